Source: an optimization exercise on an open RTL-to-GDS flow (aim: small area and a short achievable clock period). Production flows keep margins and buffers that such runs may drop.
The RTL was checked by simulation tests, not by an equivalence proof against the original design.
Order is by start time. A run may have started before the one above it ended, and the first run may already hold edits.
Not every run is shown, and edits may drop behaviour that the tests do not exercise.
Power and IR drop assume default switching activity.

File: flow/run.sh
#!/bin/bash
# synth_recipe.tcl (not shown) runs the flow's synth.tcl, then flattens the netlist and writes it again
# the make line also repeats each setting of config.mk as NAME=value (left out here)
make -C /OpenROAD-flow-scripts/flow DESIGN_CONFIG=/design/flow/config.mk WORK_HOME=/design/flow/orfs CLKGATE_MAP_FILE= SYNTH_SCRIPT=/design/flow/synth_recipe.tcl finish
File: flow/config.mk
export PLATFORM = sky130hd
export DESIGN_NAME = matrix_mul
export DESIGN_NICKNAME = matrix_mul
export VERILOG_FILES = /design/flow/design.v
export SDC_FILE = /design/flow/constraint.sdc
export NUM_CORES = 4
export LEC_CHECK = 0
export CAP_MARGIN = 20
export CORE_MARGIN = 2
export CORE_UTILIZATION = 40
export SLEW_MARGIN = 20
File: flow/constraint.sdc
create_clock -name core_clock -period 8.5 [get_ports {clk}]
set_input_delay 1.7000 -clock core_clock [delete_from_list [all_inputs] [get_ports {clk}]]
set_output_delay 1.7000 -clock core_clock [all_outputs]
set_load 0.01 [all_outputs]
File: flow/design.v
package matrix_mul_pkg;
  localparam int N  = 4;
  localparam int DW = 8;
  localparam int OW = 16;
  typedef logic [DW-1:0] elem_t;
  typedef logic [OW-1:0] res_t;
  function automatic integer idx(input integer i, input integer j);
    idx = i * N + j;
  endfunction
endpackage
module matrix_mul_dot
#(
  parameter int N  = matrix_mul_pkg::N,
  parameter int DW = matrix_mul_pkg::DW,
  parameter int OW = matrix_mul_pkg::OW
) (
  input  logic [N*DW-1:0] row_i,
  input  logic [N*DW-1:0] col_i,
  output logic [OW-1:0]   dot_o
);
  always_comb begin
    dot_o = '0;
    for (int k = 0; k < N; k++)
      dot_o = dot_o + OW'({{DW{1'b0}}, row_i[k*DW +: DW]} * {{DW{1'b0}}, col_i[k*DW +: DW]});
  end
endmodule
module matrix_mul
#(
  parameter int N  = matrix_mul_pkg::N,
  parameter int DW = matrix_mul_pkg::DW,
  parameter int OW = matrix_mul_pkg::OW
) (
  input  logic              clk,
  input  logic              rst_n,
  input  logic              in_valid,
  input  logic [N*N*DW-1:0] a_i,
  input  logic [N*N*DW-1:0] b_i,
  output logic              out_valid,
  output logic [N*N*OW-1:0] y_o
);
  localparam int MW = N * N * DW;
  localparam int YW = N * N * OW;
  logic          v1_q, v2_q;
  logic [MW-1:0] a_q, b_q;
  logic [YW-1:0] y_d, y2_q;
  always_ff @(posedge clk or negedge rst_n) begin
    if (!rst_n) begin
      v1_q <= 1'b0;
      v2_q <= 1'b0;
      a_q  <= '0;
      b_q  <= '0;
      y2_q <= '0;
    end else begin
      v1_q <= in_valid;
      v2_q <= v1_q;
      if (in_valid) begin
        a_q <= a_i;
        b_q <= b_i;
      end
      if (v1_q) y2_q <= y_d;
    end
  end
  for (genvar i = 0; i < N; i++) begin : g_row
    for (genvar j = 0; j < N; j++) begin : g_col
      logic [N*DW-1:0] col;
      for (genvar k = 0; k < N; k++) begin : g_k
        assign col[k*DW +: DW] = b_q[(k*N+j)*DW +: DW];
      end
      matrix_mul_dot #(.N(N), .DW(DW), .OW(OW)) u_dot (
        .row_i(a_q[i*N*DW +: N*DW]),
        .col_i(col),
        .dot_o(y_d[(i*N+j)*OW +: OW])
      );
    end
  end
  assign out_valid = v2_q;
  assign y_o       = y2_q;
endmodule
==> impl_metrics.csv, run 1 <==
group,metric,value,unit
grt,grt_overflow,0,
route,antenna_left,0,
grt,grt_pass1_wl,912000,um
timing,setup-violations-final,0,
place,pre_cts_ws,0.904,ns
final_layout,drive_gt1_share,7.07,%
worst_setup_path,start_kind,"register",
floorplanning,ios,516,
yosys,ys_top_cells_by_area,"fa_1, ha_1, inv_1",
route,vias,119931,
floorplanning,dieArea,408000,um^2
place,place.gp.congestion,1.01,
yosys,synth_edf_count,0,
cts,cts_buffers,84,
yosys,syn_avg_cell_area,9.44,um^2
cts,clockBufferDepth,4,
yosys,syn-num-nets,22702,
final_layout,nets,23021,
timing,fin_tns_setup,0,ns
grt,grt_max_degree,130,
worst_setup_path,arrival,8.81,ns
worst_setup_path,crit_fanout,9,
timing,fin_ws,0.485,ns
yosys,ys_ff_latch,514,
yosys,syn_inst,17083,
floorplanning,die_h,639,um
floorplanning,core,402000,um^2
yosys,ys_types,61,
route,drt_pass1_iterations,5,
floorplanning,dieWidth,639,um
flow_run,max-cap-violations,0,
cts,cts_setup_buffers,0,
cts,clk_pin_slew,0.06,ns
final_layout,synthToLayoutAreaGrowth,10.3,%
final_layout,fillCellCount,39112,
timing,tightest_slew,1.24,ns
timing,skew,0.0784,ns
cts,cts-root-buf,"clkbuf_16",
timing,period_minus_slack,8.02,ns
route,drt-total-wl,630000,um
route,vias_per_cell,5.25,
timing,drv_slew,0,
hold_path,hold_class,"reg2reg",
place,port_buffers,515,
cts,ctsResizeCount,0,
yosys,synthArstFlopShare,100,%
cts,cts_max_level,3,
route,drc,0,
final_layout,final_area,178000,um^2
timing,rsz0062_at_grt,"false",
yosys,synthFlopType,"dfrtp_1",
cts,tritoncts,"done",
status,status,"complete, no violations",
grt,grt_usage,31.4,%
floorplanning,fp-row-count,233,
grt,antenna_found_initial,122,
final_layout,mostFrequentLayoutCell,"inv_1",
final_layout,final_cell_mix,"inv_1, fa_1, and2_1",
place,placedInstanceArea,175000,um^2
yosys,synth_top_area_share,43.3,%
yosys,synth_area_leader_cell,"fa_1",
route,drt-wirelength-per-cell,27.6,um
cts,clock_latency,0.91,ns
place,hpwl,514000,um
worst_setup_path,cp-end-kind,"register",
timing,finalCritPeriodShare,94.3,%
timing,hold_violations,0,
yosys,synth_warnings,2,
route,drtIter0Drc,8405,
floorplanning,start_util,40.1,%
worst_setup_path,cp_data_required_time,9.29,ns
cts,cts-hold-fix-buffers,0,
yosys,ys_seq_area_share,7.97,%
timing,max_freq,125,MHz
cts,cts_sinks,514,
grt,grt_pass1_vias,130859,
worst_setup_path,crit_type,"reg2reg",
yosys,syn_area,161000,um^2
timing,max_slew_margin,16.8,%
[final timing paths]
path                            cells after the start        end  slack [ns]  startpoint
worst max-delay path                               20  y2_q[137]        0.48      b_q[4]
worst min-delay path                                1  y2_q[231]        0.48   y2_q[231]
worst max register to register                     20  y2_q[137]        0.48      b_q[4]
worst min register to register                      1  y2_q[231]        0.48   y2_q[231]
max in group asynchronous                           3    a_q[69]        5.70       rst_n
min in group asynchronous                           1  y2_q[246]        0.84       rst_n
[metal layers]
metal / track usage, % / part of all wire [%]
met1: 34.1 / 34
met2: 54.0 / 49
met3: 6.36 / 7.6
met4: 23.8 / 9.1
met5: 0 / 0.031
[synthesized netlist by cell type (all sizes together) (29+ instances only)]
master / count
a21oi: 100
dfrtp: 514
a21o: 106
a21boi: 29
nand2: 1646
and2: 2519
nand2b: 31
o21ai: 119
xor2: 31
nor2: 79
ha: 1872
fa: 3488
clkbuf: 832
inv: 4641
nor3: 44
xnor2: 254
o211ai: 34
mux2: 403
[state kept, by name, indices dropped and copies added (netlist names)]
name  flops
b_q     128
a_q     128
y2_q    256
v2_q      1
v1_q      1
[critical path: stages (launching register included)]
cell	delay (ns)
dfrtp_1	0.99
nand2_1	0.16
fa_1	0.52
inv_1	0.05
fa_1	0.48
inv_1	0.05
fa_1	0.50
fa_1	0.55
inv_1	0.05
fa_1	0.48
fa_1	0.52
fa_1	0.58
fa_1	0.49
ha_1	0.37
o21ai_0	0.11
a21oi_1	0.30
o21ai_0	0.17
nor3b_1	0.17
nor3_1	0.94
buf_4	0.30
a21o_1	0.09
[layout make-up]
class                   count  area, um^2  area share [%]
multi-input cells       11080      128000            71.8
inverters                4642       17400            9.79
flip-flops and latches    514       13000            7.33
repair buffers           1080       10100            5.66
well taps                5287        6620            3.72
clock buffers             102        2240            1.26
clock inverters            47         484           0.272
diodes                     99         248           0.139
[stage by stage]
stage,hold WS (ns),utilization [%],std cells
2_1_floorplan,0.352,-,17083
3_3_place_gp,0.462,43.5,22599
3_5_place_dp,0.471,43.5,22602
4_1_cts,0.486,44.2,22751
5_1_grt,0.503,44.2,22781
6_report,0.481,44.3,22851
[kinds of logic (layout without fill, tap and decap cells)]
logic type                 after synthesis  after routing  share of synthesized area [%]
AOI/OAI and AO/OA                      566            566                           2.38
xor gates and xnor gates               285            285                           1.55
adders and majority gates             5360           5360                           57.8
buffers and inverters                 5489           5871                           12.8
DFF                                    514            514                           7.97
muxes                                  414            414                           2.90
other                                    0             99                              0
and+or+nand+nor                       4455           4455                           14.6
Power of run 1 is left out: the tool's default activity adds up to more than one toggle a clock period on the data nets, which glitch-free logic cannot reach.
==> inputs of run 2 (changes only) <==
==> flow/design.v (replaced) <==
package matrix_mul_pkg;
  localparam int N  = 4;
  localparam int DW = 8;
  localparam int OW = 16;
  typedef logic [DW-1:0] elem_t;
  typedef logic [OW-1:0] res_t;
  function automatic integer idx(input integer i, input integer j);
    idx = i * N + j;
  endfunction
endpackage
module matrix_mul_fa (
  input  logic a,
  input  logic b,
  input  logic c,
  output logic s,
  output logic co
);
  assign s  = a ^ b ^ c;
  assign co = (a & b) | (a & c) | (b & c);
endmodule
module matrix_mul_xnor (
  input  logic a,
  input  logic b,
  output logic y
);
  assign y = ~(a ^ b);
endmodule
module matrix_mul_or (
  input  logic a,
  input  logic b,
  output logic y
);
  assign y = a | b;
endmodule
module matrix_mul_dot_a (
  input  logic [31:0] r,      
  input  logic [35:0] rt,     
  input  logic [47:0] cs,     
  output logic [42:0] x_o
);
  logic p0_0_0;
  logic p0_0_1;
  logic p0_0_2;
  logic p0_0_3;
  logic p0_0_4;
  logic p0_0_5;
  logic p0_0_6;
  logic p0_0_7;
  logic p0_0_8;
  logic p0_0_9;
  logic p0_1_0;
  logic p0_1_1;
  logic p0_1_2;
  logic p0_1_3;
  logic p0_1_4;
  logic p0_1_5;
  logic p0_1_6;
  logic p0_1_7;
  logic p0_1_8;
  logic p0_1_9;
  logic p0_2_0;
  logic p0_2_1;
  logic p0_2_2;
  logic p0_2_3;
  logic p0_2_4;
  logic p0_2_5;
  logic p0_2_6;
  logic p0_2_7;
  logic p0_2_8;
  logic p0_2_9;
  logic p0_3_0;
  logic p0_3_1;
  logic p0_3_2;
  logic p0_3_3;
  logic p0_3_4;
  logic p0_3_5;
  logic p0_3_6;
  logic p0_3_7;
  logic p0_3_8;
  logic p0_3_9;
  logic p1_0_0;
  logic p1_0_1;
  logic p1_0_2;
  logic p1_0_3;
  logic p1_0_4;
  logic p1_0_5;
  logic p1_0_6;
  logic p1_0_7;
  logic p1_0_8;
  logic p1_0_9;
  logic p1_1_0;
  logic p1_1_1;
  logic p1_1_2;
  logic p1_1_3;
  logic p1_1_4;
  logic p1_1_5;
  logic p1_1_6;
  logic p1_1_7;
  logic p1_1_8;
  logic p1_1_9;
  logic p1_2_0;
  logic p1_2_1;
  logic p1_2_2;
  logic p1_2_3;
  logic p1_2_4;
  logic p1_2_5;
  logic p1_2_6;
  logic p1_2_7;
  logic p1_2_8;
  logic p1_2_9;
  logic p1_3_0;
  logic p1_3_1;
  logic p1_3_2;
  logic p1_3_3;
  logic p1_3_4;
  logic p1_3_5;
  logic p1_3_6;
  logic p1_3_7;
  logic p1_3_8;
  logic p1_3_9;
  logic p2_0_0;
  logic p2_0_1;
  logic p2_0_2;
  logic p2_0_3;
  logic p2_0_4;
  logic p2_0_5;
  logic p2_0_6;
  logic p2_0_7;
  logic p2_0_8;
  logic p2_0_9;
  logic p2_1_0;
  logic p2_1_1;
  logic p2_1_2;
  logic p2_1_3;
  logic p2_1_4;
  logic p2_1_5;
  logic p2_1_6;
  logic p2_1_7;
  logic p2_1_8;
  logic p2_1_9;
  logic p2_2_0;
  logic p2_2_1;
  logic p2_2_2;
  logic p2_2_3;
  logic p2_2_4;
  logic p2_2_5;
  logic p2_2_6;
  logic p2_2_7;
  logic p2_2_8;
  logic p2_2_9;
  logic p2_3_0;
  logic p2_3_1;
  logic p2_3_2;
  logic p2_3_3;
  logic p2_3_4;
  logic p2_3_5;
  logic p2_3_6;
  logic p2_3_7;
  logic p2_3_8;
  logic p2_3_9;
  logic p3_0_0;
  logic p3_0_1;
  logic p3_0_2;
  logic p3_0_3;
  logic p3_0_4;
  logic p3_0_5;
  logic p3_0_6;
  logic p3_0_7;
  logic p3_0_8;
  logic p3_0_9;
  logic p3_1_0;
  logic p3_1_1;
  logic p3_1_2;
  logic p3_1_3;
  logic p3_1_4;
  logic p3_1_5;
  logic p3_1_6;
  logic p3_1_7;
  logic p3_1_8;
  logic p3_1_9;
  logic p3_2_0;
  logic p3_2_1;
  logic p3_2_2;
  logic p3_2_3;
  logic p3_2_4;
  logic p3_2_5;
  logic p3_2_6;
  logic p3_2_7;
  logic p3_2_8;
  logic p3_2_9;
  logic p3_3_0;
  logic p3_3_1;
  logic p3_3_2;
  logic p3_3_3;
  logic p3_3_4;
  logic p3_3_5;
  logic p3_3_6;
  logic p3_3_7;
  logic p3_3_8;
  logic p3_3_9;
  logic t1;
  logic t2;
  logic t3;
  logic t4;
  logic t5;
  logic t6;
  logic t7;
  logic t8;
  logic t9;
  logic t10;
  logic t11;
  logic t12;
  logic t13;
  logic t14;
  logic t15;
  logic t16;
  logic t17;
  logic t18;
  logic t19;
  logic t20;
  logic t21;
  logic t22;
  logic t23;
  logic t24;
  logic t25;
  logic t26;
  logic t27;
  logic t28;
  logic t29;
  logic t30;
  logic t31;
  logic t32;
  logic t33;
  logic t34;
  logic t35;
  logic t36;
  logic t37;
  logic t38;
  logic t39;
  logic t40;
  logic t41;
  logic t42;
  logic t43;
  logic t44;
  logic t45;
  logic t46;
  logic t47;
  logic t48;
  logic t49;
  logic t50;
  logic t51;
  logic t52;
  logic t53;
  logic t54;
  logic t55;
  logic t56;
  logic t57;
  logic t58;
  logic t59;
  logic t60;
  logic t61;
  logic t62;
  logic t63;
  logic t64;
  logic t65;
  logic t66;
  logic t67;
  logic t68;
  logic t69;
  logic t70;
  logic t71;
  logic t72;
  logic t73;
  logic t74;
  logic t75;
  logic t76;
  logic t77;
  logic t78;
  logic t79;
  logic t80;
  logic t81;
  logic t82;
  logic t83;
  logic t84;
  logic t85;
  logic t86;
  logic t87;
  logic t88;
  logic t89;
  logic t90;
  logic t91;
  logic t92;
  logic t93;
  logic t94;
  logic t95;
  logic t96;
  logic t97;
  logic t98;
  logic t99;
  logic t100;
  logic t101;
  logic t102;
  logic t103;
  logic t104;
  logic t105;
  logic t106;
  logic t107;
  logic t108;
  logic t109;
  logic t110;
  logic t111;
  logic t112;
  logic t113;
  logic t114;
  logic t115;
  logic t116;
  logic t117;
  logic t118;
  logic t119;
  logic t120;
  logic t121;
  logic t122;
  logic t123;
  logic t124;
  logic t125;
  logic t126;
  logic t127;
  logic t128;
  logic t129;
  logic t130;
  logic t131;
  logic t132;
  logic t133;
  logic t134;
  logic t135;
  logic t136;
  logic t137;
  logic t138;
  logic t139;
  logic t140;
  logic t141;
  logic t142;
  logic t143;
  logic t144;
  logic t145;
  logic t146;
  logic t147;
  logic t148;
  logic t149;
  logic t150;
  logic t151;
  logic t152;
  logic t153;
  logic t154;
  logic t155;
  logic t156;
  logic t157;
  logic t158;
  logic t159;
  logic t160;
  logic t161;
  logic t162;
  logic t163;
  logic t164;
  logic t165;
  logic t166;
  logic t167;
  logic t168;
  logic t169;
  logic t170;
  logic t171;
  logic t172;
  logic t173;
  logic t174;
  logic t175;
  logic t176;
  logic t177;
  logic t178;
  logic t179;
  logic t180;
  logic t181;
  logic t182;
  logic t183;
  logic t184;
  logic t185;
  logic t186;
  logic t187;
  logic t188;
  logic t189;
  logic t190;
  logic t191;
  logic t192;
  logic t193;
  logic t194;
  logic t195;
  logic t196;
  logic t197;
  logic t198;
  logic t199;
  logic t200;
  logic t201;
  logic t202;
  logic t203;
  logic t204;
  logic t205;
  logic t206;
  logic t207;
  logic t208;
  logic t209;
  logic t210;
  logic t211;
  logic t212;
  logic t213;
  logic t214;
  logic t215;
  logic t216;
  logic t217;
  logic t218;
  logic t219;
  logic t220;
  logic t221;
  logic t222;
  logic t223;
  logic t224;
  logic t225;
  logic t226;
  logic t227;
  logic t228;
  logic t229;
  assign p0_0_0 = ~((cs[0] & r[0]) | (cs[2] & r[0]));
  assign p0_0_1 = ~((cs[0] & r[1]) | (cs[1] & r[0]) | (cs[2] & rt[0]));
  assign p0_0_2 = ~((cs[0] & r[2]) | (cs[1] & r[1]) | (cs[2] & rt[1]));
  assign p0_0_3 = ~((cs[0] & r[3]) | (cs[1] & r[2]) | (cs[2] & rt[2]));
  assign p0_0_4 = ~((cs[0] & r[4]) | (cs[1] & r[3]) | (cs[2] & rt[3]));
  assign p0_0_5 = ~((cs[0] & r[5]) | (cs[1] & r[4]) | (cs[2] & rt[4]));
  assign p0_0_6 = ~((cs[0] & r[6]) | (cs[1] & r[5]) | (cs[2] & rt[5]));
  assign p0_0_7 = ~((cs[0] & r[7]) | (cs[1] & r[6]) | (cs[2] & rt[6]));
  assign p0_0_8 = ~((cs[1] & r[7]) | (cs[2] & rt[7]));
  assign p0_0_9 = ~((cs[2] & rt[8]));
  assign p0_1_0 = ~((cs[3] & r[0]) | (cs[5] & r[0]));
  assign p0_1_1 = ~((cs[3] & r[1]) | (cs[4] & r[0]) | (cs[5] & rt[0]));
  assign p0_1_2 = ~((cs[3] & r[2]) | (cs[4] & r[1]) | (cs[5] & rt[1]));
  assign p0_1_3 = ~((cs[3] & r[3]) | (cs[4] & r[2]) | (cs[5] & rt[2]));
  assign p0_1_4 = ~((cs[3] & r[4]) | (cs[4] & r[3]) | (cs[5] & rt[3]));
  assign p0_1_5 = ~((cs[3] & r[5]) | (cs[4] & r[4]) | (cs[5] & rt[4]));
  assign p0_1_6 = ~((cs[3] & r[6]) | (cs[4] & r[5]) | (cs[5] & rt[5]));
  assign p0_1_7 = ~((cs[3] & r[7]) | (cs[4] & r[6]) | (cs[5] & rt[6]));
  assign p0_1_8 = ~((cs[4] & r[7]) | (cs[5] & rt[7]));
  assign p0_1_9 = ~((cs[5] & rt[8]));
  assign p0_2_0 = ~((cs[6] & r[0]) | (cs[8] & r[0]));
  assign p0_2_1 = ~((cs[6] & r[1]) | (cs[7] & r[0]) | (cs[8] & rt[0]));
  assign p0_2_2 = ~((cs[6] & r[2]) | (cs[7] & r[1]) | (cs[8] & rt[1]));
  assign p0_2_3 = ~((cs[6] & r[3]) | (cs[7] & r[2]) | (cs[8] & rt[2]));
  assign p0_2_4 = ~((cs[6] & r[4]) | (cs[7] & r[3]) | (cs[8] & rt[3]));
  assign p0_2_5 = ~((cs[6] & r[5]) | (cs[7] & r[4]) | (cs[8] & rt[4]));
  assign p0_2_6 = ~((cs[6] & r[6]) | (cs[7] & r[5]) | (cs[8] & rt[5]));
  assign p0_2_7 = ~((cs[6] & r[7]) | (cs[7] & r[6]) | (cs[8] & rt[6]));
  assign p0_2_8 = ~((cs[7] & r[7]) | (cs[8] & rt[7]));
  assign p0_2_9 = ~((cs[8] & rt[8]));
  assign p0_3_0 = ~((cs[9] & r[0]) | (cs[11] & r[0]));
  assign p0_3_1 = ~((cs[9] & r[1]) | (cs[10] & r[0]) | (cs[11] & rt[0]));
  assign p0_3_2 = ~((cs[9] & r[2]) | (cs[10] & r[1]) | (cs[11] & rt[1]));
  assign p0_3_3 = ~((cs[9] & r[3]) | (cs[10] & r[2]) | (cs[11] & rt[2]));
  assign p0_3_4 = ~((cs[9] & r[4]) | (cs[10] & r[3]) | (cs[11] & rt[3]));
  assign p0_3_5 = ~((cs[9] & r[5]) | (cs[10] & r[4]) | (cs[11] & rt[4]));
  assign p0_3_6 = ~((cs[9] & r[6]) | (cs[10] & r[5]) | (cs[11] & rt[5]));
  assign p0_3_7 = ~((cs[9] & r[7]) | (cs[10] & r[6]) | (cs[11] & rt[6]));
  assign p0_3_8 = ~((cs[10] & r[7]) | (cs[11] & rt[7]));
  assign p0_3_9 = ~((cs[11] & rt[8]));
  assign p1_0_0 = ~((cs[12] & r[8]) | (cs[14] & r[8]));
  assign p1_0_1 = ~((cs[12] & r[9]) | (cs[13] & r[8]) | (cs[14] & rt[9]));
  assign p1_0_2 = ~((cs[12] & r[10]) | (cs[13] & r[9]) | (cs[14] & rt[10]));
  assign p1_0_3 = ~((cs[12] & r[11]) | (cs[13] & r[10]) | (cs[14] & rt[11]));
  assign p1_0_4 = ~((cs[12] & r[12]) | (cs[13] & r[11]) | (cs[14] & rt[12]));
  assign p1_0_5 = ~((cs[12] & r[13]) | (cs[13] & r[12]) | (cs[14] & rt[13]));
  assign p1_0_6 = ~((cs[12] & r[14]) | (cs[13] & r[13]) | (cs[14] & rt[14]));
  assign p1_0_7 = ~((cs[12] & r[15]) | (cs[13] & r[14]) | (cs[14] & rt[15]));
  assign p1_0_8 = ~((cs[13] & r[15]) | (cs[14] & rt[16]));
  assign p1_0_9 = ~((cs[14] & rt[17]));
  assign p1_1_0 = ~((cs[15] & r[8]) | (cs[17] & r[8]));
  assign p1_1_1 = ~((cs[15] & r[9]) | (cs[16] & r[8]) | (cs[17] & rt[9]));
  assign p1_1_2 = ~((cs[15] & r[10]) | (cs[16] & r[9]) | (cs[17] & rt[10]));
  assign p1_1_3 = ~((cs[15] & r[11]) | (cs[16] & r[10]) | (cs[17] & rt[11]));
  assign p1_1_4 = ~((cs[15] & r[12]) | (cs[16] & r[11]) | (cs[17] & rt[12]));
  assign p1_1_5 = ~((cs[15] & r[13]) | (cs[16] & r[12]) | (cs[17] & rt[13]));
  assign p1_1_6 = ~((cs[15] & r[14]) | (cs[16] & r[13]) | (cs[17] & rt[14]));
  assign p1_1_7 = ~((cs[15] & r[15]) | (cs[16] & r[14]) | (cs[17] & rt[15]));
  assign p1_1_8 = ~((cs[16] & r[15]) | (cs[17] & rt[16]));
  assign p1_1_9 = ~((cs[17] & rt[17]));
  assign p1_2_0 = ~((cs[18] & r[8]) | (cs[20] & r[8]));
  assign p1_2_1 = ~((cs[18] & r[9]) | (cs[19] & r[8]) | (cs[20] & rt[9]));
  assign p1_2_2 = ~((cs[18] & r[10]) | (cs[19] & r[9]) | (cs[20] & rt[10]));
  assign p1_2_3 = ~((cs[18] & r[11]) | (cs[19] & r[10]) | (cs[20] & rt[11]));
  assign p1_2_4 = ~((cs[18] & r[12]) | (cs[19] & r[11]) | (cs[20] & rt[12]));
  assign p1_2_5 = ~((cs[18] & r[13]) | (cs[19] & r[12]) | (cs[20] & rt[13]));
  assign p1_2_6 = ~((cs[18] & r[14]) | (cs[19] & r[13]) | (cs[20] & rt[14]));
  assign p1_2_7 = ~((cs[18] & r[15]) | (cs[19] & r[14]) | (cs[20] & rt[15]));
  assign p1_2_8 = ~((cs[19] & r[15]) | (cs[20] & rt[16]));
  assign p1_2_9 = ~((cs[20] & rt[17]));
  assign p1_3_0 = ~((cs[21] & r[8]) | (cs[23] & r[8]));
  assign p1_3_1 = ~((cs[21] & r[9]) | (cs[22] & r[8]) | (cs[23] & rt[9]));
  assign p1_3_2 = ~((cs[21] & r[10]) | (cs[22] & r[9]) | (cs[23] & rt[10]));
  assign p1_3_3 = ~((cs[21] & r[11]) | (cs[22] & r[10]) | (cs[23] & rt[11]));
  assign p1_3_4 = ~((cs[21] & r[12]) | (cs[22] & r[11]) | (cs[23] & rt[12]));
  assign p1_3_5 = ~((cs[21] & r[13]) | (cs[22] & r[12]) | (cs[23] & rt[13]));
  assign p1_3_6 = ~((cs[21] & r[14]) | (cs[22] & r[13]) | (cs[23] & rt[14]));
  assign p1_3_7 = ~((cs[21] & r[15]) | (cs[22] & r[14]) | (cs[23] & rt[15]));
  assign p1_3_8 = ~((cs[22] & r[15]) | (cs[23] & rt[16]));
  assign p1_3_9 = ~((cs[23] & rt[17]));
  assign p2_0_0 = ~((cs[24] & r[16]) | (cs[26] & r[16]));
  assign p2_0_1 = ~((cs[24] & r[17]) | (cs[25] & r[16]) | (cs[26] & rt[18]));
  assign p2_0_2 = ~((cs[24] & r[18]) | (cs[25] & r[17]) | (cs[26] & rt[19]));
  assign p2_0_3 = ~((cs[24] & r[19]) | (cs[25] & r[18]) | (cs[26] & rt[20]));
  assign p2_0_4 = ~((cs[24] & r[20]) | (cs[25] & r[19]) | (cs[26] & rt[21]));
  assign p2_0_5 = ~((cs[24] & r[21]) | (cs[25] & r[20]) | (cs[26] & rt[22]));
  assign p2_0_6 = ~((cs[24] & r[22]) | (cs[25] & r[21]) | (cs[26] & rt[23]));
  assign p2_0_7 = ~((cs[24] & r[23]) | (cs[25] & r[22]) | (cs[26] & rt[24]));
  assign p2_0_8 = ~((cs[25] & r[23]) | (cs[26] & rt[25]));
  assign p2_0_9 = ~((cs[26] & rt[26]));
  assign p2_1_0 = ~((cs[27] & r[16]) | (cs[29] & r[16]));
  assign p2_1_1 = ~((cs[27] & r[17]) | (cs[28] & r[16]) | (cs[29] & rt[18]));
  assign p2_1_2 = ~((cs[27] & r[18]) | (cs[28] & r[17]) | (cs[29] & rt[19]));
  assign p2_1_3 = ~((cs[27] & r[19]) | (cs[28] & r[18]) | (cs[29] & rt[20]));
  assign p2_1_4 = ~((cs[27] & r[20]) | (cs[28] & r[19]) | (cs[29] & rt[21]));
  assign p2_1_5 = ~((cs[27] & r[21]) | (cs[28] & r[20]) | (cs[29] & rt[22]));
  assign p2_1_6 = ~((cs[27] & r[22]) | (cs[28] & r[21]) | (cs[29] & rt[23]));
  assign p2_1_7 = ~((cs[27] & r[23]) | (cs[28] & r[22]) | (cs[29] & rt[24]));
  assign p2_1_8 = ~((cs[28] & r[23]) | (cs[29] & rt[25]));
  assign p2_1_9 = ~((cs[29] & rt[26]));
  assign p2_2_0 = ~((cs[30] & r[16]) | (cs[32] & r[16]));
  assign p2_2_1 = ~((cs[30] & r[17]) | (cs[31] & r[16]) | (cs[32] & rt[18]));
  assign p2_2_2 = ~((cs[30] & r[18]) | (cs[31] & r[17]) | (cs[32] & rt[19]));
  assign p2_2_3 = ~((cs[30] & r[19]) | (cs[31] & r[18]) | (cs[32] & rt[20]));
  assign p2_2_4 = ~((cs[30] & r[20]) | (cs[31] & r[19]) | (cs[32] & rt[21]));
  assign p2_2_5 = ~((cs[30] & r[21]) | (cs[31] & r[20]) | (cs[32] & rt[22]));
  assign p2_2_6 = ~((cs[30] & r[22]) | (cs[31] & r[21]) | (cs[32] & rt[23]));
  assign p2_2_7 = ~((cs[30] & r[23]) | (cs[31] & r[22]) | (cs[32] & rt[24]));
  assign p2_2_8 = ~((cs[31] & r[23]) | (cs[32] & rt[25]));
  assign p2_2_9 = ~((cs[32] & rt[26]));
  assign p2_3_0 = ~((cs[33] & r[16]) | (cs[35] & r[16]));
  assign p2_3_1 = ~((cs[33] & r[17]) | (cs[34] & r[16]) | (cs[35] & rt[18]));
  assign p2_3_2 = ~((cs[33] & r[18]) | (cs[34] & r[17]) | (cs[35] & rt[19]));
  assign p2_3_3 = ~((cs[33] & r[19]) | (cs[34] & r[18]) | (cs[35] & rt[20]));
  assign p2_3_4 = ~((cs[33] & r[20]) | (cs[34] & r[19]) | (cs[35] & rt[21]));
  assign p2_3_5 = ~((cs[33] & r[21]) | (cs[34] & r[20]) | (cs[35] & rt[22]));
  assign p2_3_6 = ~((cs[33] & r[22]) | (cs[34] & r[21]) | (cs[35] & rt[23]));
  assign p2_3_7 = ~((cs[33] & r[23]) | (cs[34] & r[22]) | (cs[35] & rt[24]));
  assign p2_3_8 = ~((cs[34] & r[23]) | (cs[35] & rt[25]));
  assign p2_3_9 = ~((cs[35] & rt[26]));
  assign p3_0_0 = ~((cs[36] & r[24]) | (cs[38] & r[24]));
  assign p3_0_1 = ~((cs[36] & r[25]) | (cs[37] & r[24]) | (cs[38] & rt[27]));
  assign p3_0_2 = ~((cs[36] & r[26]) | (cs[37] & r[25]) | (cs[38] & rt[28]));
  assign p3_0_3 = ~((cs[36] & r[27]) | (cs[37] & r[26]) | (cs[38] & rt[29]));
  assign p3_0_4 = ~((cs[36] & r[28]) | (cs[37] & r[27]) | (cs[38] & rt[30]));
  assign p3_0_5 = ~((cs[36] & r[29]) | (cs[37] & r[28]) | (cs[38] & rt[31]));
  assign p3_0_6 = ~((cs[36] & r[30]) | (cs[37] & r[29]) | (cs[38] & rt[32]));
  assign p3_0_7 = ~((cs[36] & r[31]) | (cs[37] & r[30]) | (cs[38] & rt[33]));
  assign p3_0_8 = ~((cs[37] & r[31]) | (cs[38] & rt[34]));
  assign p3_0_9 = ~((cs[38] & rt[35]));
  assign p3_1_0 = ~((cs[39] & r[24]) | (cs[41] & r[24]));
  assign p3_1_1 = ~((cs[39] & r[25]) | (cs[40] & r[24]) | (cs[41] & rt[27]));
  assign p3_1_2 = ~((cs[39] & r[26]) | (cs[40] & r[25]) | (cs[41] & rt[28]));
  assign p3_1_3 = ~((cs[39] & r[27]) | (cs[40] & r[26]) | (cs[41] & rt[29]));
  assign p3_1_4 = ~((cs[39] & r[28]) | (cs[40] & r[27]) | (cs[41] & rt[30]));
  assign p3_1_5 = ~((cs[39] & r[29]) | (cs[40] & r[28]) | (cs[41] & rt[31]));
  assign p3_1_6 = ~((cs[39] & r[30]) | (cs[40] & r[29]) | (cs[41] & rt[32]));
  assign p3_1_7 = ~((cs[39] & r[31]) | (cs[40] & r[30]) | (cs[41] & rt[33]));
  assign p3_1_8 = ~((cs[40] & r[31]) | (cs[41] & rt[34]));
  assign p3_1_9 = ~((cs[41] & rt[35]));
  assign p3_2_0 = ~((cs[42] & r[24]) | (cs[44] & r[24]));
  assign p3_2_1 = ~((cs[42] & r[25]) | (cs[43] & r[24]) | (cs[44] & rt[27]));
  assign p3_2_2 = ~((cs[42] & r[26]) | (cs[43] & r[25]) | (cs[44] & rt[28]));
  assign p3_2_3 = ~((cs[42] & r[27]) | (cs[43] & r[26]) | (cs[44] & rt[29]));
  assign p3_2_4 = ~((cs[42] & r[28]) | (cs[43] & r[27]) | (cs[44] & rt[30]));
  assign p3_2_5 = ~((cs[42] & r[29]) | (cs[43] & r[28]) | (cs[44] & rt[31]));
  assign p3_2_6 = ~((cs[42] & r[30]) | (cs[43] & r[29]) | (cs[44] & rt[32]));
  assign p3_2_7 = ~((cs[42] & r[31]) | (cs[43] & r[30]) | (cs[44] & rt[33]));
  assign p3_2_8 = ~((cs[43] & r[31]) | (cs[44] & rt[34]));
  assign p3_2_9 = ~((cs[44] & rt[35]));
  assign p3_3_0 = ~((cs[45] & r[24]) | (cs[47] & r[24]));
  assign p3_3_1 = ~((cs[45] & r[25]) | (cs[46] & r[24]) | (cs[47] & rt[27]));
  assign p3_3_2 = ~((cs[45] & r[26]) | (cs[46] & r[25]) | (cs[47] & rt[28]));
  assign p3_3_3 = ~((cs[45] & r[27]) | (cs[46] & r[26]) | (cs[47] & rt[29]));
  assign p3_3_4 = ~((cs[45] & r[28]) | (cs[46] & r[27]) | (cs[47] & rt[30]));
  assign p3_3_5 = ~((cs[45] & r[29]) | (cs[46] & r[28]) | (cs[47] & rt[31]));
  assign p3_3_6 = ~((cs[45] & r[30]) | (cs[46] & r[29]) | (cs[47] & rt[32]));
  assign p3_3_7 = ~((cs[45] & r[31]) | (cs[46] & r[30]) | (cs[47] & rt[33]));
  assign p3_3_8 = ~((cs[46] & r[31]) | (cs[47] & rt[34]));
  assign p3_3_9 = ~((cs[47] & rt[35]));
  matrix_mul_fa u_t1 (.a(p0_0_0), .b(p1_0_0), .c(p2_0_0), .s(t1), .co(t2));
  matrix_mul_xnor u_t3 (.a(p3_0_0), .b(t1), .y(t3));
  matrix_mul_or u_t4 (.a(p3_0_0), .b(t1), .y(t4));
  matrix_mul_fa u_t5 (.a(p0_0_1), .b(p1_0_1), .c(p2_0_1), .s(t5), .co(t6));
  matrix_mul_fa u_t7 (.a(p3_0_1), .b(t2), .c(t5), .s(t7), .co(t8));
  matrix_mul_xnor u_t9 (.a(t4), .b(t7), .y(t9));
  matrix_mul_or u_t10 (.a(t4), .b(t7), .y(t10));
  matrix_mul_fa u_t11 (.a(p0_0_2), .b(p0_1_0), .c(p1_0_2), .s(t11), .co(t12));
  matrix_mul_fa u_t13 (.a(p1_1_0), .b(p2_0_2), .c(p2_1_0), .s(t13), .co(t14));
  matrix_mul_fa u_t15 (.a(p3_0_2), .b(p3_1_0), .c(t6), .s(t15), .co(t16));
  matrix_mul_fa u_t17 (.a(t11), .b(t13), .c(t15), .s(t17), .co(t18));
  matrix_mul_fa u_t19 (.a(t8), .b(t10), .c(t17), .s(t19), .co(t20));
  matrix_mul_fa u_t21 (.a(p0_0_3), .b(p0_1_1), .c(p1_0_3), .s(t21), .co(t22));
  matrix_mul_fa u_t23 (.a(p1_1_1), .b(p2_0_3), .c(p2_1_1), .s(t23), .co(t24));
  matrix_mul_fa u_t25 (.a(p3_0_3), .b(p3_1_1), .c(t12), .s(t25), .co(t26));
  matrix_mul_fa u_t27 (.a(t14), .b(t21), .c(t23), .s(t27), .co(t28));
  matrix_mul_fa u_t29 (.a(t16), .b(t25), .c(t27), .s(t29), .co(t30));
  matrix_mul_fa u_t31 (.a(p0_0_4), .b(p0_1_2), .c(p0_2_0), .s(t31), .co(t32));
  matrix_mul_fa u_t33 (.a(p1_0_4), .b(p1_1_2), .c(p1_2_0), .s(t33), .co(t34));
  matrix_mul_fa u_t35 (.a(p2_0_4), .b(p2_1_2), .c(p2_2_0), .s(t35), .co(t36));
  matrix_mul_fa u_t37 (.a(p3_0_4), .b(p3_1_2), .c(p3_2_0), .s(t37), .co(t38));
  matrix_mul_fa u_t39 (.a(t22), .b(t24), .c(t31), .s(t39), .co(t40));
  matrix_mul_fa u_t41 (.a(t33), .b(t35), .c(t37), .s(t41), .co(t42));
  matrix_mul_fa u_t43 (.a(t26), .b(t28), .c(t39), .s(t43), .co(t44));
  matrix_mul_fa u_t45 (.a(p0_0_5), .b(p0_1_3), .c(p0_2_1), .s(t45), .co(t46));
  matrix_mul_fa u_t47 (.a(p1_0_5), .b(p1_1_3), .c(p1_2_1), .s(t47), .co(t48));
  matrix_mul_fa u_t49 (.a(p2_0_5), .b(p2_1_3), .c(p2_2_1), .s(t49), .co(t50));
  matrix_mul_fa u_t51 (.a(p3_0_5), .b(p3_1_3), .c(p3_2_1), .s(t51), .co(t52));
  matrix_mul_fa u_t53 (.a(t32), .b(t34), .c(t36), .s(t53), .co(t54));
  matrix_mul_fa u_t55 (.a(t38), .b(t45), .c(t47), .s(t55), .co(t56));
  matrix_mul_fa u_t57 (.a(t49), .b(t51), .c(t40), .s(t57), .co(t58));
  matrix_mul_fa u_t59 (.a(t42), .b(t53), .c(t55), .s(t59), .co(t60));
  matrix_mul_fa u_t61 (.a(p0_0_6), .b(p0_1_4), .c(p0_2_2), .s(t61), .co(t62));
  matrix_mul_fa u_t63 (.a(p0_3_0), .b(p1_0_6), .c(p1_1_4), .s(t63), .co(t64));
  matrix_mul_fa u_t65 (.a(p1_2_2), .b(p1_3_0), .c(p2_0_6), .s(t65), .co(t66));
  matrix_mul_fa u_t67 (.a(p2_1_4), .b(p2_2_2), .c(p2_3_0), .s(t67), .co(t68));
  matrix_mul_fa u_t69 (.a(p3_0_6), .b(p3_1_4), .c(p3_2_2), .s(t69), .co(t70));
  matrix_mul_fa u_t71 (.a(p3_3_0), .b(t46), .c(t48), .s(t71), .co(t72));
  matrix_mul_fa u_t73 (.a(t50), .b(t52), .c(t61), .s(t73), .co(t74));
  matrix_mul_fa u_t75 (.a(t63), .b(t65), .c(t67), .s(t75), .co(t76));
  matrix_mul_fa u_t77 (.a(t69), .b(t54), .c(t56), .s(t77), .co(t78));
  matrix_mul_fa u_t79 (.a(t71), .b(t73), .c(t75), .s(t79), .co(t80));
  matrix_mul_fa u_t81 (.a(t58), .b(t60), .c(t77), .s(t81), .co(t82));
  matrix_mul_fa u_t83 (.a(p0_0_7), .b(p0_1_5), .c(p0_2_3), .s(t83), .co(t84));
  matrix_mul_fa u_t85 (.a(p0_3_1), .b(p1_0_7), .c(p1_1_5), .s(t85), .co(t86));
  matrix_mul_fa u_t87 (.a(p1_2_3), .b(p1_3_1), .c(p2_0_7), .s(t87), .co(t88));
  matrix_mul_fa u_t89 (.a(p2_1_5), .b(p2_2_3), .c(p2_3_1), .s(t89), .co(t90));
  matrix_mul_fa u_t91 (.a(p3_0_7), .b(p3_1_5), .c(p3_2_3), .s(t91), .co(t92));
  matrix_mul_fa u_t93 (.a(p3_3_1), .b(t62), .c(t64), .s(t93), .co(t94));
  matrix_mul_fa u_t95 (.a(t66), .b(t68), .c(t70), .s(t95), .co(t96));
  matrix_mul_fa u_t97 (.a(t83), .b(t85), .c(t87), .s(t97), .co(t98));
  matrix_mul_fa u_t99 (.a(t89), .b(t91), .c(t72), .s(t99), .co(t100));
  matrix_mul_fa u_t101 (.a(t74), .b(t76), .c(t93), .s(t101), .co(t102));
  matrix_mul_fa u_t103 (.a(t95), .b(t97), .c(t78), .s(t103), .co(t104));
  matrix_mul_fa u_t105 (.a(t99), .b(t101), .c(t80), .s(t105), .co(t106));
  matrix_mul_fa u_t107 (.a(p0_0_8), .b(p0_1_6), .c(p0_2_4), .s(t107), .co(t108));
  matrix_mul_fa u_t109 (.a(p0_3_2), .b(p1_0_8), .c(p1_1_6), .s(t109), .co(t110));
  matrix_mul_fa u_t111 (.a(p1_2_4), .b(p1_3_2), .c(p2_0_8), .s(t111), .co(t112));
  matrix_mul_fa u_t113 (.a(p2_1_6), .b(p2_2_4), .c(p2_3_2), .s(t113), .co(t114));
  matrix_mul_fa u_t115 (.a(p3_0_8), .b(p3_1_6), .c(p3_2_4), .s(t115), .co(t116));
  matrix_mul_fa u_t117 (.a(p3_3_2), .b(t84), .c(t86), .s(t117), .co(t118));
  matrix_mul_fa u_t119 (.a(t88), .b(t90), .c(t92), .s(t119), .co(t120));
  matrix_mul_fa u_t121 (.a(t107), .b(t109), .c(t111), .s(t121), .co(t122));
  matrix_mul_fa u_t123 (.a(t113), .b(t115), .c(t94), .s(t123), .co(t124));
  matrix_mul_fa u_t125 (.a(t96), .b(t117), .c(t119), .s(t125), .co(t126));
  matrix_mul_fa u_t127 (.a(t98), .b(t121), .c(t100), .s(t127), .co(t128));
  matrix_mul_fa u_t129 (.a(t102), .b(t123), .c(t125), .s(t129), .co(t130));
  matrix_mul_fa u_t131 (.a(p0_0_9), .b(p0_1_7), .c(p0_2_5), .s(t131), .co(t132));
  matrix_mul_fa u_t133 (.a(p0_3_3), .b(p1_0_9), .c(p1_1_7), .s(t133), .co(t134));
  matrix_mul_fa u_t135 (.a(p1_2_5), .b(p1_3_3), .c(p2_0_9), .s(t135), .co(t136));
  matrix_mul_fa u_t137 (.a(p2_1_7), .b(p2_2_5), .c(p2_3_3), .s(t137), .co(t138));
  matrix_mul_fa u_t139 (.a(p3_0_9), .b(p3_1_7), .c(p3_2_5), .s(t139), .co(t140));
  matrix_mul_fa u_t141 (.a(p3_3_3), .b(t108), .c(t110), .s(t141), .co(t142));
  matrix_mul_fa u_t143 (.a(t112), .b(t114), .c(t116), .s(t143), .co(t144));
  matrix_mul_fa u_t145 (.a(t131), .b(t133), .c(t135), .s(t145), .co(t146));
  matrix_mul_fa u_t147 (.a(t137), .b(t139), .c(t118), .s(t147), .co(t148));
  matrix_mul_fa u_t149 (.a(t120), .b(t122), .c(t141), .s(t149), .co(t150));
  matrix_mul_fa u_t151 (.a(t143), .b(t145), .c(t124), .s(t151), .co(t152));
  matrix_mul_fa u_t153 (.a(t126), .b(t147), .c(t149), .s(t153), .co(t154));
  matrix_mul_fa u_t155 (.a(p0_1_8), .b(p0_2_6), .c(p0_3_4), .s(t155), .co(t156));
  matrix_mul_fa u_t157 (.a(p1_1_8), .b(p1_2_6), .c(p1_3_4), .s(t157), .co(t158));
  matrix_mul_fa u_t159 (.a(p2_1_8), .b(p2_2_6), .c(p2_3_4), .s(t159), .co(t160));
  matrix_mul_fa u_t161 (.a(p3_1_8), .b(p3_2_6), .c(p3_3_4), .s(t161), .co(t162));
  matrix_mul_fa u_t163 (.a(t132), .b(t134), .c(t136), .s(t163), .co(t164));
  matrix_mul_fa u_t165 (.a(t138), .b(t140), .c(t155), .s(t165), .co(t166));
  matrix_mul_fa u_t167 (.a(t157), .b(t159), .c(t161), .s(t167), .co(t168));
  matrix_mul_fa u_t169 (.a(t142), .b(t144), .c(t146), .s(t169), .co(t170));
  matrix_mul_fa u_t171 (.a(t163), .b(t165), .c(t167), .s(t171), .co(t172));
  matrix_mul_fa u_t173 (.a(t148), .b(t150), .c(t169), .s(t173), .co(t174));
  matrix_mul_fa u_t175 (.a(p0_1_9), .b(p0_2_7), .c(p0_3_5), .s(t175), .co(t176));
  matrix_mul_fa u_t177 (.a(p1_1_9), .b(p1_2_7), .c(p1_3_5), .s(t177), .co(t178));
  matrix_mul_fa u_t179 (.a(p2_1_9), .b(p2_2_7), .c(p2_3_5), .s(t179), .co(t180));
  matrix_mul_fa u_t181 (.a(p3_1_9), .b(p3_2_7), .c(p3_3_5), .s(t181), .co(t182));
  matrix_mul_fa u_t183 (.a(t156), .b(t158), .c(t160), .s(t183), .co(t184));
  matrix_mul_fa u_t185 (.a(t162), .b(t175), .c(t177), .s(t185), .co(t186));
  matrix_mul_fa u_t187 (.a(t179), .b(t181), .c(t164), .s(t187), .co(t188));
  matrix_mul_fa u_t189 (.a(t166), .b(t168), .c(t183), .s(t189), .co(t190));
  matrix_mul_fa u_t191 (.a(t185), .b(t170), .c(t187), .s(t191), .co(t192));
  matrix_mul_fa u_t193 (.a(p0_2_8), .b(p0_3_6), .c(p1_2_8), .s(t193), .co(t194));
  matrix_mul_fa u_t195 (.a(p1_3_6), .b(p2_2_8), .c(p2_3_6), .s(t195), .co(t196));
  matrix_mul_fa u_t197 (.a(p3_2_8), .b(p3_3_6), .c(t176), .s(t197), .co(t198));
  matrix_mul_fa u_t199 (.a(t178), .b(t180), .c(t182), .s(t199), .co(t200));
  matrix_mul_fa u_t201 (.a(t193), .b(t195), .c(t184), .s(t201), .co(t202));
  matrix_mul_fa u_t203 (.a(t186), .b(t197), .c(t199), .s(t203), .co(t204));
  matrix_mul_fa u_t205 (.a(t188), .b(t190), .c(t201), .s(t205), .co(t206));
  matrix_mul_fa u_t207 (.a(p0_2_9), .b(p0_3_7), .c(p1_2_9), .s(t207), .co(t208));
  matrix_mul_fa u_t209 (.a(p1_3_7), .b(p2_2_9), .c(p2_3_7), .s(t209), .co(t210));
  matrix_mul_fa u_t211 (.a(p3_2_9), .b(p3_3_7), .c(t194), .s(t211), .co(t212));
  matrix_mul_fa u_t213 (.a(t196), .b(t207), .c(t209), .s(t213), .co(t214));
  matrix_mul_fa u_t215 (.a(t198), .b(t200), .c(t211), .s(t215), .co(t216));
  matrix_mul_fa u_t217 (.a(t213), .b(t202), .c(t204), .s(t217), .co(t218));
  matrix_mul_fa u_t219 (.a(p0_3_8), .b(p1_3_8), .c(p2_3_8), .s(t219), .co(t220));
  matrix_mul_fa u_t221 (.a(p3_3_8), .b(t208), .c(t210), .s(t221), .co(t222));
  matrix_mul_fa u_t223 (.a(t219), .b(t212), .c(t214), .s(t223), .co(t224));
  matrix_mul_fa u_t225 (.a(t221), .b(t216), .c(t223), .s(t225), .co(t226));
  assign t227 = p0_3_9 ^ p1_3_9 ^ p2_3_9;
  assign t228 = p3_3_9 ^ t220 ^ t227;
  assign t229 = t222 ^ t228 ^ t224;
  assign x_o[0] = t3;
  assign x_o[1] = t9;
  assign x_o[2] = t19;
  assign x_o[3] = t18;
  assign x_o[4] = t29;
  assign x_o[5] = t20;
  assign x_o[6] = t41;
  assign x_o[7] = t30;
  assign x_o[8] = t43;
  assign x_o[9] = t44;
  assign x_o[10] = t57;
  assign x_o[11] = t59;
  assign x_o[12] = t79;
  assign x_o[13] = t81;
  assign x_o[14] = t103;
  assign x_o[15] = t82;
  assign x_o[16] = t105;
  assign x_o[17] = t127;
  assign x_o[18] = t104;
  assign x_o[19] = t106;
  assign x_o[20] = t129;
  assign x_o[21] = t128;
  assign x_o[22] = t151;
  assign x_o[23] = t130;
  assign x_o[24] = t153;
  assign x_o[25] = t171;
  assign x_o[26] = t152;
  assign x_o[27] = t154;
  assign x_o[28] = t173;
  assign x_o[29] = t172;
  assign x_o[30] = t189;
  assign x_o[31] = t174;
  assign x_o[32] = t191;
  assign x_o[33] = t203;
  assign x_o[34] = t192;
  assign x_o[35] = t205;
  assign x_o[36] = t215;
  assign x_o[37] = t206;
  assign x_o[38] = t217;
  assign x_o[39] = t218;
  assign x_o[40] = t225;
  assign x_o[41] = t226;
  assign x_o[42] = t229;
endmodule
module matrix_mul_dot_b (
  input  logic [42:0] x_i,
  output logic [15:0] dot_o
);
  logic [15:0] u, v;
  logic t1;
  logic t2;
  logic t3;
  logic t4;
  logic t5;
  logic t6;
  logic t7;
  logic t8;
  logic t9;
  logic t10;
  logic t11;
  logic t12;
  logic t13;
  logic t14;
  logic t15;
  logic t16;
  logic t17;
  logic t18;
  logic t19;
  logic t20;
  logic t21;
  logic t22;
  logic t23;
  logic t24;
  logic t25;
  logic t26;
  logic t27;
  logic t28;
  logic t29;
  logic t30;
  logic t31;
  logic t32;
  logic t33;
  logic t34;
  logic t35;
  logic t36;
  logic t37;
  matrix_mul_xnor u_t1 (.a(x_i[17]), .b(x_i[18]), .y(t1));
  matrix_mul_or u_t2 (.a(x_i[17]), .b(x_i[18]), .y(t2));
  matrix_mul_fa u_t3 (.a(x_i[21]), .b(x_i[22]), .c(x_i[23]), .s(t3), .co(t4));
  matrix_mul_fa u_t5 (.a(x_i[25]), .b(x_i[26]), .c(x_i[27]), .s(t5), .co(t6));
  matrix_mul_fa u_t7 (.a(x_i[29]), .b(x_i[30]), .c(x_i[31]), .s(t7), .co(t8));
  matrix_mul_xnor u_t9 (.a(x_i[33]), .b(x_i[34]), .y(t9));
  matrix_mul_or u_t10 (.a(x_i[33]), .b(x_i[34]), .y(t10));
  matrix_mul_xnor u_t11 (.a(x_i[36]), .b(x_i[37]), .y(t11));
  matrix_mul_or u_t12 (.a(x_i[36]), .b(x_i[37]), .y(t12));
  matrix_mul_xnor u_t13 (.a(x_i[3]), .b(x_i[4]), .y(t13));
  matrix_mul_or u_t14 (.a(x_i[3]), .b(x_i[4]), .y(t14));
  matrix_mul_fa u_t15 (.a(x_i[6]), .b(x_i[7]), .c(x_i[8]), .s(t15), .co(t16));
  matrix_mul_fa u_t17 (.a(x_i[9]), .b(x_i[10]), .c(x_i[11]), .s(t17), .co(t18));
  matrix_mul_xnor u_t19 (.a(x_i[12]), .b(x_i[13]), .y(t19));
  matrix_mul_or u_t20 (.a(x_i[12]), .b(x_i[13]), .y(t20));
  matrix_mul_fa u_t21 (.a(x_i[14]), .b(x_i[15]), .c(x_i[16]), .s(t21), .co(t22));
  matrix_mul_fa u_t23 (.a(x_i[19]), .b(x_i[20]), .c(t1), .s(t23), .co(t24));
  matrix_mul_fa u_t25 (.a(x_i[24]), .b(t3), .c(t2), .s(t25), .co(t26));
  matrix_mul_fa u_t27 (.a(x_i[28]), .b(t5), .c(t4), .s(t27), .co(t28));
  matrix_mul_fa u_t29 (.a(x_i[32]), .b(t7), .c(t6), .s(t29), .co(t30));
  matrix_mul_fa u_t31 (.a(x_i[35]), .b(t9), .c(t8), .s(t31), .co(t32));
  matrix_mul_fa u_t33 (.a(x_i[38]), .b(t11), .c(t10), .s(t33), .co(t34));
  matrix_mul_fa u_t35 (.a(x_i[39]), .b(x_i[40]), .c(t12), .s(t35), .co(t36));
  assign t37 = ~(x_i[41] ^ x_i[42]);
  assign u[0] = x_i[0];
  assign v[0] = 1'b1;
  assign u[1] = x_i[1];
  assign v[1] = 1'b1;
  assign u[2] = x_i[2];
  assign v[2] = 1'b1;
  assign u[3] = x_i[5];
  assign v[3] = t13;
  assign u[4] = t15;
  assign v[4] = t14;
  assign u[5] = t17;
  assign v[5] = t16;
  assign u[6] = t19;
  assign v[6] = t18;
  assign u[7] = t21;
  assign v[7] = t20;
  assign u[8] = t23;
  assign v[8] = t22;
  assign u[9] = t25;
  assign v[9] = t24;
  assign u[10] = t27;
  assign v[10] = t26;
  assign u[11] = t29;
  assign v[11] = t28;
  assign u[12] = t31;
  assign v[12] = t30;
  assign u[13] = t33;
  assign v[13] = t32;
  assign u[14] = t35;
  assign v[14] = t34;
  assign u[15] = t37;
  assign v[15] = t36;
  logic [15:0] g, p, cy;
  assign g = u & v;
  assign p = u ^ v;
  logic pg1;
  assign pg1 = g[0] | (p[0] & 1'b1);
  logic pg2;
  assign pg2 = g[2] | (p[2] & g[1]);
  logic pp2;
  assign pp2 = p[2] & p[1];
  logic pg3;
  assign pg3 = g[4] | (p[4] & g[3]);
  logic pp3;
  assign pp3 = p[4] & p[3];
  logic pg4;
  assign pg4 = g[6] | (p[6] & g[5]);
  logic pp4;
  assign pp4 = p[6] & p[5];
  logic pg5;
  assign pg5 = g[8] | (p[8] & g[7]);
  logic pp5;
  assign pp5 = p[8] & p[7];
  logic pg6;
  assign pg6 = g[10] | (p[10] & g[9]);
  logic pp6;
  assign pp6 = p[10] & p[9];
  logic pg7;
  assign pg7 = g[12] | (p[12] & g[11]);
  logic pp7;
  assign pp7 = p[12] & p[11];
  logic pg8;
  assign pg8 = g[14] | (p[14] & g[13]);
  logic pp8;
  assign pp8 = p[14] & p[13];
  logic pg9;
  assign pg9 = g[1] | (p[1] & pg1);
  logic pg10;
  assign pg10 = pg2 | (pp2 & pg1);
  logic pg11;
  assign pg11 = g[5] | (p[5] & pg3);
  logic pp11;
  assign pp11 = p[5] & pp3;
  logic pg12;
  assign pg12 = pg4 | (pp4 & pg3);
  logic pp12;
  assign pp12 = pp4 & pp3;
  logic pg13;
  assign pg13 = g[9] | (p[9] & pg5);
  logic pp13;
  assign pp13 = p[9] & pp5;
  logic pg14;
  assign pg14 = pg6 | (pp6 & pg5);
  logic pp14;
  assign pp14 = pp6 & pp5;
  logic pg15;
  assign pg15 = g[13] | (p[13] & pg7);
  logic pp15;
  assign pp15 = p[13] & pp7;
  logic pg16;
  assign pg16 = pg8 | (pp8 & pg7);
  logic pp16;
  assign pp16 = pp8 & pp7;
  logic pg17;
  assign pg17 = g[3] | (p[3] & pg10);
  logic pg18;
  assign pg18 = pg3 | (pp3 & pg10);
  logic pg19;
  assign pg19 = pg11 | (pp11 & pg10);
  logic pg20;
  assign pg20 = pg12 | (pp12 & pg10);
  logic pg21;
  assign pg21 = g[11] | (p[11] & pg14);
  logic pp21;
  assign pp21 = p[11] & pp14;
  logic pg22;
  assign pg22 = pg7 | (pp7 & pg14);
  logic pp22;
  assign pp22 = pp7 & pp14;
  logic pg23;
  assign pg23 = pg15 | (pp15 & pg14);
  logic pp23;
  assign pp23 = pp15 & pp14;
  logic pg24;
  assign pg24 = pg16 | (pp16 & pg14);
  logic pp24;
  assign pp24 = pp16 & pp14;
  logic pg25;
  assign pg25 = g[7] | (p[7] & pg20);
  logic pg26;
  assign pg26 = pg5 | (pp5 & pg20);
  logic pg27;
  assign pg27 = pg13 | (pp13 & pg20);
  logic pg28;
  assign pg28 = pg14 | (pp14 & pg20);
  logic pg29;
  assign pg29 = pg21 | (pp21 & pg20);
  logic pg30;
  assign pg30 = pg22 | (pp22 & pg20);
  logic pg31;
  assign pg31 = pg23 | (pp23 & pg20);
  logic pg32;
  assign pg32 = pg24 | (pp24 & pg20);
  assign cy[0] = 1'b1;
  assign cy[1] = pg1;
  assign cy[2] = pg9;
  assign cy[3] = pg10;
  assign cy[4] = pg17;
  assign cy[5] = pg18;
  assign cy[6] = pg19;
  assign cy[7] = pg20;
  assign cy[8] = pg25;
  assign cy[9] = pg26;
  assign cy[10] = pg27;
  assign cy[11] = pg28;
  assign cy[12] = pg29;
  assign cy[13] = pg30;
  assign cy[14] = pg31;
  assign cy[15] = pg32;
  assign cy[0] = 1'b1;
  assign dot_o = ~(p ^ cy);
endmodule
module matrix_mul
#(
  parameter int N  = matrix_mul_pkg::N,
  parameter int DW = matrix_mul_pkg::DW,
  parameter int OW = matrix_mul_pkg::OW
) (
  input  logic              clk,
  input  logic              rst_n,
  input  logic              in_valid,
  input  logic [N*N*DW-1:0] a_i,
  input  logic [N*N*DW-1:0] b_i,
  output logic              out_valid,
  output logic [N*N*OW-1:0] y_o
);
  localparam int MW = N * N * DW;
  localparam int YW = N * N * OW;
  localparam int XW = 43;
  logic              v1_q, v2_q, v3_q;
  logic [MW-1:0]     a_q;
  logic [N*N*9-1:0]  t_d, t_q;      
  logic [N*N*12-1:0] s_d, s_q;      
  logic [N*N*XW-1:0] x_d, x_q;
  logic [YW-1:0]     y_d, y_q;
  for (genvar e = 0; e < N * N; e++) begin : g_elem
    logic [9:0] a3;
    assign a3 = {2'b00, a_i[e*DW +: DW]} + {1'b0, a_i[e*DW +: DW], 1'b0};
    assign t_d[e*9 +: 9] = a3[9:1];
    for (genvar m = 0; m < 4; m++) begin : g_dig
      logic [1:0] dg;
      assign dg = b_i[e*DW + 2*m +: 2];
      assign s_d[e*12 + m*3 + 0] = (dg == 2'd1);
      assign s_d[e*12 + m*3 + 1] = (dg == 2'd2);
      assign s_d[e*12 + m*3 + 2] = (dg == 2'd3);
    end
  end
  always_ff @(posedge clk or negedge rst_n) begin
    if (!rst_n) begin
      v1_q <= 1'b0;
      v2_q <= 1'b0;
      v3_q <= 1'b0;
    end else begin
      v1_q <= in_valid;
      v2_q <= v1_q;
      v3_q <= v2_q;
    end
  end
  always_ff @(posedge clk) begin
    a_q <= a_i;
    t_q <= t_d;
    s_q <= s_d;
    x_q <= x_d;
    y_q <= y_d;
  end
  for (genvar i = 0; i < N; i++) begin : g_row
    for (genvar j = 0; j < N; j++) begin : g_col
      logic [N*12-1:0] cs;
      for (genvar k = 0; k < N; k++) begin : g_k
        assign cs[k*12 +: 12] = s_q[(k*N+j)*12 +: 12];
      end
      matrix_mul_dot_a u_a (
        .r  (a_q[i*N*DW +: N*DW]),
        .rt (t_q[i*N*9 +: N*9]),
        .cs (cs),
        .x_o(x_d[(i*N+j)*XW +: XW])
      );
      matrix_mul_dot_b u_b (
        .x_i  (x_q[(i*N+j)*XW +: XW]),
        .dot_o(y_d[(i*N+j)*OW +: OW])
      );
    end
  end
  assign y_o       = y_q;
  assign out_valid = v3_q;
endmodule
==> flow/flow/run.sh (new file) <==
#!/bin/bash
# The standard layout (standard.sh: ORFS synthesis to final layout), with two changes:
# - the ports are buffered with the smallest plain buffer, sky130_fd_sc_hd__buf_1, instead
#   of the delay cell buffer_ports picks by default (every port still gets its own buffer);
# - flow/fastroute.tcl holds back more met1 from the global router.
# ORFS writes each step's full log under orfs/logs/; make's own output goes to standard.log.
set -euo pipefail
export BUFFER_PORTS_ARGS="-buffer_cell sky130_fd_sc_hd__buf_1"
export FASTROUTE_TCL="$PWD/flow/fastroute.tcl"
bash standard.sh > standard.log 2>&1
==> flow/flow/fastroute.tcl (new file) <==
# Global routing layers as the platform's fastroute.tcl sets them, but with less of met1
# offered to the global router (60% instead of 20% held back; met2 35%), leaving met1 room for the
# detailed router's pin access in the dense adder-tree regions.
set_global_routing_layer_adjustment $::env(MIN_ROUTING_LAYER)-$::env(MAX_ROUTING_LAYER) 0.2
set_global_routing_layer_adjustment met1 0.6
set_global_routing_layer_adjustment met2 0.35

set_routing_layers -clock $::env(MIN_CLK_ROUTING_LAYER)-$::env(MAX_ROUTING_LAYER)
set_routing_layers -signal $::env(MIN_ROUTING_LAYER)-$::env(MAX_ROUTING_LAYER)
==> flow/standard.sh (new file) <==
#!/bin/bash
# synth_recipe.tcl (not shown) runs the flow's synth.tcl, then flattens the netlist and writes it again
# the make line also repeats each setting of config.mk as NAME=value (left out here)
make -C /OpenROAD-flow-scripts/flow DESIGN_CONFIG=/design/flow/config.mk WORK_HOME=/design/flow/orfs CLKGATE_MAP_FILE= SYNTH_SCRIPT=/design/flow/synth_recipe.tcl "${@:-finish}"
--- a/flow/config.mk
+++ b/flow/config.mk
@@ -7,5 +7,11 @@
 export LEC_CHECK = 0
+export ABC_CLOCK_PERIOD_IN_PS = 3500
 export CAP_MARGIN = 20
+export CELL_PAD_IN_SITES_DETAIL_PLACEMENT = 1
+export CELL_PAD_IN_SITES_GLOBAL_PLACEMENT = 1
 export CORE_MARGIN = 2
 export CORE_UTILIZATION = 40
+export SETUP_SLACK_MARGIN = 5
 export SLEW_MARGIN = 20
+export SYNTH_HIERARCHICAL = 1
+export SYNTH_MINIMUM_KEEP_SIZE = 0
removed: flow/run.sh
==> run 2 against run 1 <==
Effect of this change: still clean; final area fell by 30%; worst hold slack got worse by 0.14 ns; sequential share of layout area rose by 16 points; synthesized area fell by 27%; maximum frequency rose by 130%; highest routed layer unchanged.
==> impl_metrics.csv, run 2 <==
group,metric,value,unit
status,status,"complete, no violations",
place,pre_cts_ws,4.88,ns
yosys,synthMostInstantiatedCell,"fa_1",
yosys,synthTopCellsByCount,"fa_1, a222oi_1, dfxtp_1, clkbuf_1, buf_4",
yosys,syn_inst,9783,
yosys,ys_top_cells_by_area,"fa_1, dfxtp_1, a222oi_1",
cts,clock_latency,0.95,ns
cts,clk_pin_slew,0.06,ns
grt,grt_pass1_wl,902000,um
floorplanning,dieWidth,545,um
worst_setup_path,cp_data_required_time,9.27,ns
timing,fin_tns_setup,0,ns
route,vias,100989,
grt,grt_usage,56.9,%
final_layout,synthToLayoutAreaGrowth,6.67,%
timing,max_slew_margin,19.2,%
timing,rsz0062_at_grt,"false",
place,place.gp.congestion,1.02,
worst_setup_path,cp-end-kind,"register",
power,ir_drop,0.000517,V
final_layout,largest_register,"x_q",
worst_setup_path,crit_top_cell,"fa_1",
grt,grt_max_degree,41,
yosys,syn-num-nets,12410,
floorplanning,ios,516,
floorplanning,core,291000,um^2
final_layout,mostFrequentLayoutCell,"fa_1",
power,leakage,0.0421,uW
worst_setup_path,crit_chain,"buf_4 > a222oi_1 > fa_1 > fa_1 > fa_1 > fa_1",
final_layout,largest_reg_flops,688,
cts,tritoncts,"done",
yosys,synth_warnings,7,
timing,fin_ws,4.94,ns
worst_setup_path,crit_type,"reg2reg",
yosys,ys_ff_latch,1411,
cts,cts_max_level,4,
timing,max_freq,281,MHz
final_layout,drive_gt1_share,11.2,%
timing,period_minus_slack,3.56,ns
yosys,syn_avg_cell_area,12.0,um^2
worst_setup_path,crit_slowest_cell,"buf_4",
power,power.density,471,nW/um^2
route,drc,0,
cts,cts_sinks,1411,
cts,cts_buffers,175,
final_layout,nets,11790,
yosys,syn_area,117000,um^2
timing,drv_slew,0,
place,hpwl,373000,um
worst_setup_path,start_kind,"register",
cts,cts-hold-fix-buffers,0,
grt,grt_pass1_vias,123770,
yosys,ys_types,55,
timing,skew,0.0667,ns
grt,antenna_found_initial,92,
route,drtIter0Drc,13991,
route,drt_pass1_iterations,23,
final_layout,largestRegisters,"x_q x688, y_q x256, s_q x192",
cts,clockBufferDepth,4,
yosys,synthArstFlopShare,0.213,%
flow_run,max-cap-violations,0,
cts,cts-root-buf,"clkbuf_16",
hold_path,hold_class,"reg2reg",
timing,hold_violations,0,
worst_setup_path,arrival,4.33,ns
timing,setup-violations-final,0,
worst_setup_path,path_buf_inv,1,
place,port_buffers,515,
floorplanning,die_h,545,um
worst_setup_path,crit_family,"adder cells",
timing,tightest_slew,1.21,ns
final_layout,final_cell_mix,"fa_1, a222oi_1, dfxtp_1",
floorplanning,start_util,40.2,%
yosys,ys_seq_area_share,24.2,%
yosys,synth_area_leader_cell,"fa_1",
worst_setup_path,crit_fanout,32,
yosys,synth_edf_count,0,
grt,grt_overflow,0,
route,vias_per_cell,7.59,
floorplanning,dieArea,297000,um^2
timing,finalCritPeriodShare,41.8,%
worst_setup_path,slowest_delay,0.74,ns
route,antenna_left,0,
route,drt-wirelength-per-cell,48.6,um
power,p_total,58800,uW
floorplanning,fp-row-count,198,
yosys,synthFlopType,"dfxtp_1",
route,drt-total-wl,647000,um
yosys,synth_top_area_share,34.8,%
[run 2: cell families after synthesis]
group | synth area share (%)
AO/OA/AOI/OAI | 21.3
adder cells (fa/ha/maj) | 38.4
buffers and inverters | 8.45
flip-flops | 24.2
AND/OR/NAND/NOR | 4.28
XOR/XNOR | 3.40
other | 0.0513
[run 2: layer usage]
layer / wire (um) / share of wire (%) / track usage, %
met5: 7280 / 1.1 / 21.1
met4: 73700 / 11 / 46.1
met3: 142000 / 22 / 53.0
met2: 240000 / 37 / 65.9
met1: 184000 / 28 / 64.7
[run 2: worst paths after layout]
path | startpoint | endpoint | slack (ns) | cells after the start
max in group asynchronous | rst_n | v3_q | 7.80 | 1
worst max-delay path | s_q[129] | x_q[622] | 4.94 | 6
min in group asynchronous | rst_n | v1_q | 0.55 | 1
worst min-delay path | x_q[172] | y_q[64] | 0.35 | 1
worst max register to register | s_q[129] | x_q[622] | 4.94 | 6
worst min register to register | x_q[172] | y_q[64] | 0.35 | 1
[run 2: worst reg2reg max path: stages (launching register included)]
cell	delay, ns
dfxtp_2	0.31
buf_4	0.74
a222oi_1	0.35
fa_1	0.50
fa_1	0.60
fa_1	0.46
fa_1	0.47
[run 2: repair_timing]
action | 4_1_cts | 5_1_grt
setup endpoints to repair | 57 | 242
gates resized for setup | 23 | 216
setup buffers | 0 | 14
pin swaps | 0 | 10
cloned | 0 | 3
[run 2: final cells by class]
cell class	count	area [um^2]
fillers	30265	166000
diodes	106	265
well taps	3900	4880
clock inverters	101	1430
multi-input cells	6526	78900
repair buffers	867	5170
clock buffers	218	4750
inverters	182	683
flip-flops and latches	1411	28700
[run 2: per-module statistics from Yosys (local to each module, per instance)]
module            cells inside  area, um^2
matrix_mul_dot_b            70         567
matrix_mul_xnor              1        8.76
matrix_mul                2151       34000
matrix_mul_or                1        6.26
matrix_mul_dot_a           269        2030
matrix_mul_fa                1        20.0
[run 2: through the flow]
step	hold slack, ns	utilization (%)	cells	cell area [um^2]
2_1_floorplan	0.331	-	9783	117000
3_3_place_gp	0.337	40.3	12869	117000
3_5_place_dp	0.342	40.3	12869	117000
4_1_cts	0.346	42.5	13188	124000
5_1_grt	0.364	42.8	13276	125000
6_report	0.345	42.9	13311	125000
[run 2: power breakdown]
group / internal, uW / total (uW) / leakage, uW / switching, uW
Clock: 4860 / 8250 / 0.00301 / 3400
Combinational: 15300 / 38700 / 0.0272 / 23400
Sequential: 9880 / 11900 / 0.0119 / 2040
Total: 30000 / 58800 / 0.0421 / 28800
==> inputs of run 3 (changes only) <==
==> flow/design.v (replaced) <==
package matrix_mul_pkg;
  localparam int N  = 4;
  localparam int DW = 8;
  localparam int OW = 16;
  typedef logic [DW-1:0] elem_t;
  typedef logic [OW-1:0] res_t;
  function automatic integer idx(input integer i, input integer j);
    idx = i * N + j;
  endfunction
endpackage
module matrix_mul_fa (
  input  logic a,
  input  logic b,
  input  logic c,
  output logic s,
  output logic co
);
  assign s  = a ^ b ^ c;
  assign co = (a & b) | (a & c) | (b & c);
endmodule
module matrix_mul_xnor (
  input  logic a,
  input  logic b,
  output logic y
);
  assign y = ~(a ^ b);
endmodule
module matrix_mul_or (
  input  logic a,
  input  logic b,
  output logic y
);
  assign y = a | b;
endmodule
module matrix_mul_dot_a (
  input  logic [31:0] r,
  input  logic [31:0] c,
  output logic [45:0] x_o
);
  logic p0_0_0;
  logic p0_0_1;
  logic p0_0_2;
  logic p0_0_3;
  logic p0_0_4;
  logic p0_0_5;
  logic p0_0_6;
  logic p0_0_7;
  logic p0_1_0;
  logic p0_1_1;
  logic p0_1_2;
  logic p0_1_3;
  logic p0_1_4;
  logic p0_1_5;
  logic p0_1_6;
  logic p0_1_7;
  logic p0_2_0;
  logic p0_2_1;
  logic p0_2_2;
  logic p0_2_3;
  logic p0_2_4;
  logic p0_2_5;
  logic p0_2_6;
  logic p0_2_7;
  logic p0_3_0;
  logic p0_3_1;
  logic p0_3_2;
  logic p0_3_3;
  logic p0_3_4;
  logic p0_3_5;
  logic p0_3_6;
  logic p0_3_7;
  logic p0_4_0;
  logic p0_4_1;
  logic p0_4_2;
  logic p0_4_3;
  logic p0_4_4;
  logic p0_4_5;
  logic p0_4_6;
  logic p0_4_7;
  logic p0_5_0;
  logic p0_5_1;
  logic p0_5_2;
  logic p0_5_3;
  logic p0_5_4;
  logic p0_5_5;
  logic p0_5_6;
  logic p0_5_7;
  logic p0_6_0;
  logic p0_6_1;
  logic p0_6_2;
  logic p0_6_3;
  logic p0_6_4;
  logic p0_6_5;
  logic p0_6_6;
  logic p0_6_7;
  logic p0_7_0;
  logic p0_7_1;
  logic p0_7_2;
  logic p0_7_3;
  logic p0_7_4;
  logic p0_7_5;
  logic p0_7_6;
  logic p0_7_7;
  logic p1_0_0;
  logic p1_0_1;
  logic p1_0_2;
  logic p1_0_3;
  logic p1_0_4;
  logic p1_0_5;
  logic p1_0_6;
  logic p1_0_7;
  logic p1_1_0;
  logic p1_1_1;
  logic p1_1_2;
  logic p1_1_3;
  logic p1_1_4;
  logic p1_1_5;
  logic p1_1_6;
  logic p1_1_7;
  logic p1_2_0;
  logic p1_2_1;
  logic p1_2_2;
  logic p1_2_3;
  logic p1_2_4;
  logic p1_2_5;
  logic p1_2_6;
  logic p1_2_7;
  logic p1_3_0;
  logic p1_3_1;
  logic p1_3_2;
  logic p1_3_3;
  logic p1_3_4;
  logic p1_3_5;
  logic p1_3_6;
  logic p1_3_7;
  logic p1_4_0;
  logic p1_4_1;
  logic p1_4_2;
  logic p1_4_3;
  logic p1_4_4;
  logic p1_4_5;
  logic p1_4_6;
  logic p1_4_7;
  logic p1_5_0;
  logic p1_5_1;
  logic p1_5_2;
  logic p1_5_3;
  logic p1_5_4;
  logic p1_5_5;
  logic p1_5_6;
  logic p1_5_7;
  logic p1_6_0;
  logic p1_6_1;
  logic p1_6_2;
  logic p1_6_3;
  logic p1_6_4;
  logic p1_6_5;
  logic p1_6_6;
  logic p1_6_7;
  logic p1_7_0;
  logic p1_7_1;
  logic p1_7_2;
  logic p1_7_3;
  logic p1_7_4;
  logic p1_7_5;
  logic p1_7_6;
  logic p1_7_7;
  logic p2_0_0;
  logic p2_0_1;
  logic p2_0_2;
  logic p2_0_3;
  logic p2_0_4;
  logic p2_0_5;
  logic p2_0_6;
  logic p2_0_7;
  logic p2_1_0;
  logic p2_1_1;
  logic p2_1_2;
  logic p2_1_3;
  logic p2_1_4;
  logic p2_1_5;
  logic p2_1_6;
  logic p2_1_7;
  logic p2_2_0;
  logic p2_2_1;
  logic p2_2_2;
  logic p2_2_3;
  logic p2_2_4;
  logic p2_2_5;
  logic p2_2_6;
  logic p2_2_7;
  logic p2_3_0;
  logic p2_3_1;
  logic p2_3_2;
  logic p2_3_3;
  logic p2_3_4;
  logic p2_3_5;
  logic p2_3_6;
  logic p2_3_7;
  logic p2_4_0;
  logic p2_4_1;
  logic p2_4_2;
  logic p2_4_3;
  logic p2_4_4;
  logic p2_4_5;
  logic p2_4_6;
  logic p2_4_7;
  logic p2_5_0;
  logic p2_5_1;
  logic p2_5_2;
  logic p2_5_3;
  logic p2_5_4;
  logic p2_5_5;
  logic p2_5_6;
  logic p2_5_7;
  logic p2_6_0;
  logic p2_6_1;
  logic p2_6_2;
  logic p2_6_3;
  logic p2_6_4;
  logic p2_6_5;
  logic p2_6_6;
  logic p2_6_7;
  logic p2_7_0;
  logic p2_7_1;
  logic p2_7_2;
  logic p2_7_3;
  logic p2_7_4;
  logic p2_7_5;
  logic p2_7_6;
  logic p2_7_7;
  logic p3_0_0;
  logic p3_0_1;
  logic p3_0_2;
  logic p3_0_3;
  logic p3_0_4;
  logic p3_0_5;
  logic p3_0_6;
  logic p3_0_7;
  logic p3_1_0;
  logic p3_1_1;
  logic p3_1_2;
  logic p3_1_3;
  logic p3_1_4;
  logic p3_1_5;
  logic p3_1_6;
  logic p3_1_7;
  logic p3_2_0;
  logic p3_2_1;
  logic p3_2_2;
  logic p3_2_3;
  logic p3_2_4;
  logic p3_2_5;
  logic p3_2_6;
  logic p3_2_7;
  logic p3_3_0;
  logic p3_3_1;
  logic p3_3_2;
  logic p3_3_3;
  logic p3_3_4;
  logic p3_3_5;
  logic p3_3_6;
  logic p3_3_7;
  logic p3_4_0;
  logic p3_4_1;
  logic p3_4_2;
  logic p3_4_3;
  logic p3_4_4;
  logic p3_4_5;
  logic p3_4_6;
  logic p3_4_7;
  logic p3_5_0;
  logic p3_5_1;
  logic p3_5_2;
  logic p3_5_3;
  logic p3_5_4;
  logic p3_5_5;
  logic p3_5_6;
  logic p3_5_7;
  logic p3_6_0;
  logic p3_6_1;
  logic p3_6_2;
  logic p3_6_3;
  logic p3_6_4;
  logic p3_6_5;
  logic p3_6_6;
  logic p3_6_7;
  logic p3_7_0;
  logic p3_7_1;
  logic p3_7_2;
  logic p3_7_3;
  logic p3_7_4;
  logic p3_7_5;
  logic p3_7_6;
  logic p3_7_7;
  logic t1;
  logic t2;
  logic t3;
  logic t4;
  logic t5;
  logic t6;
  logic t7;
  logic t8;
  logic t9;
  logic t10;
  logic t11;
  logic t12;
  logic t13;
  logic t14;
  logic t15;
  logic t16;
  logic t17;
  logic t18;
  logic t19;
  logic t20;
  logic t21;
  logic t22;
  logic t23;
  logic t24;
  logic t25;
  logic t26;
  logic t27;
  logic t28;
  logic t29;
  logic t30;
  logic t31;
  logic t32;
  logic t33;
  logic t34;
  logic t35;
  logic t36;
  logic t37;
  logic t38;
  logic t39;
  logic t40;
  logic t41;
  logic t42;
  logic t43;
  logic t44;
  logic t45;
  logic t46;
  logic t47;
  logic t48;
  logic t49;
  logic t50;
  logic t51;
  logic t52;
  logic t53;
  logic t54;
  logic t55;
  logic t56;
  logic t57;
  logic t58;
  logic t59;
  logic t60;
  logic t61;
  logic t62;
  logic t63;
  logic t64;
  logic t65;
  logic t66;
  logic t67;
  logic t68;
  logic t69;
  logic t70;
  logic t71;
  logic t72;
  logic t73;
  logic t74;
  logic t75;
  logic t76;
  logic t77;
  logic t78;
  logic t79;
  logic t80;
  logic t81;
  logic t82;
  logic t83;
  logic t84;
  logic t85;
  logic t86;
  logic t87;
  logic t88;
  logic t89;
  logic t90;
  logic t91;
  logic t92;
  logic t93;
  logic t94;
  logic t95;
  logic t96;
  logic t97;
  logic t98;
  logic t99;
  logic t100;
  logic t101;
  logic t102;
  logic t103;
  logic t104;
  logic t105;
  logic t106;
  logic t107;
  logic t108;
  logic t109;
  logic t110;
  logic t111;
  logic t112;
  logic t113;
  logic t114;
  logic t115;
  logic t116;
  logic t117;
  logic t118;
  logic t119;
  logic t120;
  logic t121;
  logic t122;
  logic t123;
  logic t124;
  logic t125;
  logic t126;
  logic t127;
  logic t128;
  logic t129;
  logic t130;
  logic t131;
  logic t132;
  logic t133;
  logic t134;
  logic t135;
  logic t136;
  logic t137;
  logic t138;
  logic t139;
  logic t140;
  logic t141;
  logic t142;
  logic t143;
  logic t144;
  logic t145;
  logic t146;
  logic t147;
  logic t148;
  logic t149;
  logic t150;
  logic t151;
  logic t152;
  logic t153;
  logic t154;
  logic t155;
  logic t156;
  logic t157;
  logic t158;
  logic t159;
  logic t160;
  logic t161;
  logic t162;
  logic t163;
  logic t164;
  logic t165;
  logic t166;
  logic t167;
  logic t168;
  logic t169;
  logic t170;
  logic t171;
  logic t172;
  logic t173;
  logic t174;
  logic t175;
  logic t176;
  logic t177;
  logic t178;
  logic t179;
  logic t180;
  logic t181;
  logic t182;
  logic t183;
  logic t184;
  logic t185;
  logic t186;
  logic t187;
  logic t188;
  logic t189;
  logic t190;
  logic t191;
  logic t192;
  logic t193;
  logic t194;
  logic t195;
  logic t196;
  logic t197;
  logic t198;
  logic t199;
  logic t200;
  logic t201;
  logic t202;
  logic t203;
  logic t204;
  logic t205;
  logic t206;
  logic t207;
  logic t208;
  logic t209;
  logic t210;
  logic t211;
  logic t212;
  logic t213;
  logic t214;
  logic t215;
  logic t216;
  logic t217;
  logic t218;
  logic t219;
  logic t220;
  logic t221;
  logic t222;
  logic t223;
  logic t224;
  logic t225;
  logic t226;
  logic t227;
  logic t228;
  logic t229;
  logic t230;
  logic t231;
  logic t232;
  logic t233;
  logic t234;
  logic t235;
  logic t236;
  logic t237;
  logic t238;
  logic t239;
  logic t240;
  logic t241;
  logic t242;
  logic t243;
  logic t244;
  logic t245;
  logic t246;
  logic t247;
  logic t248;
  logic t249;
  logic t250;
  logic t251;
  logic t252;
  logic t253;
  logic t254;
  logic t255;
  logic t256;
  logic t257;
  logic t258;
  logic t259;
  logic t260;
  logic t261;
  logic t262;
  logic t263;
  logic t264;
  logic t265;
  logic t266;
  logic t267;
  logic t268;
  logic t269;
  logic t270;
  logic t271;
  logic t272;
  logic t273;
  logic t274;
  logic t275;
  logic t276;
  logic t277;
  logic t278;
  logic t279;
  logic t280;
  logic t281;
  logic t282;
  logic t283;
  logic t284;
  logic t285;
  logic t286;
  logic t287;
  logic t288;
  logic t289;
  logic t290;
  logic t291;
  logic t292;
  logic t293;
  logic t294;
  logic t295;
  logic t296;
  logic t297;
  logic t298;
  logic t299;
  logic t300;
  logic t301;
  logic t302;
  logic t303;
  logic t304;
  logic t305;
  logic t306;
  logic t307;
  logic t308;
  logic t309;
  logic t310;
  logic t311;
  logic t312;
  logic t313;
  logic t314;
  logic t315;
  logic t316;
  logic t317;
  logic t318;
  logic t319;
  logic t320;
  logic t321;
  logic t322;
  logic t323;
  logic t324;
  logic t325;
  logic t326;
  logic t327;
  logic t328;
  logic t329;
  logic t330;
  logic t331;
  logic t332;
  logic t333;
  logic t334;
  logic t335;
  logic t336;
  logic t337;
  logic t338;
  logic t339;
  logic t340;
  logic t341;
  logic t342;
  logic t343;
  logic t344;
  logic t345;
  logic t346;
  logic t347;
  logic t348;
  logic t349;
  logic t350;
  logic t351;
  logic t352;
  logic t353;
  logic t354;
  logic t355;
  logic t356;
  logic t357;
  logic t358;
  logic t359;
  logic t360;
  logic t361;
  logic t362;
  logic t363;
  logic t364;
  logic t365;
  logic t366;
  logic t367;
  logic t368;
  logic t369;
  logic t370;
  logic t371;
  logic t372;
  logic t373;
  logic t374;
  logic t375;
  logic t376;
  logic t377;
  logic t378;
  logic t379;
  logic t380;
  logic t381;
  logic t382;
  logic t383;
  logic t384;
  logic t385;
  logic t386;
  logic t387;
  logic t388;
  logic t389;
  logic t390;
  logic t391;
  logic t392;
  logic t393;
  logic t394;
  logic t395;
  logic t396;
  logic t397;
  logic t398;
  logic t399;
  logic t400;
  logic t401;
  logic t402;
  logic t403;
  logic t404;
  logic t405;
  logic t406;
  logic t407;
  logic t408;
  logic t409;
  logic t410;
  logic t411;
  logic t412;
  logic t413;
  logic t414;
  logic t415;
  logic t416;
  logic t417;
  logic t418;
  logic t419;
  logic t420;
  logic t421;
  logic t422;
  logic t423;
  assign p0_0_0 = ~(r[0] & c[0]);
  assign p0_0_1 = ~(r[0] & c[1]);
  assign p0_0_2 = ~(r[0] & c[2]);
  assign p0_0_3 = ~(r[0] & c[3]);
  assign p0_0_4 = ~(r[0] & c[4]);
  assign p0_0_5 = ~(r[0] & c[5]);
  assign p0_0_6 = ~(r[0] & c[6]);
  assign p0_0_7 = ~(r[0] & c[7]);
  assign p0_1_0 = ~(r[1] & c[0]);
  assign p0_1_1 = ~(r[1] & c[1]);
  assign p0_1_2 = ~(r[1] & c[2]);
  assign p0_1_3 = ~(r[1] & c[3]);
  assign p0_1_4 = ~(r[1] & c[4]);
  assign p0_1_5 = ~(r[1] & c[5]);
  assign p0_1_6 = ~(r[1] & c[6]);
  assign p0_1_7 = ~(r[1] & c[7]);
  assign p0_2_0 = ~(r[2] & c[0]);
  assign p0_2_1 = ~(r[2] & c[1]);
  assign p0_2_2 = ~(r[2] & c[2]);
  assign p0_2_3 = ~(r[2] & c[3]);
  assign p0_2_4 = ~(r[2] & c[4]);
  assign p0_2_5 = ~(r[2] & c[5]);
  assign p0_2_6 = ~(r[2] & c[6]);
  assign p0_2_7 = ~(r[2] & c[7]);
  assign p0_3_0 = ~(r[3] & c[0]);
  assign p0_3_1 = ~(r[3] & c[1]);
  assign p0_3_2 = ~(r[3] & c[2]);
  assign p0_3_3 = ~(r[3] & c[3]);
  assign p0_3_4 = ~(r[3] & c[4]);
  assign p0_3_5 = ~(r[3] & c[5]);
  assign p0_3_6 = ~(r[3] & c[6]);
  assign p0_3_7 = ~(r[3] & c[7]);
  assign p0_4_0 = ~(r[4] & c[0]);
  assign p0_4_1 = ~(r[4] & c[1]);
  assign p0_4_2 = ~(r[4] & c[2]);
  assign p0_4_3 = ~(r[4] & c[3]);
  assign p0_4_4 = ~(r[4] & c[4]);
  assign p0_4_5 = ~(r[4] & c[5]);
  assign p0_4_6 = ~(r[4] & c[6]);
  assign p0_4_7 = ~(r[4] & c[7]);
  assign p0_5_0 = ~(r[5] & c[0]);
  assign p0_5_1 = ~(r[5] & c[1]);
  assign p0_5_2 = ~(r[5] & c[2]);
  assign p0_5_3 = ~(r[5] & c[3]);
  assign p0_5_4 = ~(r[5] & c[4]);
  assign p0_5_5 = ~(r[5] & c[5]);
  assign p0_5_6 = ~(r[5] & c[6]);
  assign p0_5_7 = ~(r[5] & c[7]);
  assign p0_6_0 = ~(r[6] & c[0]);
  assign p0_6_1 = ~(r[6] & c[1]);
  assign p0_6_2 = ~(r[6] & c[2]);
  assign p0_6_3 = ~(r[6] & c[3]);
  assign p0_6_4 = ~(r[6] & c[4]);
  assign p0_6_5 = ~(r[6] & c[5]);
  assign p0_6_6 = ~(r[6] & c[6]);
  assign p0_6_7 = ~(r[6] & c[7]);
  assign p0_7_0 = ~(r[7] & c[0]);
  assign p0_7_1 = ~(r[7] & c[1]);
  assign p0_7_2 = ~(r[7] & c[2]);
  assign p0_7_3 = ~(r[7] & c[3]);
  assign p0_7_4 = ~(r[7] & c[4]);
  assign p0_7_5 = ~(r[7] & c[5]);
  assign p0_7_6 = ~(r[7] & c[6]);
  assign p0_7_7 = ~(r[7] & c[7]);
  assign p1_0_0 = ~(r[8] & c[8]);
  assign p1_0_1 = ~(r[8] & c[9]);
  assign p1_0_2 = ~(r[8] & c[10]);
  assign p1_0_3 = ~(r[8] & c[11]);
  assign p1_0_4 = ~(r[8] & c[12]);
  assign p1_0_5 = ~(r[8] & c[13]);
  assign p1_0_6 = ~(r[8] & c[14]);
  assign p1_0_7 = ~(r[8] & c[15]);
  assign p1_1_0 = ~(r[9] & c[8]);
  assign p1_1_1 = ~(r[9] & c[9]);
  assign p1_1_2 = ~(r[9] & c[10]);
  assign p1_1_3 = ~(r[9] & c[11]);
  assign p1_1_4 = ~(r[9] & c[12]);
  assign p1_1_5 = ~(r[9] & c[13]);
  assign p1_1_6 = ~(r[9] & c[14]);
  assign p1_1_7 = ~(r[9] & c[15]);
  assign p1_2_0 = ~(r[10] & c[8]);
  assign p1_2_1 = ~(r[10] & c[9]);
  assign p1_2_2 = ~(r[10] & c[10]);
  assign p1_2_3 = ~(r[10] & c[11]);
  assign p1_2_4 = ~(r[10] & c[12]);
  assign p1_2_5 = ~(r[10] & c[13]);
  assign p1_2_6 = ~(r[10] & c[14]);
  assign p1_2_7 = ~(r[10] & c[15]);
  assign p1_3_0 = ~(r[11] & c[8]);
  assign p1_3_1 = ~(r[11] & c[9]);
  assign p1_3_2 = ~(r[11] & c[10]);
  assign p1_3_3 = ~(r[11] & c[11]);
  assign p1_3_4 = ~(r[11] & c[12]);
  assign p1_3_5 = ~(r[11] & c[13]);
  assign p1_3_6 = ~(r[11] & c[14]);
  assign p1_3_7 = ~(r[11] & c[15]);
  assign p1_4_0 = ~(r[12] & c[8]);
  assign p1_4_1 = ~(r[12] & c[9]);
  assign p1_4_2 = ~(r[12] & c[10]);
  assign p1_4_3 = ~(r[12] & c[11]);
  assign p1_4_4 = ~(r[12] & c[12]);
  assign p1_4_5 = ~(r[12] & c[13]);
  assign p1_4_6 = ~(r[12] & c[14]);
  assign p1_4_7 = ~(r[12] & c[15]);
  assign p1_5_0 = ~(r[13] & c[8]);
  assign p1_5_1 = ~(r[13] & c[9]);
  assign p1_5_2 = ~(r[13] & c[10]);
  assign p1_5_3 = ~(r[13] & c[11]);
  assign p1_5_4 = ~(r[13] & c[12]);
  assign p1_5_5 = ~(r[13] & c[13]);
  assign p1_5_6 = ~(r[13] & c[14]);
  assign p1_5_7 = ~(r[13] & c[15]);
  assign p1_6_0 = ~(r[14] & c[8]);
  assign p1_6_1 = ~(r[14] & c[9]);
  assign p1_6_2 = ~(r[14] & c[10]);
  assign p1_6_3 = ~(r[14] & c[11]);
  assign p1_6_4 = ~(r[14] & c[12]);
  assign p1_6_5 = ~(r[14] & c[13]);
  assign p1_6_6 = ~(r[14] & c[14]);
  assign p1_6_7 = ~(r[14] & c[15]);
  assign p1_7_0 = ~(r[15] & c[8]);
  assign p1_7_1 = ~(r[15] & c[9]);
  assign p1_7_2 = ~(r[15] & c[10]);
  assign p1_7_3 = ~(r[15] & c[11]);
  assign p1_7_4 = ~(r[15] & c[12]);
  assign p1_7_5 = ~(r[15] & c[13]);
  assign p1_7_6 = ~(r[15] & c[14]);
  assign p1_7_7 = ~(r[15] & c[15]);
  assign p2_0_0 = ~(r[16] & c[16]);
  assign p2_0_1 = ~(r[16] & c[17]);
  assign p2_0_2 = ~(r[16] & c[18]);
  assign p2_0_3 = ~(r[16] & c[19]);
  assign p2_0_4 = ~(r[16] & c[20]);
  assign p2_0_5 = ~(r[16] & c[21]);
  assign p2_0_6 = ~(r[16] & c[22]);
  assign p2_0_7 = ~(r[16] & c[23]);
  assign p2_1_0 = ~(r[17] & c[16]);
  assign p2_1_1 = ~(r[17] & c[17]);
  assign p2_1_2 = ~(r[17] & c[18]);
  assign p2_1_3 = ~(r[17] & c[19]);
  assign p2_1_4 = ~(r[17] & c[20]);
  assign p2_1_5 = ~(r[17] & c[21]);
  assign p2_1_6 = ~(r[17] & c[22]);
  assign p2_1_7 = ~(r[17] & c[23]);
  assign p2_2_0 = ~(r[18] & c[16]);
  assign p2_2_1 = ~(r[18] & c[17]);
  assign p2_2_2 = ~(r[18] & c[18]);
  assign p2_2_3 = ~(r[18] & c[19]);
  assign p2_2_4 = ~(r[18] & c[20]);
  assign p2_2_5 = ~(r[18] & c[21]);
  assign p2_2_6 = ~(r[18] & c[22]);
  assign p2_2_7 = ~(r[18] & c[23]);
  assign p2_3_0 = ~(r[19] & c[16]);
  assign p2_3_1 = ~(r[19] & c[17]);
  assign p2_3_2 = ~(r[19] & c[18]);
  assign p2_3_3 = ~(r[19] & c[19]);
  assign p2_3_4 = ~(r[19] & c[20]);
  assign p2_3_5 = ~(r[19] & c[21]);
  assign p2_3_6 = ~(r[19] & c[22]);
  assign p2_3_7 = ~(r[19] & c[23]);
  assign p2_4_0 = ~(r[20] & c[16]);
  assign p2_4_1 = ~(r[20] & c[17]);
  assign p2_4_2 = ~(r[20] & c[18]);
  assign p2_4_3 = ~(r[20] & c[19]);
  assign p2_4_4 = ~(r[20] & c[20]);
  assign p2_4_5 = ~(r[20] & c[21]);
  assign p2_4_6 = ~(r[20] & c[22]);
  assign p2_4_7 = ~(r[20] & c[23]);
  assign p2_5_0 = ~(r[21] & c[16]);
  assign p2_5_1 = ~(r[21] & c[17]);
  assign p2_5_2 = ~(r[21] & c[18]);
  assign p2_5_3 = ~(r[21] & c[19]);
  assign p2_5_4 = ~(r[21] & c[20]);
  assign p2_5_5 = ~(r[21] & c[21]);
  assign p2_5_6 = ~(r[21] & c[22]);
  assign p2_5_7 = ~(r[21] & c[23]);
  assign p2_6_0 = ~(r[22] & c[16]);
  assign p2_6_1 = ~(r[22] & c[17]);
  assign p2_6_2 = ~(r[22] & c[18]);
  assign p2_6_3 = ~(r[22] & c[19]);
  assign p2_6_4 = ~(r[22] & c[20]);
  assign p2_6_5 = ~(r[22] & c[21]);
  assign p2_6_6 = ~(r[22] & c[22]);
  assign p2_6_7 = ~(r[22] & c[23]);
  assign p2_7_0 = ~(r[23] & c[16]);
  assign p2_7_1 = ~(r[23] & c[17]);
  assign p2_7_2 = ~(r[23] & c[18]);
  assign p2_7_3 = ~(r[23] & c[19]);
  assign p2_7_4 = ~(r[23] & c[20]);
  assign p2_7_5 = ~(r[23] & c[21]);
  assign p2_7_6 = ~(r[23] & c[22]);
  assign p2_7_7 = ~(r[23] & c[23]);
  assign p3_0_0 = ~(r[24] & c[24]);
  assign p3_0_1 = ~(r[24] & c[25]);
  assign p3_0_2 = ~(r[24] & c[26]);
  assign p3_0_3 = ~(r[24] & c[27]);
  assign p3_0_4 = ~(r[24] & c[28]);
  assign p3_0_5 = ~(r[24] & c[29]);
  assign p3_0_6 = ~(r[24] & c[30]);
  assign p3_0_7 = ~(r[24] & c[31]);
  assign p3_1_0 = ~(r[25] & c[24]);
  assign p3_1_1 = ~(r[25] & c[25]);
  assign p3_1_2 = ~(r[25] & c[26]);
  assign p3_1_3 = ~(r[25] & c[27]);
  assign p3_1_4 = ~(r[25] & c[28]);
  assign p3_1_5 = ~(r[25] & c[29]);
  assign p3_1_6 = ~(r[25] & c[30]);
  assign p3_1_7 = ~(r[25] & c[31]);
  assign p3_2_0 = ~(r[26] & c[24]);
  assign p3_2_1 = ~(r[26] & c[25]);
  assign p3_2_2 = ~(r[26] & c[26]);
  assign p3_2_3 = ~(r[26] & c[27]);
  assign p3_2_4 = ~(r[26] & c[28]);
  assign p3_2_5 = ~(r[26] & c[29]);
  assign p3_2_6 = ~(r[26] & c[30]);
  assign p3_2_7 = ~(r[26] & c[31]);
  assign p3_3_0 = ~(r[27] & c[24]);
  assign p3_3_1 = ~(r[27] & c[25]);
  assign p3_3_2 = ~(r[27] & c[26]);
  assign p3_3_3 = ~(r[27] & c[27]);
  assign p3_3_4 = ~(r[27] & c[28]);
  assign p3_3_5 = ~(r[27] & c[29]);
  assign p3_3_6 = ~(r[27] & c[30]);
  assign p3_3_7 = ~(r[27] & c[31]);
  assign p3_4_0 = ~(r[28] & c[24]);
  assign p3_4_1 = ~(r[28] & c[25]);
  assign p3_4_2 = ~(r[28] & c[26]);
  assign p3_4_3 = ~(r[28] & c[27]);
  assign p3_4_4 = ~(r[28] & c[28]);
  assign p3_4_5 = ~(r[28] & c[29]);
  assign p3_4_6 = ~(r[28] & c[30]);
  assign p3_4_7 = ~(r[28] & c[31]);
  assign p3_5_0 = ~(r[29] & c[24]);
  assign p3_5_1 = ~(r[29] & c[25]);
  assign p3_5_2 = ~(r[29] & c[26]);
  assign p3_5_3 = ~(r[29] & c[27]);
  assign p3_5_4 = ~(r[29] & c[28]);
  assign p3_5_5 = ~(r[29] & c[29]);
  assign p3_5_6 = ~(r[29] & c[30]);
  assign p3_5_7 = ~(r[29] & c[31]);
  assign p3_6_0 = ~(r[30] & c[24]);
  assign p3_6_1 = ~(r[30] & c[25]);
  assign p3_6_2 = ~(r[30] & c[26]);
  assign p3_6_3 = ~(r[30] & c[27]);
  assign p3_6_4 = ~(r[30] & c[28]);
  assign p3_6_5 = ~(r[30] & c[29]);
  assign p3_6_6 = ~(r[30] & c[30]);
  assign p3_6_7 = ~(r[30] & c[31]);
  assign p3_7_0 = ~(r[31] & c[24]);
  assign p3_7_1 = ~(r[31] & c[25]);
  assign p3_7_2 = ~(r[31] & c[26]);
  assign p3_7_3 = ~(r[31] & c[27]);
  assign p3_7_4 = ~(r[31] & c[28]);
  assign p3_7_5 = ~(r[31] & c[29]);
  assign p3_7_6 = ~(r[31] & c[30]);
  assign p3_7_7 = ~(r[31] & c[31]);
  matrix_mul_fa u_t1 (.a(p0_0_0), .b(p1_0_0), .c(p2_0_0), .s(t1), .co(t2));
  matrix_mul_xnor u_t3 (.a(p3_0_0), .b(t1), .y(t3));
  matrix_mul_or u_t4 (.a(p3_0_0), .b(t1), .y(t4));
  matrix_mul_fa u_t5 (.a(p0_0_1), .b(p0_1_0), .c(p1_0_1), .s(t5), .co(t6));
  matrix_mul_fa u_t7 (.a(p1_1_0), .b(p2_0_1), .c(p2_1_0), .s(t7), .co(t8));
  matrix_mul_fa u_t9 (.a(p3_0_1), .b(p3_1_0), .c(t2), .s(t9), .co(t10));
  matrix_mul_fa u_t11 (.a(t5), .b(t7), .c(t4), .s(t11), .co(t12));
  matrix_mul_xnor u_t13 (.a(t9), .b(t11), .y(t13));
  matrix_mul_or u_t14 (.a(t9), .b(t11), .y(t14));
  matrix_mul_fa u_t15 (.a(p0_0_2), .b(p0_1_1), .c(p0_2_0), .s(t15), .co(t16));
  matrix_mul_fa u_t17 (.a(p1_0_2), .b(p1_1_1), .c(p1_2_0), .s(t17), .co(t18));
  matrix_mul_fa u_t19 (.a(p2_0_2), .b(p2_1_1), .c(p2_2_0), .s(t19), .co(t20));
  matrix_mul_fa u_t21 (.a(p3_0_2), .b(p3_1_1), .c(p3_2_0), .s(t21), .co(t22));
  matrix_mul_fa u_t23 (.a(t6), .b(t8), .c(t15), .s(t23), .co(t24));
  matrix_mul_fa u_t25 (.a(t17), .b(t19), .c(t21), .s(t25), .co(t26));
  matrix_mul_fa u_t27 (.a(t10), .b(t23), .c(t25), .s(t27), .co(t28));
  matrix_mul_fa u_t29 (.a(t12), .b(t27), .c(t14), .s(t29), .co(t30));
  matrix_mul_fa u_t31 (.a(p0_0_3), .b(p0_1_2), .c(p0_2_1), .s(t31), .co(t32));
  matrix_mul_fa u_t33 (.a(p0_3_0), .b(p1_0_3), .c(p1_1_2), .s(t33), .co(t34));
  matrix_mul_fa u_t35 (.a(p1_2_1), .b(p1_3_0), .c(p2_0_3), .s(t35), .co(t36));
  matrix_mul_fa u_t37 (.a(p2_1_2), .b(p2_2_1), .c(p2_3_0), .s(t37), .co(t38));
  matrix_mul_fa u_t39 (.a(p3_0_3), .b(p3_1_2), .c(p3_2_1), .s(t39), .co(t40));
  matrix_mul_fa u_t41 (.a(p3_3_0), .b(t16), .c(t18), .s(t41), .co(t42));
  matrix_mul_fa u_t43 (.a(t20), .b(t22), .c(t31), .s(t43), .co(t44));
  matrix_mul_fa u_t45 (.a(t33), .b(t35), .c(t37), .s(t45), .co(t46));
  matrix_mul_fa u_t47 (.a(t39), .b(t24), .c(t26), .s(t47), .co(t48));
  matrix_mul_fa u_t49 (.a(t41), .b(t43), .c(t45), .s(t49), .co(t50));
  matrix_mul_fa u_t51 (.a(t28), .b(t47), .c(t49), .s(t51), .co(t52));
  matrix_mul_xnor u_t53 (.a(t51), .b(t30), .y(t53));
  matrix_mul_or u_t54 (.a(t51), .b(t30), .y(t54));
  matrix_mul_fa u_t55 (.a(p0_0_4), .b(p0_1_3), .c(p0_2_2), .s(t55), .co(t56));
  matrix_mul_fa u_t57 (.a(p0_3_1), .b(p0_4_0), .c(p1_0_4), .s(t57), .co(t58));
  matrix_mul_fa u_t59 (.a(p1_1_3), .b(p1_2_2), .c(p1_3_1), .s(t59), .co(t60));
  matrix_mul_fa u_t61 (.a(p1_4_0), .b(p2_0_4), .c(p2_1_3), .s(t61), .co(t62));
  matrix_mul_fa u_t63 (.a(p2_2_2), .b(p2_3_1), .c(p2_4_0), .s(t63), .co(t64));
  matrix_mul_fa u_t65 (.a(p3_0_4), .b(p3_1_3), .c(p3_2_2), .s(t65), .co(t66));
  matrix_mul_fa u_t67 (.a(p3_3_1), .b(p3_4_0), .c(t32), .s(t67), .co(t68));
  matrix_mul_fa u_t69 (.a(t34), .b(t36), .c(t38), .s(t69), .co(t70));
  matrix_mul_fa u_t71 (.a(t40), .b(t55), .c(t57), .s(t71), .co(t72));
  matrix_mul_fa u_t73 (.a(t59), .b(t61), .c(t63), .s(t73), .co(t74));
  matrix_mul_fa u_t75 (.a(t65), .b(t42), .c(t44), .s(t75), .co(t76));
  matrix_mul_fa u_t77 (.a(t46), .b(t67), .c(t69), .s(t77), .co(t78));
  matrix_mul_fa u_t79 (.a(t71), .b(t73), .c(t48), .s(t79), .co(t80));
  matrix_mul_fa u_t81 (.a(t50), .b(t75), .c(t77), .s(t81), .co(t82));
  matrix_mul_fa u_t83 (.a(t79), .b(t81), .c(t52), .s(t83), .co(t84));
  matrix_mul_fa u_t85 (.a(p0_0_5), .b(p0_1_4), .c(p0_2_3), .s(t85), .co(t86));
  matrix_mul_fa u_t87 (.a(p0_3_2), .b(p0_4_1), .c(p0_5_0), .s(t87), .co(t88));
  matrix_mul_fa u_t89 (.a(p1_0_5), .b(p1_1_4), .c(p1_2_3), .s(t89), .co(t90));
  matrix_mul_fa u_t91 (.a(p1_3_2), .b(p1_4_1), .c(p1_5_0), .s(t91), .co(t92));
  matrix_mul_fa u_t93 (.a(p2_0_5), .b(p2_1_4), .c(p2_2_3), .s(t93), .co(t94));
  matrix_mul_fa u_t95 (.a(p2_3_2), .b(p2_4_1), .c(p2_5_0), .s(t95), .co(t96));
  matrix_mul_fa u_t97 (.a(p3_0_5), .b(p3_1_4), .c(p3_2_3), .s(t97), .co(t98));
  matrix_mul_fa u_t99 (.a(p3_3_2), .b(p3_4_1), .c(p3_5_0), .s(t99), .co(t100));
  matrix_mul_fa u_t101 (.a(t56), .b(t58), .c(t60), .s(t101), .co(t102));
  matrix_mul_fa u_t103 (.a(t62), .b(t64), .c(t66), .s(t103), .co(t104));
  matrix_mul_fa u_t105 (.a(t85), .b(t87), .c(t89), .s(t105), .co(t106));
  matrix_mul_fa u_t107 (.a(t91), .b(t93), .c(t95), .s(t107), .co(t108));
  matrix_mul_fa u_t109 (.a(t97), .b(t99), .c(t68), .s(t109), .co(t110));
  matrix_mul_fa u_t111 (.a(t70), .b(t101), .c(t103), .s(t111), .co(t112));
  matrix_mul_fa u_t113 (.a(t72), .b(t74), .c(t105), .s(t113), .co(t114));
  matrix_mul_fa u_t115 (.a(t107), .b(t109), .c(t76), .s(t115), .co(t116));
  matrix_mul_fa u_t117 (.a(t78), .b(t111), .c(t113), .s(t117), .co(t118));
  matrix_mul_fa u_t119 (.a(t80), .b(t115), .c(t82), .s(t119), .co(t120));
  matrix_mul_fa u_t121 (.a(p0_0_6), .b(p0_1_5), .c(p0_2_4), .s(t121), .co(t122));
  matrix_mul_fa u_t123 (.a(p0_3_3), .b(p0_4_2), .c(p0_5_1), .s(t123), .co(t124));
  matrix_mul_fa u_t125 (.a(p0_6_0), .b(p1_0_6), .c(p1_1_5), .s(t125), .co(t126));
  matrix_mul_fa u_t127 (.a(p1_2_4), .b(p1_3_3), .c(p1_4_2), .s(t127), .co(t128));
  matrix_mul_fa u_t129 (.a(p1_5_1), .b(p1_6_0), .c(p2_0_6), .s(t129), .co(t130));
  matrix_mul_fa u_t131 (.a(p2_1_5), .b(p2_2_4), .c(p2_3_3), .s(t131), .co(t132));
  matrix_mul_fa u_t133 (.a(p2_4_2), .b(p2_5_1), .c(p2_6_0), .s(t133), .co(t134));
  matrix_mul_fa u_t135 (.a(p3_0_6), .b(p3_1_5), .c(p3_2_4), .s(t135), .co(t136));
  matrix_mul_fa u_t137 (.a(p3_3_3), .b(p3_4_2), .c(p3_5_1), .s(t137), .co(t138));
  matrix_mul_fa u_t139 (.a(p3_6_0), .b(t100), .c(t86), .s(t139), .co(t140));
  matrix_mul_fa u_t141 (.a(t88), .b(t90), .c(t92), .s(t141), .co(t142));
  matrix_mul_fa u_t143 (.a(t94), .b(t96), .c(t98), .s(t143), .co(t144));
  matrix_mul_fa u_t145 (.a(t121), .b(t123), .c(t125), .s(t145), .co(t146));
  matrix_mul_fa u_t147 (.a(t127), .b(t129), .c(t131), .s(t147), .co(t148));
  matrix_mul_fa u_t149 (.a(t133), .b(t135), .c(t137), .s(t149), .co(t150));
  matrix_mul_fa u_t151 (.a(t102), .b(t104), .c(t106), .s(t151), .co(t152));
  matrix_mul_fa u_t153 (.a(t108), .b(t139), .c(t141), .s(t153), .co(t154));
  matrix_mul_fa u_t155 (.a(t143), .b(t145), .c(t147), .s(t155), .co(t156));
  matrix_mul_fa u_t157 (.a(t149), .b(t110), .c(t112), .s(t157), .co(t158));
  matrix_mul_fa u_t159 (.a(t114), .b(t151), .c(t153), .s(t159), .co(t160));
  matrix_mul_fa u_t161 (.a(t155), .b(t116), .c(t157), .s(t161), .co(t162));
  matrix_mul_fa u_t163 (.a(p0_0_7), .b(p0_1_6), .c(p0_2_5), .s(t163), .co(t164));
  matrix_mul_fa u_t165 (.a(p0_3_4), .b(p0_4_3), .c(p0_5_2), .s(t165), .co(t166));
  matrix_mul_fa u_t167 (.a(p0_6_1), .b(p0_7_0), .c(p1_0_7), .s(t167), .co(t168));
  matrix_mul_fa u_t169 (.a(p1_1_6), .b(p1_2_5), .c(p1_3_4), .s(t169), .co(t170));
  matrix_mul_fa u_t171 (.a(p1_4_3), .b(p1_5_2), .c(p1_6_1), .s(t171), .co(t172));
  matrix_mul_fa u_t173 (.a(p1_7_0), .b(p2_0_7), .c(p2_1_6), .s(t173), .co(t174));
  matrix_mul_fa u_t175 (.a(p2_2_5), .b(p2_3_4), .c(p2_4_3), .s(t175), .co(t176));
  matrix_mul_fa u_t177 (.a(p2_5_2), .b(p2_6_1), .c(p2_7_0), .s(t177), .co(t178));
  matrix_mul_fa u_t179 (.a(p3_0_7), .b(p3_1_6), .c(p3_2_5), .s(t179), .co(t180));
  matrix_mul_fa u_t181 (.a(p3_3_4), .b(p3_4_3), .c(p3_5_2), .s(t181), .co(t182));
  matrix_mul_fa u_t183 (.a(p3_6_1), .b(p3_7_0), .c(t122), .s(t183), .co(t184));
  matrix_mul_fa u_t185 (.a(t124), .b(t126), .c(t128), .s(t185), .co(t186));
  matrix_mul_fa u_t187 (.a(t130), .b(t132), .c(t134), .s(t187), .co(t188));
  matrix_mul_fa u_t189 (.a(t136), .b(t138), .c(t163), .s(t189), .co(t190));
  matrix_mul_fa u_t191 (.a(t165), .b(t167), .c(t169), .s(t191), .co(t192));
  matrix_mul_fa u_t193 (.a(t171), .b(t173), .c(t175), .s(t193), .co(t194));
  matrix_mul_fa u_t195 (.a(t177), .b(t179), .c(t181), .s(t195), .co(t196));
  matrix_mul_fa u_t197 (.a(t140), .b(t142), .c(t144), .s(t197), .co(t198));
  matrix_mul_fa u_t199 (.a(t146), .b(t148), .c(t150), .s(t199), .co(t200));
  matrix_mul_fa u_t201 (.a(t183), .b(t185), .c(t187), .s(t201), .co(t202));
  matrix_mul_fa u_t203 (.a(t189), .b(t191), .c(t193), .s(t203), .co(t204));
  matrix_mul_fa u_t205 (.a(t195), .b(t152), .c(t154), .s(t205), .co(t206));
  matrix_mul_fa u_t207 (.a(t197), .b(t156), .c(t199), .s(t207), .co(t208));
  matrix_mul_fa u_t209 (.a(t201), .b(t203), .c(t158), .s(t209), .co(t210));
  matrix_mul_fa u_t211 (.a(t160), .b(t205), .c(t207), .s(t211), .co(t212));
  matrix_mul_fa u_t213 (.a(p0_1_7), .b(p0_2_6), .c(p0_3_5), .s(t213), .co(t214));
  matrix_mul_fa u_t215 (.a(p0_4_4), .b(p0_5_3), .c(p0_6_2), .s(t215), .co(t216));
  matrix_mul_fa u_t217 (.a(p0_7_1), .b(p1_1_7), .c(p1_2_6), .s(t217), .co(t218));
  matrix_mul_fa u_t219 (.a(p1_3_5), .b(p1_4_4), .c(p1_5_3), .s(t219), .co(t220));
  matrix_mul_fa u_t221 (.a(p1_6_2), .b(p1_7_1), .c(p2_1_7), .s(t221), .co(t222));
  matrix_mul_fa u_t223 (.a(p2_2_6), .b(p2_3_5), .c(p2_4_4), .s(t223), .co(t224));
  matrix_mul_fa u_t225 (.a(p2_5_3), .b(p2_6_2), .c(p2_7_1), .s(t225), .co(t226));
  matrix_mul_fa u_t227 (.a(p3_1_7), .b(p3_2_6), .c(p3_3_5), .s(t227), .co(t228));
  matrix_mul_fa u_t229 (.a(p3_4_4), .b(p3_5_3), .c(p3_6_2), .s(t229), .co(t230));
  matrix_mul_fa u_t231 (.a(p3_7_1), .b(t164), .c(t166), .s(t231), .co(t232));
  matrix_mul_fa u_t233 (.a(t168), .b(t170), .c(t172), .s(t233), .co(t234));
  matrix_mul_fa u_t235 (.a(t174), .b(t176), .c(t178), .s(t235), .co(t236));
  matrix_mul_fa u_t237 (.a(t180), .b(t182), .c(t213), .s(t237), .co(t238));
  matrix_mul_fa u_t239 (.a(t215), .b(t217), .c(t219), .s(t239), .co(t240));
  matrix_mul_fa u_t241 (.a(t221), .b(t223), .c(t225), .s(t241), .co(t242));
  matrix_mul_fa u_t243 (.a(t227), .b(t229), .c(t184), .s(t243), .co(t244));
  matrix_mul_fa u_t245 (.a(t186), .b(t188), .c(t190), .s(t245), .co(t246));
  matrix_mul_fa u_t247 (.a(t192), .b(t194), .c(t196), .s(t247), .co(t248));
  matrix_mul_fa u_t249 (.a(t231), .b(t233), .c(t235), .s(t249), .co(t250));
  matrix_mul_fa u_t251 (.a(t237), .b(t239), .c(t241), .s(t251), .co(t252));
  matrix_mul_fa u_t253 (.a(t198), .b(t200), .c(t202), .s(t253), .co(t254));
  matrix_mul_fa u_t255 (.a(t243), .b(t204), .c(t245), .s(t255), .co(t256));
  matrix_mul_fa u_t257 (.a(t247), .b(t249), .c(t251), .s(t257), .co(t258));
  matrix_mul_fa u_t259 (.a(t206), .b(t208), .c(t253), .s(t259), .co(t260));
  matrix_mul_fa u_t261 (.a(p0_2_7), .b(p0_3_6), .c(p0_4_5), .s(t261), .co(t262));
  matrix_mul_fa u_t263 (.a(p0_5_4), .b(p0_6_3), .c(p0_7_2), .s(t263), .co(t264));
  matrix_mul_fa u_t265 (.a(p1_2_7), .b(p1_3_6), .c(p1_4_5), .s(t265), .co(t266));
  matrix_mul_fa u_t267 (.a(p1_5_4), .b(p1_6_3), .c(p1_7_2), .s(t267), .co(t268));
  matrix_mul_fa u_t269 (.a(p2_2_7), .b(p2_3_6), .c(p2_4_5), .s(t269), .co(t270));
  matrix_mul_fa u_t271 (.a(p2_5_4), .b(p2_6_3), .c(p2_7_2), .s(t271), .co(t272));
  matrix_mul_fa u_t273 (.a(p3_2_7), .b(p3_3_6), .c(p3_4_5), .s(t273), .co(t274));
  matrix_mul_fa u_t275 (.a(p3_5_4), .b(p3_6_3), .c(p3_7_2), .s(t275), .co(t276));
  matrix_mul_fa u_t277 (.a(t214), .b(t216), .c(t218), .s(t277), .co(t278));
  matrix_mul_fa u_t279 (.a(t220), .b(t222), .c(t224), .s(t279), .co(t280));
  matrix_mul_fa u_t281 (.a(t226), .b(t228), .c(t230), .s(t281), .co(t282));
  matrix_mul_fa u_t283 (.a(t261), .b(t263), .c(t265), .s(t283), .co(t284));
  matrix_mul_fa u_t285 (.a(t267), .b(t269), .c(t271), .s(t285), .co(t286));
  matrix_mul_fa u_t287 (.a(t273), .b(t275), .c(t232), .s(t287), .co(t288));
  matrix_mul_fa u_t289 (.a(t234), .b(t236), .c(t238), .s(t289), .co(t290));
  matrix_mul_fa u_t291 (.a(t240), .b(t242), .c(t277), .s(t291), .co(t292));
  matrix_mul_fa u_t293 (.a(t279), .b(t281), .c(t283), .s(t293), .co(t294));
  matrix_mul_fa u_t295 (.a(t285), .b(t244), .c(t246), .s(t295), .co(t296));
  matrix_mul_fa u_t297 (.a(t248), .b(t250), .c(t287), .s(t297), .co(t298));
  matrix_mul_fa u_t299 (.a(t252), .b(t289), .c(t291), .s(t299), .co(t300));
  matrix_mul_fa u_t301 (.a(t293), .b(t254), .c(t256), .s(t301), .co(t302));
  matrix_mul_fa u_t303 (.a(t295), .b(t297), .c(t299), .s(t303), .co(t304));
  matrix_mul_fa u_t305 (.a(p0_3_7), .b(p0_4_6), .c(p0_5_5), .s(t305), .co(t306));
  matrix_mul_fa u_t307 (.a(p0_6_4), .b(p0_7_3), .c(p1_3_7), .s(t307), .co(t308));
  matrix_mul_fa u_t309 (.a(p1_4_6), .b(p1_5_5), .c(p1_6_4), .s(t309), .co(t310));
  matrix_mul_fa u_t311 (.a(p1_7_3), .b(p2_3_7), .c(p2_4_6), .s(t311), .co(t312));
  matrix_mul_fa u_t313 (.a(p2_5_5), .b(p2_6_4), .c(p2_7_3), .s(t313), .co(t314));
  matrix_mul_fa u_t315 (.a(p3_3_7), .b(p3_4_6), .c(p3_5_5), .s(t315), .co(t316));
  matrix_mul_fa u_t317 (.a(p3_6_4), .b(p3_7_3), .c(t262), .s(t317), .co(t318));
  matrix_mul_fa u_t319 (.a(t264), .b(t266), .c(t268), .s(t319), .co(t320));
  matrix_mul_fa u_t321 (.a(t270), .b(t272), .c(t274), .s(t321), .co(t322));
  matrix_mul_fa u_t323 (.a(t276), .b(t305), .c(t307), .s(t323), .co(t324));
  matrix_mul_fa u_t325 (.a(t309), .b(t311), .c(t313), .s(t325), .co(t326));
  matrix_mul_fa u_t327 (.a(t315), .b(t278), .c(t280), .s(t327), .co(t328));
  matrix_mul_fa u_t329 (.a(t282), .b(t284), .c(t286), .s(t329), .co(t330));
  matrix_mul_fa u_t331 (.a(t317), .b(t319), .c(t321), .s(t331), .co(t332));
  matrix_mul_fa u_t333 (.a(t323), .b(t325), .c(t288), .s(t333), .co(t334));
  matrix_mul_fa u_t335 (.a(t290), .b(t292), .c(t327), .s(t335), .co(t336));
  matrix_mul_fa u_t337 (.a(t294), .b(t329), .c(t331), .s(t337), .co(t338));
  matrix_mul_fa u_t339 (.a(t296), .b(t298), .c(t333), .s(t339), .co(t340));
  matrix_mul_fa u_t341 (.a(t300), .b(t335), .c(t337), .s(t341), .co(t342));
  matrix_mul_fa u_t343 (.a(p0_4_7), .b(p0_5_6), .c(p0_6_5), .s(t343), .co(t344));
  matrix_mul_fa u_t345 (.a(p0_7_4), .b(p1_4_7), .c(p1_5_6), .s(t345), .co(t346));
  matrix_mul_fa u_t347 (.a(p1_6_5), .b(p1_7_4), .c(p2_4_7), .s(t347), .co(t348));
  matrix_mul_fa u_t349 (.a(p2_5_6), .b(p2_6_5), .c(p2_7_4), .s(t349), .co(t350));
  matrix_mul_fa u_t351 (.a(p3_4_7), .b(p3_5_6), .c(p3_6_5), .s(t351), .co(t352));
  matrix_mul_fa u_t353 (.a(p3_7_4), .b(t306), .c(t308), .s(t353), .co(t354));
  matrix_mul_fa u_t355 (.a(t310), .b(t312), .c(t314), .s(t355), .co(t356));
  matrix_mul_fa u_t357 (.a(t316), .b(t343), .c(t345), .s(t357), .co(t358));
  matrix_mul_fa u_t359 (.a(t347), .b(t349), .c(t351), .s(t359), .co(t360));
  matrix_mul_fa u_t361 (.a(t318), .b(t320), .c(t322), .s(t361), .co(t362));
  matrix_mul_fa u_t363 (.a(t324), .b(t326), .c(t353), .s(t363), .co(t364));
  matrix_mul_fa u_t365 (.a(t355), .b(t357), .c(t359), .s(t365), .co(t366));
  matrix_mul_fa u_t367 (.a(t328), .b(t330), .c(t332), .s(t367), .co(t368));
  matrix_mul_fa u_t369 (.a(t361), .b(t363), .c(t365), .s(t369), .co(t370));
  matrix_mul_fa u_t371 (.a(t334), .b(t336), .c(t338), .s(t371), .co(t372));
  matrix_mul_fa u_t373 (.a(p0_5_7), .b(p0_6_6), .c(p0_7_5), .s(t373), .co(t374));
  matrix_mul_fa u_t375 (.a(p1_5_7), .b(p1_6_6), .c(p1_7_5), .s(t375), .co(t376));
  matrix_mul_fa u_t377 (.a(p2_5_7), .b(p2_6_6), .c(p2_7_5), .s(t377), .co(t378));
  matrix_mul_fa u_t379 (.a(p3_5_7), .b(p3_6_6), .c(p3_7_5), .s(t379), .co(t380));
  matrix_mul_fa u_t381 (.a(t344), .b(t346), .c(t348), .s(t381), .co(t382));
  matrix_mul_fa u_t383 (.a(t350), .b(t352), .c(t373), .s(t383), .co(t384));
  matrix_mul_fa u_t385 (.a(t375), .b(t377), .c(t379), .s(t385), .co(t386));
  matrix_mul_fa u_t387 (.a(t354), .b(t356), .c(t358), .s(t387), .co(t388));
  matrix_mul_fa u_t389 (.a(t360), .b(t381), .c(t383), .s(t389), .co(t390));
  matrix_mul_fa u_t391 (.a(t385), .b(t362), .c(t364), .s(t391), .co(t392));
  matrix_mul_fa u_t393 (.a(t366), .b(t387), .c(t389), .s(t393), .co(t394));
  matrix_mul_fa u_t395 (.a(t368), .b(t391), .c(t370), .s(t395), .co(t396));
  matrix_mul_fa u_t397 (.a(p0_6_7), .b(p0_7_6), .c(p1_6_7), .s(t397), .co(t398));
  matrix_mul_fa u_t399 (.a(p1_7_6), .b(p2_6_7), .c(p2_7_6), .s(t399), .co(t400));
  matrix_mul_fa u_t401 (.a(p3_6_7), .b(p3_7_6), .c(t374), .s(t401), .co(t402));
  matrix_mul_fa u_t403 (.a(t376), .b(t378), .c(t380), .s(t403), .co(t404));
  matrix_mul_fa u_t405 (.a(t397), .b(t399), .c(t382), .s(t405), .co(t406));
  matrix_mul_fa u_t407 (.a(t384), .b(t386), .c(t401), .s(t407), .co(t408));
  matrix_mul_fa u_t409 (.a(t403), .b(t388), .c(t405), .s(t409), .co(t410));
  matrix_mul_fa u_t411 (.a(t390), .b(t407), .c(t392), .s(t411), .co(t412));
  matrix_mul_fa u_t413 (.a(p0_7_7), .b(p1_7_7), .c(p2_7_7), .s(t413), .co(t414));
  matrix_mul_fa u_t415 (.a(p3_7_7), .b(t398), .c(t400), .s(t415), .co(t416));
  matrix_mul_fa u_t417 (.a(t413), .b(t402), .c(t404), .s(t417), .co(t418));
  matrix_mul_fa u_t419 (.a(t415), .b(t406), .c(t408), .s(t419), .co(t420));
  matrix_mul_fa u_t421 (.a(t417), .b(t410), .c(t419), .s(t421), .co(t422));
  assign t423 = t414 ^ t416 ^ t418;
  assign x_o[0] = t3;
  assign x_o[1] = t13;
  assign x_o[2] = t29;
  assign x_o[3] = t53;
  assign x_o[4] = t54;
  assign x_o[5] = t83;
  assign x_o[6] = t117;
  assign x_o[7] = t119;
  assign x_o[8] = t84;
  assign x_o[9] = t159;
  assign x_o[10] = t118;
  assign x_o[11] = t120;
  assign x_o[12] = t161;
  assign x_o[13] = t209;
  assign x_o[14] = t162;
  assign x_o[15] = t211;
  assign x_o[16] = t255;
  assign x_o[17] = t257;
  assign x_o[18] = t210;
  assign x_o[19] = t212;
  assign x_o[20] = t259;
  assign x_o[21] = t258;
  assign x_o[22] = t260;
  assign x_o[23] = t301;
  assign x_o[24] = t303;
  assign x_o[25] = t302;
  assign x_o[26] = t339;
  assign x_o[27] = t304;
  assign x_o[28] = t341;
  assign x_o[29] = t367;
  assign x_o[30] = t369;
  assign x_o[31] = t340;
  assign x_o[32] = t342;
  assign x_o[33] = t371;
  assign x_o[34] = t393;
  assign x_o[35] = t372;
  assign x_o[36] = t395;
  assign x_o[37] = t409;
  assign x_o[38] = t394;
  assign x_o[39] = t411;
  assign x_o[40] = t396;
  assign x_o[41] = t412;
  assign x_o[42] = t421;
  assign x_o[43] = t420;
  assign x_o[44] = t423;
  assign x_o[45] = t422;
endmodule
module matrix_mul_dot_b (
  input  logic [45:0] x_i,
  output logic [15:0] dot_o
);
  logic [15:0] u, v;
  logic t1;
  logic t2;
  logic t3;
  logic t4;
  logic t5;
  logic t6;
  logic t7;
  logic t8;
  logic t9;
  logic t10;
  logic t11;
  logic t12;
  logic t13;
  logic t14;
  logic t15;
  logic t16;
  logic t17;
  logic t18;
  logic t19;
  logic t20;
  logic t21;
  logic t22;
  logic t23;
  logic t24;
  logic t25;
  logic t26;
  logic t27;
  logic t28;
  logic t29;
  logic t30;
  logic t31;
  logic t32;
  logic t33;
  logic t34;
  logic t35;
  logic t36;
  logic t37;
  logic t38;
  logic t39;
  logic t40;
  logic t41;
  logic t42;
  logic t43;
  logic t44;
  logic t45;
  matrix_mul_xnor u_t1 (.a(x_i[16]), .b(x_i[17]), .y(t1));
  matrix_mul_or u_t2 (.a(x_i[16]), .b(x_i[17]), .y(t2));
  matrix_mul_xnor u_t3 (.a(x_i[21]), .b(x_i[22]), .y(t3));
  matrix_mul_or u_t4 (.a(x_i[21]), .b(x_i[22]), .y(t4));
  matrix_mul_xnor u_t5 (.a(x_i[25]), .b(x_i[26]), .y(t5));
  matrix_mul_or u_t6 (.a(x_i[25]), .b(x_i[26]), .y(t6));
  matrix_mul_fa u_t7 (.a(x_i[29]), .b(x_i[30]), .c(x_i[31]), .s(t7), .co(t8));
  matrix_mul_xnor u_t9 (.a(x_i[9]), .b(x_i[10]), .y(t9));
  matrix_mul_or u_t10 (.a(x_i[9]), .b(x_i[10]), .y(t10));
  matrix_mul_xnor u_t11 (.a(x_i[13]), .b(x_i[14]), .y(t11));
  matrix_mul_or u_t12 (.a(x_i[13]), .b(x_i[14]), .y(t12));
  matrix_mul_fa u_t13 (.a(x_i[18]), .b(x_i[19]), .c(x_i[20]), .s(t13), .co(t14));
  matrix_mul_fa u_t15 (.a(x_i[23]), .b(x_i[24]), .c(t3), .s(t15), .co(t16));
  matrix_mul_fa u_t17 (.a(x_i[27]), .b(x_i[28]), .c(t5), .s(t17), .co(t18));
  matrix_mul_fa u_t19 (.a(x_i[32]), .b(x_i[33]), .c(t7), .s(t19), .co(t20));
  matrix_mul_fa u_t21 (.a(x_i[34]), .b(x_i[35]), .c(x_i[36]), .s(t21), .co(t22));
  matrix_mul_fa u_t23 (.a(x_i[37]), .b(x_i[38]), .c(x_i[39]), .s(t23), .co(t24));
  matrix_mul_xnor u_t25 (.a(x_i[6]), .b(x_i[7]), .y(t25));
  matrix_mul_or u_t26 (.a(x_i[6]), .b(x_i[7]), .y(t26));
  matrix_mul_fa u_t27 (.a(x_i[11]), .b(x_i[12]), .c(t9), .s(t27), .co(t28));
  matrix_mul_fa u_t29 (.a(x_i[15]), .b(t11), .c(t10), .s(t29), .co(t30));
  matrix_mul_fa u_t31 (.a(t1), .b(t13), .c(t12), .s(t31), .co(t32));
  matrix_mul_fa u_t33 (.a(t2), .b(t15), .c(t14), .s(t33), .co(t34));
  matrix_mul_fa u_t35 (.a(t4), .b(t17), .c(t16), .s(t35), .co(t36));
  matrix_mul_fa u_t37 (.a(t6), .b(t19), .c(t18), .s(t37), .co(t38));
  matrix_mul_fa u_t39 (.a(t8), .b(t21), .c(t20), .s(t39), .co(t40));
  matrix_mul_fa u_t41 (.a(x_i[40]), .b(t23), .c(t22), .s(t41), .co(t42));
  matrix_mul_fa u_t43 (.a(x_i[41]), .b(x_i[42]), .c(t24), .s(t43), .co(t44));
  assign t45 = x_i[43] ^ x_i[44] ^ x_i[45];
  assign u[0] = x_i[0];
  assign v[0] = 1'b1;
  assign u[1] = x_i[1];
  assign v[1] = 1'b1;
  assign u[2] = x_i[2];
  assign v[2] = 1'b1;
  assign u[3] = x_i[3];
  assign v[3] = 1'b1;
  assign u[4] = x_i[4];
  assign v[4] = x_i[5];
  assign u[5] = x_i[8];
  assign v[5] = t25;
  assign u[6] = t27;
  assign v[6] = t26;
  assign u[7] = t29;
  assign v[7] = t28;
  assign u[8] = t31;
  assign v[8] = t30;
  assign u[9] = t33;
  assign v[9] = t32;
  assign u[10] = t35;
  assign v[10] = t34;
  assign u[11] = t37;
  assign v[11] = t36;
  assign u[12] = t39;
  assign v[12] = t38;
  assign u[13] = t41;
  assign v[13] = t40;
  assign u[14] = t43;
  assign v[14] = t42;
  assign u[15] = t45;
  assign v[15] = t44;
  assign dot_o = ~u + ~v;
endmodule
module matrix_mul
#(
  parameter int N  = matrix_mul_pkg::N,
  parameter int DW = matrix_mul_pkg::DW,
  parameter int OW = matrix_mul_pkg::OW
) (
  input  logic              clk,
  input  logic              rst_n,
  input  logic              in_valid,
  input  logic [N*N*DW-1:0] a_i,
  input  logic [N*N*DW-1:0] b_i,
  output logic              out_valid,
  output logic [N*N*OW-1:0] y_o
);
  localparam int MW = N * N * DW;
  localparam int YW = N * N * OW;
  localparam int XW = 46;
  logic              v1_q, v2_q, v3_q;
  logic [MW-1:0]     a_q, b_q;
  logic [N*N*XW-1:0] x_d, x_q;
  logic [YW-1:0]     y_d, y_q;
  always_ff @(posedge clk or negedge rst_n) begin
    if (!rst_n) begin
      v1_q <= 1'b0;
      v2_q <= 1'b0;
      v3_q <= 1'b0;
    end else begin
      v1_q <= in_valid;
      v2_q <= v1_q;
      v3_q <= v2_q;
    end
  end
  always_ff @(posedge clk) begin
    a_q <= a_i;
    b_q <= b_i;
    x_q <= x_d;
    y_q <= y_d;
  end
  for (genvar i = 0; i < N; i++) begin : g_row
    for (genvar j = 0; j < N; j++) begin : g_col
      logic [N*DW-1:0] col;
      for (genvar k = 0; k < N; k++) begin : g_k
        assign col[k*DW +: DW] = b_q[(k*N+j)*DW +: DW];
      end
      matrix_mul_dot_a u_a (
        .r  (a_q[i*N*DW +: N*DW]),
        .c  (col),
        .x_o(x_d[(i*N+j)*XW +: XW])
      );
      matrix_mul_dot_b u_b (
        .x_i  (x_q[(i*N+j)*XW +: XW]),
        .dot_o(y_d[(i*N+j)*OW +: OW])
      );
    end
  end
  assign y_o       = y_q;
  assign out_valid = v3_q;
endmodule
==> flow/run.sh (new file) <==
#!/bin/bash
# synth_recipe.tcl (not shown) runs the flow's synth.tcl, then flattens the netlist and writes it again
# the make line also repeats each setting of config.mk as NAME=value (left out here)
make -C /OpenROAD-flow-scripts/flow DESIGN_CONFIG=/design/flow/config.mk WORK_HOME=/design/flow/orfs CLKGATE_MAP_FILE= SYNTH_SCRIPT=/design/flow/synth_recipe.tcl finish
--- a/flow/config.mk
+++ b/flow/config.mk
@@ -9,4 +9,2 @@
 export CAP_MARGIN = 20
-export CELL_PAD_IN_SITES_DETAIL_PLACEMENT = 1
-export CELL_PAD_IN_SITES_GLOBAL_PLACEMENT = 1
 export CORE_MARGIN = 2
removed: flow/flow/run.sh
removed: flow/flow/fastroute.tcl
removed: flow/standard.sh
==> run 3 against run 2 <==
Effect of this change: flip-flop and latch count decreased by 160; worst hold slack gained 0.0020 ns; final area increased by 24%; sequential share of layout area shrank 6.6 points; utilization grew 2.8 points; largest cell class unchanged; highest routed layer unchanged.
==> impl_metrics.csv, run 3 <==
group,metric,value,unit
final_layout,fillCellCount,30696,
final_layout,final_cell_mix,"nand2_1, fa_1, dfxtp_1",
timing,max_slew_margin,10.0,%
timing,drv_slew,0,
grt,grt_overflow,0,
final_layout,synthToLayoutAreaGrowth,13.8,%
yosys,ys_types,38,
place,place.gp.congestion,0.898,
cts,clockBufferDepth,4,
timing,setup-violations-final,0,
yosys,syn_avg_cell_area,10.8,um^2
yosys,syn_inst,12627,
final_layout,drive_gt1_share,11.0,%
worst_setup_path,slowest_delay,0.60,ns
final_layout,final_area,155000,um^2
route,antenna_left,0,
timing,hold_violations,0,
floorplanning,die_h,588,um
worst_setup_path,crit_chain,"buf_12 > buf_6 > nand2_1 > fa_1 > fa_1 > fa_1 > fa_1 > fa_1",
final_layout,mostFrequentLayoutCell,"nand2_1",
place,port_buffers,515,
timing,fin_tns_setup,0,ns
worst_setup_path,start_kind,"register",
status,status,"complete, no violations",
flow_run,max-cap-violations,0,
yosys,synth_edf_count,0,
yosys,synth_warnings,7,
route,drc,0,
timing,rsz0062_at_grt,"true",
place,placedInstanceArea,138000,um^2
cts,tritoncts,"done",
floorplanning,core,340000,um^2
floorplanning,fp-row-count,214,
yosys,syn_area,136000,um^2
timing,finalCritPeriodShare,42.4,%
yosys,ys_top_cells_by_area,"fa_1, dfxtp_1, nand2_1",
worst_setup_path,crit_fanout,8,
worst_setup_path,arrival,4.38,ns
final_layout,largest_reg_flops,736,
yosys,syn-num-nets,16662,
grt,antenna_found_initial,97,
grt,grt_usage,28.9,%
yosys,synthArstFlopShare,0.240,%
grt,grt_max_degree,33,
yosys,synth_top_area_share,52.8,%
cts,cts_buffers,167,
worst_setup_path,crit_family,"adder cells",
yosys,ys_seq_area_share,18.4,%
worst_setup_path,crit_slowest_cell,"fa_1",
place,hpwl,313000,um
final_layout,fin_util,45.7,%
yosys,synthFlopType,"dfxtp_1",
worst_setup_path,crit_top_cell,"fa_1",
timing,skew,0.0880,ns
cts,cts-root-buf,"clkbuf_16",
floorplanning,ios,516,
worst_setup_path,path_buf_inv,2,
route,vias,102352,
hold_path,hold_class,"reg2reg",
route,drt_pass1_iterations,9,
grt,grt_pass1_wl,718000,um
final_layout,nets,16231,
worst_setup_path,cp_data_required_time,9.28,ns
timing,max_freq,278,MHz
final_layout,largest_register,"x_q",
floorplanning,dieWidth,588,um
final_layout,largestRegisters,"x_q x736, y_q x256",
yosys,synth_area_leader_cell,"fa_1",
route,drt-total-wl,602000,um
route,drtIter0Drc,14826,
yosys,synthTopCellsByCount,"nand2_1, fa_1, dfxtp_1, buf_4, clkbuf_2",
timing,tightest_slew,1.34,ns
cts,cts_sinks,1251,
yosys,synthMostInstantiatedCell,"nand2_1",
yosys,ys_ff_latch,1251,
grt,grt_pass1_vias,103725,
route,drt-wirelength-per-cell,35.5,um
timing,period_minus_slack,3.60,ns
cts,clock_latency,0.96,ns
route,vias_per_cell,6.04,
floorplanning,dieArea,346000,um^2
floorplanning,start_util,40.2,%
cts,cts_max_level,4,
worst_setup_path,crit_type,"reg2reg",
worst_setup_path,cp-end-kind,"register",
cts,clk_pin_slew,0.06,ns
-- run 3: cell families after synthesis --
kind of cell / count (synthesis) / share of synthesized area, %
xor+xnor: 320 / 2.23
simple gates: 4656 / 13.6
buf+inv: 2240 / 9.26
compound gates: 368 / 2.02
mux: 16 / 0.117
fa+ha+maj: 3776 / 54.4
flops: 1251 / 18.4
-- run 3: stage by stage --
| step | setup WS [ns] | std cells | hold slack (ns) |
|---|---|---|---|
| after floorplan | 5.28 | 12627 | 0.331 |
| after global placement | 4.58 | 16136 | 0.336 |
| after detailed placement | 4.54 | 16136 | 0.339 |
| after CTS | 4.77 | 16485 | 0.351 |
| after global routing | 4.90 | 16875 | 0.359 |
| final | 4.90 | 16954 | 0.347 |
-- run 3: modules after synthesis (local to each module, per instance) --
module / flip-flops and latches / times used / cells inside / cell area (um^2)
matrix_mul_dot_a: 0 / 16 / 367 / 1650
matrix_mul_or: 0 / 144 / 1 / 6.26
matrix_mul_fa: 0 / 3584 / 1 / 20.0
matrix_mul_xnor: 0 / 144 / 1 / 8.76
matrix_mul_dot_b: 0 / 16 / 102 / 693
matrix_mul: 1251 / 1 / 1251 / 25100
-- run 3: path summary, 6_finish.rpt --
check | cells after the start | slack, ns | from | end
worst max-delay path | 8 | 4.90 | b_q[43] | x_q[429]
worst min-delay path | 1 | 0.35 | x_q[186] | y_q[66]
worst max register to register | 8 | 4.90 | b_q[43] | x_q[429]
worst min register to register | 1 | 0.35 | x_q[186] | y_q[66]
max in group asynchronous | 1 | 7.38 | rst_n | v1_q
min in group asynchronous | 1 | 0.98 | rst_n | v3_q
-- run 3: layout make-up --
| cell class | instances | area, um^2 | area share (%) |
|---|---|---|---|
| multi-input combinational | 9136 | 99300 | 63.9 |
| antenna | 91 | 228 | 0.147 |
| clock buffer | 201 | 4480 | 2.88 |
| sequential | 1251 | 25600 | 16.5 |
| clock inverter | 99 | 1220 | 0.789 |
| timing repair buffer | 1192 | 17200 | 11.1 |
| tap | 4536 | 5680 | 3.65 |
| inverter | 448 | 1680 | 1.08 |
-- run 3: worst register-to-register path, cell delays in order, from the launching register on --
cell     delay (ns)
dfxtp_4        0.38
buf_12         0.16
buf_6          0.30
nand2_1        0.15
fa_1           0.43
fa_1           0.45
fa_1           0.53
fa_1           0.60
fa_1           0.43
-- run 3: per-layer routing --
layer,part of all wire [%],vias up,GRT usage (%)
met3,20,3547,11.7
met4,10,104,16.5
met2,39,10530,43.3
met1,31,51964,35.3
li1,-,36207,-
met5,0.34,-,0.0821
-- run 3: repair_timing --
item                                    in CTS  in global routing
resized for setup                          739                631
setup buffers                               48                224
pin swaps                                    2                 61
endpoints found under the setup margin     665                250
cloned                                       1                154
hold buffers                                 0                  0
Power of run 3 is not shown: the default activity estimate is doubtful for this run.

[re-timing with driven ports]
No port has a modelled driver above. Below, the same layouts with a new extraction and two added sets of constraints.
Step 1: set_driving_cell puts a clkbuf_16 on clk and a buf_2 on each other input, an assumption about the parent block.
Step 2 times the ports against the registers' clock, not the clock port: input delays grow and output delays shrink by t, the midpoint of the rising clock arrivals with the driver on.
a / b / c = no drivers / after step 1 / after step 2; a / b = the first two.
run | shift t [ns] | setup slack, ns | latest minus earliest clock arrival (ns)
run 1 | 0.984 | 0.485 / 0.485 / 0.485 | 0.090 / 0.090
run 2 | 1.033 | 4.944 / 4.944 / 4.838 | 0.074 / 0.074
run 3 | 1.040 | 4.899 / 4.899 / 4.899 | 0.094 / 0.093
After both steps every run listed still meets setup and hold. For run 2, which loses most, drivers alone change the setup slack by 0.000 ns; drivers and shift together by -0.106 ns.
